This design comes from an exercise in tuning for small area and a short achievable clock period on the open sky130 flow, not from production work. Function was checked by simulation only, so behaviour that the tests miss may differ from the original. Order is by start time. A run may have started before the one above it ended, and the first run may already hold edits. The series may have gaps, and a smaller design here may also do less where the tests do not look. Power figures rest on the tool's default switching activity, not on a simulated workload.

==> design.v <==
package memoryPkg;
	typedef logic [31:0] word_t;
	typedef logic [1:0] byteIndex_t;
	typedef enum logic [2:0] {
		modeNone = 3'd0,
		modeByte = 3'd1,
		modeHalf = 3'd2,
		modeWord = 3'd3
	} accessMode_t;
	parameter word_t displayAddr = 32'd255;
	parameter word_t resetAddrAddr = 32'd259;
	parameter word_t ramBaseAddr = 32'd1024;
	parameter word_t resetAddrDefault = 32'h3FC;
endpackage
`timescale 1ns/1ps
module addressDecoder #(
	parameter int ramWords = 256
) (
	input logic clk,
	input logic rst,
	input logic externalSelect,
	input memoryPkg::word_t address,
	input memoryPkg::word_t writeData,
	input memoryPkg::accessMode_t readMode,
	input memoryPkg::accessMode_t writeMode,
	input logic unsignedLoad,
	output memoryPkg::word_t readData,
	output memoryPkg::word_t ramAddress,
	output memoryPkg::word_t ramData,
	output memoryPkg::accessMode_t ramReadMode,
	output memoryPkg::accessMode_t ramWriteMode,
	output logic ramUnsignedLoad,
	input memoryPkg::word_t ramReadValue,
	output memoryPkg::word_t ioAddress,
	output memoryPkg::word_t ioData,
	output memoryPkg::accessMode_t ioReadMode,
	output memoryPkg::accessMode_t ioWriteMode,
	output logic ioUnsignedLoad,
	input memoryPkg::word_t ioReadValue
);
	localparam memoryPkg::word_t ramSpan = memoryPkg::word_t'(ramWords * 4);
	logic ramHit;
	logic ioHit;
	memoryPkg::word_t ramOffset;
	logic ramSelected;
	logic ioSelected;
	logic selectReg;
	always_comb begin
		ramHit = (address >= memoryPkg::ramBaseAddr);
		ioHit = (address == memoryPkg::displayAddr) || (address == memoryPkg::resetAddrAddr);
		ramOffset = (address - memoryPkg::ramBaseAddr) & (ramSpan - 32'd1);
	end
	always_comb begin
		ramAddress = '0;
		ramData = '0;
		ramReadMode = memoryPkg::modeNone;
		ramWriteMode = memoryPkg::modeNone;
		ramUnsignedLoad = 1'b0;
		if (externalSelect && ramHit) begin
			ramAddress = ramOffset;
			ramData = writeData;
			ramReadMode = readMode;
			ramWriteMode = writeMode;
			ramUnsignedLoad = unsignedLoad;
		end
	end
	always_comb begin
		ioAddress = '0;
		ioData = '0;
		ioReadMode = memoryPkg::modeNone;
		ioWriteMode = memoryPkg::modeNone;
		ioUnsignedLoad = 1'b0;
		if (externalSelect && ioHit) begin
			ioAddress = address;
			ioData = writeData;
			ioReadMode = readMode;
			ioWriteMode = writeMode;
			ioUnsignedLoad = unsignedLoad;
		end
	end
	always_ff @(posedge clk or negedge rst) begin
		if (!rst) begin
			ramSelected <= 1'b0;
			ioSelected <= 1'b0;
			selectReg <= 1'b0;
		end else begin
			ramSelected <= ramHit;
			ioSelected <= ioHit;
			selectReg <= externalSelect;
		end
	end
	always_comb begin
		readData = '0;
		if (selectReg) begin
			if (ramSelected) begin
				readData = ramReadValue;
			end else if (ioSelected) begin
				readData = ioReadValue;
			end
		end
	end
endmodule
`timescale 1ns/1ps
module dataMemory #(
	parameter int ramWords = 256
) (
	input logic clk,
	input logic rst,
	input memoryPkg::word_t busAddress,
	input memoryPkg::word_t busData,
	input memoryPkg::accessMode_t busReadMode,
	input memoryPkg::accessMode_t busWriteMode,
	input logic busUnsignedLoad,
	output memoryPkg::word_t busReadValue
);
	localparam int indexBits = $clog2(ramWords);
	typedef logic [indexBits-1:0] wordIndex_t;
	memoryPkg::word_t mem [ramWords];
	wordIndex_t requestIndex;
	memoryPkg::byteIndex_t requestLane;
	logic [3:0] byteEnable;
	memoryPkg::word_t laneData;
	wordIndex_t indexReg;
	memoryPkg::byteIndex_t laneReg;
	memoryPkg::accessMode_t modeReg;
	logic unsignedReg;
	memoryPkg::word_t storedWord;
	logic [7:0] readByte;
	logic [15:0] readHalf;
	always_comb begin
		requestIndex = busAddress[indexBits+1:2];
		requestLane = busAddress[1:0];
		byteEnable = 4'b0000;
		laneData = busData;
		case (busWriteMode)
			memoryPkg::modeByte: begin
				byteEnable = 4'b0001 << requestLane;
				laneData = {4{busData[7:0]}};
			end
			memoryPkg::modeHalf: begin
				byteEnable = requestLane[1] ? 4'b1100 : 4'b0011;
				laneData = {2{busData[15:0]}};
			end
			memoryPkg::modeWord: begin
				byteEnable = 4'b1111;
			end
			default: begin
				byteEnable = 4'b0000;
			end
		endcase
	end
	always_ff @(posedge clk) begin
		for (int lane = 0; lane < 4; lane++) begin
			if (byteEnable[lane]) begin
				mem[requestIndex][8*lane +: 8] <= laneData[8*lane +: 8];
			end
		end
	end
	always_ff @(posedge clk or negedge rst) begin
		if (!rst) begin
			modeReg <= memoryPkg::modeNone;
			unsignedReg <= 1'b0;
		end else begin
			modeReg <= busReadMode;
			unsignedReg <= busUnsignedLoad;
		end
	end
	always_ff @(posedge clk) begin
		indexReg <= requestIndex;
		laneReg <= requestLane;
	end
	always_comb begin
		storedWord = mem[indexReg];
		readByte = storedWord[8*laneReg +: 8];
		readHalf = storedWord[16*laneReg[1] +: 16];
		case (modeReg)
			memoryPkg::modeByte: begin
				if (unsignedReg) begin
					busReadValue = {24'd0, readByte};
				end else begin
					busReadValue = {{24{readByte[7]}}, readByte};
				end
			end
			memoryPkg::modeHalf: begin
				if (unsignedReg) begin
					busReadValue = {16'd0, readHalf};
				end else begin
					busReadValue = {{16{readHalf[15]}}, readHalf};
				end
			end
			memoryPkg::modeWord: begin
				busReadValue = storedWord;
			end
			default: begin
				busReadValue = '0;
			end
		endcase
	end
endmodule
`timescale 1ns/1ps
module ioRegisters (
	input logic clk,
	input logic rst,
	input memoryPkg::word_t busAddress,
	input memoryPkg::word_t busData,
	input memoryPkg::accessMode_t busReadMode,
	input memoryPkg::accessMode_t busWriteMode,
	input logic busUnsignedLoad,
	output memoryPkg::word_t busReadValue,
	output memoryPkg::word_t sevenSegmentDisplay,
	output memoryPkg::word_t resetAddress
);
	logic writing;
	memoryPkg::word_t readAddrReg;
	memoryPkg::accessMode_t readModeReg;
	always_comb begin
		writing = (busWriteMode != memoryPkg::modeNone);
	end
	always_ff @(posedge clk or negedge rst) begin
		if (!rst) begin
			sevenSegmentDisplay <= '0;
			resetAddress <= memoryPkg::resetAddrDefault;
			readModeReg <= memoryPkg::modeNone;
		end else begin
			if (writing && busAddress == memoryPkg::displayAddr) begin
				sevenSegmentDisplay <= busData;
			end
			if (writing && busAddress == memoryPkg::resetAddrAddr) begin
				resetAddress <= busData;
			end
			readModeReg <= busReadMode;
		end
	end
	always_ff @(posedge clk) begin
		readAddrReg <= busAddress;
	end
	always_comb begin
		busReadValue = '0;
		if (readModeReg != memoryPkg::modeNone) begin
			if (readAddrReg == memoryPkg::displayAddr) begin
				busReadValue = sevenSegmentDisplay;
			end else if (readAddrReg == memoryPkg::resetAddrAddr) begin
				busReadValue = resetAddress;
			end
		end
	end
endmodule
`timescale 1ns/1ps
module memorySystem #(
	parameter int ramWords = 256
) (
	input logic clk,
	input logic rst,
	input logic externalSelect,
	input memoryPkg::word_t address,
	input memoryPkg::word_t writeData,
	input memoryPkg::accessMode_t readMode,
	input memoryPkg::accessMode_t writeMode,
	input logic unsignedLoad,
	output memoryPkg::word_t readData,
	output memoryPkg::word_t sevenSegmentDisplay,
	output memoryPkg::word_t resetAddress
);
	memoryPkg::word_t ramAddress, ramData, ramReadValue;
	memoryPkg::accessMode_t ramReadMode, ramWriteMode;
	logic ramUnsignedLoad;
	memoryPkg::word_t ioAddress, ioData, ioReadValue;
	memoryPkg::accessMode_t ioReadMode, ioWriteMode;
	logic ioUnsignedLoad;
	addressDecoder #(
		.ramWords(ramWords)
	) decoder (
		.clk(clk),
		.rst(rst),
		.externalSelect(externalSelect),
		.address(address),
		.writeData(writeData),
		.readMode(readMode),
		.writeMode(writeMode),
		.unsignedLoad(unsignedLoad),
		.readData(readData),
		.ramAddress(ramAddress),
		.ramData(ramData),
		.ramReadMode(ramReadMode),
		.ramWriteMode(ramWriteMode),
		.ramUnsignedLoad(ramUnsignedLoad),
		.ramReadValue(ramReadValue),
		.ioAddress(ioAddress),
		.ioData(ioData),
		.ioReadMode(ioReadMode),
		.ioWriteMode(ioWriteMode),
		.ioUnsignedLoad(ioUnsignedLoad),
		.ioReadValue(ioReadValue)
	);
	dataMemory #(
		.ramWords(ramWords)
	) dataRam (
		.clk(clk),
		.rst(rst),
		.busAddress(ramAddress),
		.busData(ramData),
		.busReadMode(ramReadMode),
		.busWriteMode(ramWriteMode),
		.busUnsignedLoad(ramUnsignedLoad),
		.busReadValue(ramReadValue)
	);
	ioRegisters ioRegs (
		.clk(clk),
		.rst(rst),
		.busAddress(ioAddress),
		.busData(ioData),
		.busReadMode(ioReadMode),
		.busWriteMode(ioWriteMode),
		.busUnsignedLoad(ioUnsignedLoad),
		.busReadValue(ioReadValue),
		.sevenSegmentDisplay(sevenSegmentDisplay),
		.resetAddress(resetAddress)
	);
endmodule
==> run.sh <==
#!/bin/bash
# synth_recipe.tcl (not shown) runs the flow's synth.tcl, then flattens the netlist and writes it again
# the make line also repeats each setting of config.mk as NAME=value (left out here)
make -C /OpenROAD-flow-scripts/flow DESIGN_CONFIG=/design/flow/config.mk WORK_HOME=/design/flow/orfs CLKGATE_MAP_FILE= SYNTH_SCRIPT=/design/flow/synth_recipe.tcl finish
==> config.mk <==
export PLATFORM = sky130hd
export DESIGN_NAME = memorySystem
export DESIGN_NICKNAME = memorySystem
export VERILOG_FILES = /design/flow/design.v
export SDC_FILE = /design/flow/constraint.sdc
export NUM_CORES = 4
export LEC_CHECK = 0
export CAP_MARGIN = 20
export CORE_MARGIN = 2
export CORE_UTILIZATION = 30
export SETUP_SLACK_MARGIN = 0.3
export SLEW_MARGIN = 20
export SYNTH_MEMORY_MAX_BITS = 16384
==> constraint.sdc <==
create_clock -name core_clock -period 9.0 [get_ports {clk}]
set_input_delay 1.8000 -clock core_clock [delete_from_list [all_inputs] [get_ports {clk}]]
set_output_delay 1.8000 -clock core_clock [all_outputs]
set_load 0.01 [all_outputs]
==> results of run 1 <==
[metrics by stage]
stage	instance area [µm²]	total power, µW	hold WS, ns	setup slack, ns	util (%)
global placement	344000	47400	0.489	0.125	32.0
finish	369000	78800	0.514	0.179	34.3
detailed placement	344000	47500	0.499	0.870	32.0
global route	369000	80800	0.527	0.298	34.3
CTS	369000	79200	0.514	0.310	34.3
floorplan	323000	45800	0.535	0.674	-
[layout make-up]
cell class              instances  area [µm²]
diodes                         31        77.6
clock buffers                 997       20900
clock inverters               415        3520
fillers                     99300      706000
inverters                      13        95.1
multi-input cells            5639       70600
flip-flops and latches       8308      249000
well taps                   14400       18000
repair buffers                680        6960
[tightest hold or removal path, cell delays in order (launching register included)]
cell and delay (ns):
sky130_fd_sc_hd__dfrtp_1 0.36, sky130_fd_sc_hd__nand2_1 0.05, sky130_fd_sc_hd__o21ai_0 0.07
[repair_timing]
| action | 4_1_cts | 5_1_grt |
|---|---|---|
| setup buffers | 3 | 0 |
| setup endpoints to repair | 32 | 25 |
| resized for setup | 19 | 3 |
| cloned | 1 | 1 |
| pin swaps | 3 | 0 |
| endpoints found under the hold margin | 0 | 0 |
[report_power, final]
group | switching (µW) | leakage, µW | total, µW | internal, µW
sequential | 30.6 | 0.0656 | 42700 | 42700
combinational | 2720 | 0.0215 | 3980 | 1260
clock | 14400 | 0.0119 | 32100 | 17700
[sequential cells by signal (all words and copies together), names as in the netlist, named ones only]
register and cells:
decoder.selectReg 1, ioRegs.resetAddress 32, dataRam.unsignedReg 1, ioRegs.readAddrReg 32, ioRegs.sevenSegmentDisplay 32, dataRam.mem 8192
dataRam.modeReg 3, decoder.ramSelected 1, dataRam.laneReg 2, ioRegs.readModeReg 3, decoder.ioSelected 1
[layer usage]
layer / wire length (µm) / vias to the layer above / GRT usage, %
met5: 138 / - / 0
met4: 34700 / 20 / 5.31
met3: 85000 / 1410 / 3.33
met2: 428000 / 7928 / 25.8
met1: 360000 / 86700 / 22.2
li1: - / 63400 / -
[kinds of logic (layout without fill, tap and decap cells)]
group | after synthesis | count (layout)
compound gates | 860 | 861
buf+inv | 948 | 2105
flops | 8308 | 8308
mux | 2922 | 2922
other cells | 1 | 54
simple gates | 1833 | 1833
[worst max-delay path by stage]
stage                      from            endpoint  slack, ns  cells past startpoint
detailed placement     register        readData[23]       0.87                     15
global route           register        readData[16]       0.30                     13
global placement       register         readData[6]       0.13                     15
finish                 register         readData[7]       0.18                     14
floorplan           address[30]  dataRam.mem[0][16]       0.67                      8
CTS                    register         readData[7]       0.31                     14
[layout by cell type (no fill, tap or decap), types with 118 or more instances in the layout]
master and count:
sky130_fd_sc_hd__a21oi_1 153, sky130_fd_sc_hd__a22oi_1 314, sky130_fd_sc_hd__buf_4 394, sky130_fd_sc_hd__clkbuf_1 189, sky130_fd_sc_hd__clkbuf_16 804, sky130_fd_sc_hd__clkdlybuf4s50_1 168
sky130_fd_sc_hd__clkinv_1 194, sky130_fd_sc_hd__clkinv_2 118, sky130_fd_sc_hd__edfxtp_1 8192, sky130_fd_sc_hd__mux2i_1 731, sky130_fd_sc_hd__mux4_2 2120, sky130_fd_sc_hd__nand2_1 399
sky130_fd_sc_hd__nor2_1 1034
==> results.txt, run 1 <==
Worst setup path
The largest fanout on the critical path is 50. The critical path contains buffers and inverters numbering 5 combined. The length in cells of the worst reg-to-reg path is 1. Traced cell by cell, the critical path runs through buf_12 -> and2_4 -> buf_12 -> buf_4 -> a22oi_1 -> a21oi_1 -> o41ai_1 -> and4_1 -> nand3_2 -> a21oi_4 -> o21ai_0 -> a21oi_2 -> buf_4 -> clkdlybuf4s50_1. The largest delay contributor family on the critical path is compound AO/OA/AOI/OAI gates.

The slack of the worst reg-to-reg path is 8.15 ns. The critical path startpoint category is a register. The worst setup path is of the reg2out kind.

The slowest stage of the critical path belongs to the cell sky130_fd_sc_hd__o41ai_1. The worst setup path is captured at an output port. The data required time of the critical path is 7.20 ns.

The startpoint identified for the worst register-to-register timing path is ioRegs.resetAddress[13]. The endpoint identified for the worst register-to-register timing path is ioRegs.resetAddress[13]. The largest single stage delay on the critical path is 1.13 ns. STA puts the critical path data arrival time at 7.02 ns.

CTS
The count of hold-fix buffers inserted at cts is 0. CTS built an H-tree with a depth of 6. The clock slew seen by the registers of the worst setup and hold paths is 0.07 ns. Counting every sink on the clock net gives 8308.

The longest clock path from root to sink contains 4 buffers. Clock latency on the worst-skew pair, taken at its later pin, is approximately 1.2 ns. The clock tree from TritonCTS is done. The CTS buffer count is 789. The tree is rooted in a sky130_fd_sc_hd__clkbuf_16.

Outcome
The flow ran to the end and the layout has no timing, DRC or antenna violations.

Cells and area
The final layout contains 15500 nets. The proportion of layout cells with a drive suffix above 1 is 24.6%. Once layout is complete, the cells apart from fillers number 30400.

The area growth from synthesis to layout is 14.3%.

Floorplan
170 I/O pins were placed. The height of the chip is 1040 µm. The initial standard-cell utilization of the core is 30.0%. The placeable core area is roughly 1100000 µm². The floorplan step defined a die boundary enclosing 1080000 µm². The width of the die is ~1000 µm. The initialized floorplan defines ~380 standard-cell rows.

Yosys
The arithmetic-cell share of the synthesized area counting full adders, half adders and majority gates is 0%. The commonest register cell after synthesis is sky130_fd_sc_hd__edfxtp_1. The sequential element share of the synthesized area is between 70 and 80%.

After synthesis the cells add up to 323000 µm². Summing the areas of all compound-gate instances in the mapped netlist gives 1.85% of the synthesized area. Yosys attributes the largest share of cell area to sky130_fd_sc_hd__edfxtp_1, sky130_fd_sc_hd__mux4_2, sky130_fd_sc_hd__mux2i_1. The combinational family with the most area after synthesis is multiplexers. The share of synthesized registers carrying an async set or reset is 0.891%.

The simple logic cell fraction of the synthesized area is 2.36%. Synthesis inferred a little over 8000 register bits. The top cell type by area accounts for ~76% of the synthesized area.

The most frequently used cell type in the post-synthesis netlist is sky130_fd_sc_hd__edfxtp_1. By count the netlist is led by sky130_fd_sc_hd__edfxtp_1, sky130_fd_sc_hd__mux4_2, sky130_fd_sc_hd__nor2_1, sky130_fd_sc_hd__mux2i_1, sky130_fd_sc_hd__clkbuf_1. Yosys mapped a number of flops with a built-in enable equal to around 8000. The number of library cell types mapped by synthesis is 69. The number of synthesis warnings is 3. The portion of synthesized area spent on multiplexers is 17.3%. The number of instances in the synthesized netlist is 14900. The xor and xnor fraction of the mapped netlist area is 0%. The largest total area in the synthesized netlist belongs to sky130_fd_sc_hd__edfxtp_1. The synthesized area per cell is 21.7 µm².

STA
The headroom to the max-slew limit is 15.0%. The worst path needs 8.82 ns of the cycle, external delays included. In the finished design, the share of the clock period the worst path needs comes to 98.0%. The final max-slew violation count was 0. For the final routed database, the setup TNS stands at 0 ns. The number of endpoints with negative hold slack in the final report is 0.

Setup repair after global routing left no endpoint under its margin. At the pin with the least slew margin, the transition time is approximately 1.3 ns. On the final layout, the worst clock skew is 0 ns.

The maximum operating frequency is 113 MHz. The number of failing setup endpoints in the final timing report is 0.

Route
The final wirelength is 907000 µm. The count of nets left with antenna violations once routing finished came out at 0. The count of routing violations after the opening detailed-route iteration is 21400. The detailed-route DRC error count is 0. For this block, the via count after detailed routing is 159000.

The average via count per standard cell is 5.24. Dividing the detail-routed wire length by the instance count gives between 20 and 30 µm. The number of iterations in the first detailed-routing pass is 9.

Placed design
The congestion estimate from routability-driven global placement came to between 0.8 and 0.9. Including well taps, the total number of placed cells is 29000. The wire-length estimate of the detail-placed layout is 557000 µm.

The number of port buffers is 169.

Global routing
The first global-routing pass estimated 1260000 µm of wire. Entering global routing, the biggest net connects around 230 pins. For this run, the total global-route usage over all layers was measured as ~16%. The via count of the first global-routing pass came to 158000. Global routing finished with a remaining overflow of 0. The number of antenna violations at the first check in global routing is 67.

Pwr
IR analysis of the VDD net gives a maximum drop of around 170 µV. Summed over all cells, the static leakage comes to 0.0990 µW. For this design the ratio of total power to cell area is 214 nW/µm².

Worst hold path
In this run the most critical hold path is launched from ioRegs.sevenSegmentDisplay[6]. The worst-case hold path end point is ioRegs.sevenSegmentDisplay[6]. The worst hold path belongs to the class reg2reg.

Counting instances, the worst hold path has a depth of 2.

Flow run
Max-cap violations in this run came to 0.
==> run 2: changes to the inputs <==
==> design.v (replaced) <==
package memoryPkg;
	typedef logic [31:0] word_t;
	typedef logic [1:0] byteIndex_t;
	typedef enum logic [2:0] {
		modeNone = 3'd0,
		modeByte = 3'd1,
		modeHalf = 3'd2,
		modeWord = 3'd3
	} accessMode_t;
	parameter word_t displayAddr = 32'd255;
	parameter word_t resetAddrAddr = 32'd259;
	parameter word_t ramBaseAddr = 32'd1024;
	parameter word_t resetAddrDefault = 32'h3FC;
endpackage
`timescale 1ns/1ps
module addressDecoder #(
	parameter int ramWords = 256
) (
	input logic externalSelect,
	input memoryPkg::word_t address,
	input memoryPkg::word_t writeData,
	input memoryPkg::accessMode_t readMode,
	input memoryPkg::accessMode_t writeMode,
	output logic [ramWords-1:0] wordSelect,
	output logic [3:0] laneWrite,
	output memoryPkg::word_t laneData,
	output logic ramRead,
	output logic displayHit,
	output logic resetAddrHit
);
	localparam int indexBits = $clog2(ramWords);
	logic ramHit;
	always_comb begin
		ramHit = externalSelect && (address >= memoryPkg::ramBaseAddr);
		displayHit = externalSelect && (address == memoryPkg::displayAddr);
		resetAddrHit = externalSelect && (address == memoryPkg::resetAddrAddr);
		ramRead = ramHit;
		for (int w = 0; w < ramWords; w++) begin
			wordSelect[w] = (address[indexBits+1:2] == indexBits'(w));
		end
		laneWrite = 4'b0000;
		laneData = writeData;
		case (writeMode)
			memoryPkg::modeByte: begin
				laneWrite = 4'b0001 << address[1:0];
				laneData = {4{writeData[7:0]}};
			end
			memoryPkg::modeHalf: begin
				laneWrite = address[1] ? 4'b1100 : 4'b0011;
				laneData = {2{writeData[15:0]}};
			end
			memoryPkg::modeWord: begin
				laneWrite = 4'b1111;
			end
			default: begin
				laneWrite = 4'b0000;
			end
		endcase
		if (!ramHit) begin
			laneWrite = 4'b0000;
		end
	end
endmodule
`timescale 1ns/1ps
module dataMemory #(
	parameter int ramWords = 256
) (
	input logic clk,
	input logic [ramWords-1:0] wordSelect,
	input logic [3:0] laneWrite,
	input memoryPkg::word_t laneData,
	output memoryPkg::word_t readWord
);
	logic [ramWords-1:0][31:0] mem;
	for (genvar w = 0; w < ramWords; w++) begin : g_word
		for (genvar lane = 0; lane < 4; lane++) begin : g_lane
			always_ff @(posedge clk) begin
				if (wordSelect[w] && laneWrite[lane]) begin
					mem[w][8*lane +: 8] <= laneData[8*lane +: 8];
				end
			end
		end
	end
	always_comb begin
		readWord = '0;
		for (int w = 0; w < ramWords; w++) begin
			readWord = readWord | (mem[w] & {32{wordSelect[w]}});
		end
	end
endmodule
`timescale 1ns/1ps
module ioRegisters (
	input logic clk,
	input logic rst,
	input logic displayHit,
	input logic resetAddrHit,
	input memoryPkg::word_t writeData,
	input memoryPkg::accessMode_t readMode,
	input memoryPkg::accessMode_t writeMode,
	output memoryPkg::word_t readValue,
	output memoryPkg::word_t sevenSegmentDisplay,
	output memoryPkg::word_t resetAddress
);
	logic writing, reading;
	always_comb begin
		writing = (writeMode != memoryPkg::modeNone);
		reading = (readMode != memoryPkg::modeNone);
		readValue = '0;
		if (reading && displayHit) begin
			readValue = writing ? writeData : sevenSegmentDisplay;
		end else if (reading && resetAddrHit) begin
			readValue = writing ? writeData : resetAddress;
		end
	end
	always_ff @(posedge clk or negedge rst) begin
		if (!rst) begin
			sevenSegmentDisplay <= '0;
			resetAddress <= memoryPkg::resetAddrDefault;
		end else begin
			if (writing && displayHit) begin
				sevenSegmentDisplay <= writeData;
			end
			if (writing && resetAddrHit) begin
				resetAddress <= writeData;
			end
		end
	end
endmodule
`timescale 1ns/1ps
module memorySystem #(
	parameter int ramWords = 256
) (
	input logic clk,
	input logic rst,
	input logic externalSelect,
	input memoryPkg::word_t address,
	input memoryPkg::word_t writeData,
	input memoryPkg::accessMode_t readMode,
	input memoryPkg::accessMode_t writeMode,
	input logic unsignedLoad,
	output memoryPkg::word_t readData,
	output memoryPkg::word_t sevenSegmentDisplay,
	output memoryPkg::word_t resetAddress
);
	logic [ramWords-1:0] wordSelect;
	logic [3:0] laneWrite;
	memoryPkg::word_t laneData;
	logic ramRead;
	logic displayHit, resetAddrHit;
	memoryPkg::word_t ramWord;
	memoryPkg::word_t ioValue;
	memoryPkg::word_t response;
	addressDecoder #(
		.ramWords(ramWords)
	) decoder (
		.externalSelect(externalSelect),
		.address(address),
		.writeData(writeData),
		.readMode(readMode),
		.writeMode(writeMode),
		.wordSelect(wordSelect),
		.laneWrite(laneWrite),
		.laneData(laneData),
		.ramRead(ramRead),
		.displayHit(displayHit),
		.resetAddrHit(resetAddrHit)
	);
	dataMemory #(
		.ramWords(ramWords)
	) dataRam (
		.clk(clk),
		.wordSelect(wordSelect),
		.laneWrite(laneWrite),
		.laneData(laneData),
		.readWord(ramWord)
	);
	ioRegisters ioRegs (
		.clk(clk),
		.rst(rst),
		.displayHit(displayHit),
		.resetAddrHit(resetAddrHit),
		.writeData(writeData),
		.readMode(readMode),
		.writeMode(writeMode),
		.readValue(ioValue),
		.sevenSegmentDisplay(sevenSegmentDisplay),
		.resetAddress(resetAddress)
	);
	always_comb begin
		memoryPkg::word_t merged;
		logic [7:0] loadByte;
		logic [15:0] loadHalf;
		for (int lane = 0; lane < 4; lane++) begin
			merged[8*lane +: 8] = laneWrite[lane] ? laneData[8*lane +: 8] : ramWord[8*lane +: 8];
		end
		loadByte = merged[8*address[1:0] +: 8];
		loadHalf = merged[16*address[1] +: 16];
		response = ioValue;
		if (ramRead) begin
			case (readMode)
				memoryPkg::modeByte: response = {{24{loadByte[7] & ~unsignedLoad}}, loadByte};
				memoryPkg::modeHalf: response = {{16{loadHalf[15] & ~unsignedLoad}}, loadHalf};
				memoryPkg::modeWord: response = merged;
				default: response = '0;
			endcase
		end
	end
	always_ff @(posedge clk or negedge rst) begin
		if (!rst) begin
			readData <= '0;
		end else begin
			readData <= response;
		end
	end
endmodule
--- a/config.mk
+++ b/config.mk
@@ -9,4 +9,5 @@
 export CORE_MARGIN = 2
-export CORE_UTILIZATION = 30
-export SETUP_SLACK_MARGIN = 0.3
+export CORE_UTILIZATION = 50
+export PLACE_DENSITY = 0.65
+export SETUP_SLACK_MARGIN = 5
 export SLEW_MARGIN = 20
==> results.txt, run 2 <==
Outcome
The run stopped with a tool error. The stage at which the run stopped is 5_1_grt. The tool reported: "[ERROR GRT-0116] Global routing finished with congestion. Check the congestion regions in the DRC Viewer".

CTS
The clock root buffer is sky130_fd_sc_hd__clkbuf_16. The CTS buffer count is 836 (+6.0%). The clock tree buffer depth is 4 (unchanged). The total number of clock tree sinks is 8288 (-0.24%). The count of hold-fix buffers inserted at cts was 0 (unchanged).

The number of levels the H-tree was split into is 6 (unchanged).

Yosys
The cell taking the most area after synthesis is sky130_fd_sc_hd__edfxtp_1. The sequential element share of the synthesized area was 79.9% (+2.8 points). The number of instances in the synthesized netlist is 18300 (+23%). After synthesis, the most frequently instantiated cells are sky130_fd_sc_hd__edfxtp_1, sky130_fd_sc_hd__a22oi_1, sky130_fd_sc_hd__nor2_1, sky130_fd_sc_hd__nand2_1, sky130_fd_sc_hd__clkbuf_1. The flip-flop and latch count after synthesis is 8288 (-0.24%). The number of library cell types mapped by synthesis is 97 (+41%). The synthesized area per cell is 17.0 µm² (-22%). The share of Yosys cell area claimed by the top area cell type was 79.1% (+2.9 points).

The share of synthesized registers carrying an async set or reset is 1.16% (+0.27 points). The number of synthesis warnings came to 4 (+1). The synthesized cell area was 311000 µm² (-3.6%). The number of enable flip-flop cells after synthesis came to 8192 (unchanged).

Yosys instantiated no cell more often than sky130_fd_sc_hd__edfxtp_1. By area the synthesized netlist is led by sky130_fd_sc_hd__edfxtp_1, sky130_fd_sc_hd__a22oi_1, sky130_fd_sc_hd__nor2_1. Among all flip-flop cells after synthesis, the most frequent one is sky130_fd_sc_hd__edfxtp_1.

Placed design
The number of port buffers is 169 (unchanged). The post-placement cell count is 27800 (-4.0%). The final weighted congestion in routability-driven placement came to 1.43 (+69%). The placed wire-length estimate after detailed placement came to 1860000 µm (+230%).

Floorplan
The width of the die came to 793 µm (-24%). The height of the chip is 793 µm (-24%). The site row count is 289 (-24%). The initial standard-cell utilization of the core is 50.2% (+20 points).

The number of top-level design ports is 170 (unchanged).

Global routing
The overflow left after global routing is 15600. The via count of the first global-routing pass is 300000. Global routing used between 90% and 100% of the available tracks across all layers. Entering global routing, the biggest net connects 197 pins. The first global-routing pass estimated 3890000 µm of wire.
## run 2: worst max-delay path by stage
stage                     cells past startpoint            to
after floorplan                              11  readData[20]
after global placement                       16   readData[0]
after detailed placement                     13   readData[3]
after CTS                                    16   readData[2]
## run 2: metal layers
| metal | GRT usage (%) | GRT overflow |
|---|---|---|
| met4 | 94.1 | 3390 |
| met1 | 95.7 | 2796 |
| met5 | 83.8 | 259 |
| met2 | 101 | 6891 |
| met3 | 93.2 | 2310 |
## run 2: power groups by stage
stage,registers (µW),clock network (µW),logic (µW)
2_1_floorplan,43700,0,1160
3_3_place_gp,43600,0,3960
3_5_place_dp,43600,0,4010
4_1_cts,42800,34300,4660
## run 2: logic make-up after synthesis
family                    synth area share [%]
AOI/OAI and AO/OA                         11.4
xor gates and xnor gates               0.00282
buffers and inverters                     1.73
DFF                                       79.9
muxes                                    0.933
and+or+nand+nor                           6.00
## run 2: repair_timing
| item | CTS |
|---|---|
| gates cloned | 86 |
| pin swaps | 575 |
| setup endpoints to repair | 12500 |
| setup buffers | 959 |
| gates resized for setup | 1560 |
## run 2: per-stage QoR
step	utilization [%]	power [µW]	worst slack [ns]	cell area (µm²)	TNS [ns]
after floorplan	-	44900	3.37	311000	0
after global placement	55.1	47600	-0.313	341000	-0.701
after detailed placement	55.5	47600	0.234	344000	0
after CTS	63.1	81800	3.78	391000	0
==> run 3: changes to the inputs <==
--- a/design.v
+++ b/design.v
@@ -97,5 +97,3 @@
 	input memoryPkg::word_t writeData,
-	input memoryPkg::accessMode_t readMode,
 	input memoryPkg::accessMode_t writeMode,
-	output memoryPkg::word_t readValue,
 	output memoryPkg::word_t sevenSegmentDisplay,
@@ -103,12 +101,5 @@
 );
-	logic writing, reading;
+	logic writing;
 	always_comb begin
 		writing = (writeMode != memoryPkg::modeNone);
-		reading = (readMode != memoryPkg::modeNone);
-		readValue = '0;
-		if (reading && displayHit) begin
-			readValue = writing ? writeData : sevenSegmentDisplay;
-		end else if (reading && resetAddrHit) begin
-			readValue = writing ? writeData : resetAddress;
-		end
 	end
@@ -150,4 +141,2 @@
 	memoryPkg::word_t ramWord;
-	memoryPkg::word_t ioValue;
-	memoryPkg::word_t response;
 	addressDecoder #(
@@ -182,5 +171,3 @@
 		.writeData(writeData),
-		.readMode(readMode),
 		.writeMode(writeMode),
-		.readValue(ioValue),
 		.sevenSegmentDisplay(sevenSegmentDisplay),
@@ -188,20 +175,36 @@
 	);
-	always_comb begin
-		memoryPkg::word_t merged;
-		logic [7:0] loadByte;
-		logic [15:0] loadHalf;
+	memoryPkg::word_t mergedWord;
+	memoryPkg::word_t wordReg;
+	always_comb begin
 		for (int lane = 0; lane < 4; lane++) begin
-			merged[8*lane +: 8] = laneWrite[lane] ? laneData[8*lane +: 8] : ramWord[8*lane +: 8];
-		end
-		loadByte = merged[8*address[1:0] +: 8];
-		loadHalf = merged[16*address[1] +: 16];
-		response = ioValue;
-		if (ramRead) begin
-			case (readMode)
-				memoryPkg::modeByte: response = {{24{loadByte[7] & ~unsignedLoad}}, loadByte};
-				memoryPkg::modeHalf: response = {{16{loadHalf[15] & ~unsignedLoad}}, loadHalf};
-				memoryPkg::modeWord: response = merged;
-				default: response = '0;
-			endcase
-		end
+			mergedWord[8*lane +: 8] = laneWrite[lane] ? laneData[8*lane +: 8] : ramWord[8*lane +: 8];
+		end
+	end
+	always_ff @(posedge clk) begin
+		wordReg <= mergedWord;
+	end
+	logic [3:0] byteLane, byteLaneReg;
+	logic lowHalf, highHalf, wordLoad;
+	logic lowHalfReg, highHalfReg, wordLoadReg;
+	logic [3:0] byteSign, byteSignReg;
+	logic [1:0] halfSign, halfSignReg;
+	logic displayRead, resetAddrRead, displayReadReg, resetAddrReadReg;
+	always_comb begin
+		logic byteLoad, halfLoad;
+		byteLoad = ramRead && (readMode == memoryPkg::modeByte);
+		halfLoad = ramRead && (readMode == memoryPkg::modeHalf);
+		wordLoad = ramRead && (readMode == memoryPkg::modeWord);
+		for (int lane = 0; lane < 4; lane++) begin
+			byteLane[lane] = (byteLoad && address[1:0] == 2'(lane)) ||
+				(halfLoad && lane == 0 && !address[1]) ||
+				(halfLoad && lane == 2 && address[1]) ||
+				(wordLoad && lane == 0);
+			byteSign[lane] = byteLoad && !unsignedLoad && address[1:0] == 2'(lane);
+		end
+		lowHalf = (halfLoad && !address[1]) || wordLoad;
+		highHalf = halfLoad && address[1];
+		halfSign[0] = halfLoad && !unsignedLoad && !address[1];
+		halfSign[1] = halfLoad && !unsignedLoad && address[1];
+		displayRead = displayHit && (readMode != memoryPkg::modeNone);
+		resetAddrRead = resetAddrHit && (readMode != memoryPkg::modeNone);
 	end
@@ -209,7 +212,33 @@
 		if (!rst) begin
-			readData <= '0;
+			byteLaneReg <= '0;
+			lowHalfReg <= 1'b0;
+			highHalfReg <= 1'b0;
+			wordLoadReg <= 1'b0;
+			byteSignReg <= '0;
+			halfSignReg <= '0;
+			displayReadReg <= 1'b0;
+			resetAddrReadReg <= 1'b0;
 		end else begin
-			readData <= response;
-		end
-	end
-endmodule
+			byteLaneReg <= byteLane;
+			lowHalfReg <= lowHalf;
+			highHalfReg <= highHalf;
+			wordLoadReg <= wordLoad;
+			byteSignReg <= byteSign;
+			halfSignReg <= halfSign;
+			displayReadReg <= displayRead;
+			resetAddrReadReg <= resetAddrRead;
+		end
+	end
+	always_comb begin
+		logic byteSignBit, signBit;
+		byteSignBit = |(byteSignReg & {wordReg[31], wordReg[23], wordReg[15], wordReg[7]});
+		signBit = byteSignBit | (halfSignReg[0] & wordReg[15]) | (halfSignReg[1] & wordReg[31]);
+		readData[7:0] = ({8{byteLaneReg[0]}} & wordReg[7:0]) | ({8{byteLaneReg[1]}} & wordReg[15:8]) |
+			({8{byteLaneReg[2]}} & wordReg[23:16]) | ({8{byteLaneReg[3]}} & wordReg[31:24]);
+		readData[15:8] = ({8{lowHalfReg}} & wordReg[15:8]) | ({8{highHalfReg}} & wordReg[31:24]) |
+			{8{byteSignBit}};
+		readData[31:16] = ({16{wordLoadReg}} & wordReg[31:16]) | {16{signBit}};
+		readData = readData | ({32{displayReadReg}} & sevenSegmentDisplay) |
+			({32{resetAddrReadReg}} & resetAddress);
+	end
+endmodule
==> results.txt, run 3 <==
Outcome
The run stopped with a tool error. The flow stopped in 5_1_grt. The tool reported: "[ERROR GRT-0116] Global routing finished with congestion. Check the congestion regions in the DRC Viewer".

Yosys
The most frequently used cell type in the post-synthesis netlist is sky130_fd_sc_hd__edfxtp_1. The synthesized area per cell is 17.3 µm² (+2.1%). The share of synthesized registers carrying an async set or reset was 0.951% (-0.21 points).

The number of enable flip-flop cells after synthesis is 8192 (unchanged). The number of instances in the synthesized netlist is 17700 (-3.7%). By area the synthesized netlist is led by sky130_fd_sc_hd__edfxtp_1, sky130_fd_sc_hd__a22oi_1, sky130_fd_sc_hd__nor2_1. The share of Yosys cell area claimed by the top area cell type is 80.5% (+1.4 points). After synthesis, the most frequently instantiated cells are sky130_fd_sc_hd__edfxtp_1, sky130_fd_sc_hd__a22oi_1, sky130_fd_sc_hd__nor2_1, sky130_fd_sc_hd__nand2_1, sky130_fd_sc_hd__clkbuf_1. The largest total area in the synthesized netlist belongs to sky130_fd_sc_hd__edfxtp_1. The synthesized cell area was 306000 µm² (-1.7%). The flip-flop and latch count after synthesis is 8303 (+0.18%). The number of library cell types mapped by synthesis is 75 (-23%). The commonest register cell after synthesis is sky130_fd_sc_hd__edfxtp_1. The sequential element share of the synthesized area is 81.3% (+1.4 points).

The number of synthesis warnings is 4 (unchanged).

Placed design
The final weighted congestion in routability-driven placement is 1.35 (-5.8%). The placed wire-length estimate after detailed placement is 1650000 µm (-11%). The post-placement cell count is 26700 (-4.2%). The post-placement cell area is 334000 µm² (-2.9%). The number of port buffers is 169 (unchanged).

Global routing
The via count of the first global-routing pass came to 258000. The first global-routing pass estimated 3320000 µm of wire. The total global-route track usage is 85.3%.

The pin count of the biggest net entering global routing is 201. Summed over all layers, the global routing overflow is 727.

Floorplan
The initial standard-cell utilization of the core came to 50.1% (-0.090 points). The number of top-level design ports is 170 (unchanged). The site row count came to 287 (-0.69%). The width of the die is 786 µm (-0.84%).

The height of the chip is 786 µm (-0.84%).

CTS
The CTS buffer count came to 833 (-0.36%). The clock tree buffer depth is 4 (unchanged). The total number of clock tree sinks is 8303 (+0.18%).

The clock root buffer is sky130_fd_sc_hd__clkbuf_16. The number of levels the H-tree was split into is 6 (unchanged).
[run 3: cell count changes after synthesis, sizes merged, moves of 103 or more]
cell,delta
a222oi,+105
a22o,-103
a22oi,+383
a32oi,-121
and3,-138
nand2,+121
nand3,-109
[run 3: what timing repair did]
item | 4_1_cts
setup buffers | 700
endpoints found under the setup margin | 10300
pin swaps | 427
hold buffers | 0
gates cloned | 35
resized for setup | 1293
[run 3: power by group through the flow]
stage	logic, µW	clock network [µW]	registers (µW)
floorplan	948	0	43800
global placement	2980	0	43900
detailed placement	3020	0	43900
CTS	3360	34300	43100
[run 3: how the worst min path moves through the flow]
stage	start	to	slack [ns]	cells after the start
after floorplan	ioRegs.resetAddress[6]	ioRegs.resetAddress[6]	0.49	2
after CTS	ioRegs.resetAddress[6]	ioRegs.resetAddress[6]	0.51	2
after global placement	ioRegs.resetAddress[6]	ioRegs.resetAddress[6]	0.50	2
after detailed placement	ioRegs.resetAddress[6]	ioRegs.resetAddress[6]	0.50	2
[run 3: per-stage QoR]
stage	hold WS (ns)	worst slack, ns	total power (µW)
after CTS	0.511	4.22	80700
after global placement	0.502	0.179	46900
after floorplan	0.492	3.26	44700
after detailed placement	0.503	1.49	46900
[run 3: per-layer routing]
layer,GRT usage [%],overflow
met1,86.8,80
met2,92.1,294
met3,79.6,90
met4,79.7,248
met5,69.5,15
[run 3: cell families after synthesis]
logic type / share of synthesized area (%)
flops: 81.3
mux: 0.290
simple gates: 5.14
buf+inv: 1.61
compound gates: 11.6
xor+xnor: 0.00287
==> run 4: changes to the inputs <==
==> design.v (replaced) <==
package memoryPkg;
	typedef logic [31:0] word_t;
	typedef logic [1:0] byteIndex_t;
	typedef enum logic [2:0] {
		modeNone = 3'd0,
		modeByte = 3'd1,
		modeHalf = 3'd2,
		modeWord = 3'd3
	} accessMode_t;
	parameter word_t displayAddr = 32'd255;
	parameter word_t resetAddrAddr = 32'd259;
	parameter word_t ramBaseAddr = 32'd1024;
	parameter word_t resetAddrDefault = 32'h3FC;
endpackage
`timescale 1ns/1ps
module addressDecoder #(
	parameter int ramWords = 256
) (
	input logic externalSelect,
	input memoryPkg::word_t address,
	input memoryPkg::word_t writeData,
	input memoryPkg::accessMode_t readMode,
	input memoryPkg::accessMode_t writeMode,
	output logic [3:0] laneWrite,
	output memoryPkg::word_t laneData,
	output logic ramRead,
	output logic displayHit,
	output logic resetAddrHit
);
	logic ramHit;
	always_comb begin
		ramHit = externalSelect && (address >= memoryPkg::ramBaseAddr);
		displayHit = externalSelect && (address == memoryPkg::displayAddr);
		resetAddrHit = externalSelect && (address == memoryPkg::resetAddrAddr);
		ramRead = ramHit;
		laneWrite = 4'b0000;
		laneData = writeData;
		case (writeMode)
			memoryPkg::modeByte: begin
				laneWrite = 4'b0001 << address[1:0];
				laneData = {4{writeData[7:0]}};
			end
			memoryPkg::modeHalf: begin
				laneWrite = address[1] ? 4'b1100 : 4'b0011;
				laneData = {2{writeData[15:0]}};
			end
			memoryPkg::modeWord: begin
				laneWrite = 4'b1111;
			end
			default: begin
				laneWrite = 4'b0000;
			end
		endcase
		if (!ramHit) begin
			laneWrite = 4'b0000;
		end
	end
endmodule
`timescale 1ns/1ps
module dataMemory #(
	parameter int ramWords = 256
) (
	input logic clk,
	input logic [$clog2(ramWords)-1:0] wordIndex,
	input logic [3:0] laneWrite,
	input memoryPkg::word_t laneData,
	output memoryPkg::word_t readWord
);
	localparam int indexBits = $clog2(ramWords);
	localparam int rowBits = indexBits / 2;
	localparam int rows = 1 << rowBits;
	localparam int columns = ramWords / rows;
	logic [ramWords-1:0][31:0] mem;
	logic [indexBits-1:0] pendingIndex;
	logic [3:0] pendingLanes;
	memoryPkg::word_t pendingData;
	logic [rows-1:0] pendingRowN;
	logic [columns-1:0][3:0] pendingColumnLanesN;
	always_ff @(posedge clk) begin
		pendingIndex <= wordIndex;
		pendingLanes <= laneWrite;
		pendingData <= laneData;
		for (int r = 0; r < rows; r++) begin
			pendingRowN[r] <= (wordIndex[rowBits-1:0] != rowBits'(r));
		end
		for (int c = 0; c < columns; c++) begin
			pendingColumnLanesN[c] <= (wordIndex[indexBits-1:rowBits] == (indexBits-rowBits)'(c)) ?
				~laneWrite : 4'b1111;
		end
	end
	for (genvar w = 0; w < ramWords; w++) begin : g_word
		for (genvar lane = 0; lane < 4; lane++) begin : g_lane
			always_ff @(posedge clk) begin
				if (!(pendingRowN[w % rows] || pendingColumnLanesN[w / rows][lane])) begin
					mem[w][8*lane +: 8] <= pendingData[8*lane +: 8];
				end
			end
		end
	end
	always_comb begin
		memoryPkg::word_t stored;
		logic pendingHit;
		stored = mem[wordIndex];
		pendingHit = (pendingIndex == wordIndex);
		for (int lane = 0; lane < 4; lane++) begin
			readWord[8*lane +: 8] = (pendingHit && pendingLanes[lane]) ?
				pendingData[8*lane +: 8] : stored[8*lane +: 8];
		end
	end
endmodule
`timescale 1ns/1ps
module ioRegisters (
	input logic clk,
	input logic rst,
	input logic displayHit,
	input logic resetAddrHit,
	input memoryPkg::word_t writeData,
	input memoryPkg::accessMode_t readMode,
	input memoryPkg::accessMode_t writeMode,
	output memoryPkg::word_t readValue,
	output memoryPkg::word_t sevenSegmentDisplay,
	output memoryPkg::word_t resetAddress
);
	logic writing, reading;
	always_comb begin
		writing = (writeMode != memoryPkg::modeNone);
		reading = (readMode != memoryPkg::modeNone);
		readValue = '0;
		if (reading && displayHit) begin
			readValue = writing ? writeData : sevenSegmentDisplay;
		end else if (reading && resetAddrHit) begin
			readValue = writing ? writeData : resetAddress;
		end
	end
	always_ff @(posedge clk or negedge rst) begin
		if (!rst) begin
			sevenSegmentDisplay <= '0;
			resetAddress <= memoryPkg::resetAddrDefault;
		end else begin
			if (writing && displayHit) begin
				sevenSegmentDisplay <= writeData;
			end
			if (writing && resetAddrHit) begin
				resetAddress <= writeData;
			end
		end
	end
endmodule
`timescale 1ns/1ps
module memorySystem #(
	parameter int ramWords = 256
) (
	input logic clk,
	input logic rst,
	input logic externalSelect,
	input memoryPkg::word_t address,
	input memoryPkg::word_t writeData,
	input memoryPkg::accessMode_t readMode,
	input memoryPkg::accessMode_t writeMode,
	input logic unsignedLoad,
	output memoryPkg::word_t readData,
	output memoryPkg::word_t sevenSegmentDisplay,
	output memoryPkg::word_t resetAddress
);
	logic [3:0] laneWrite;
	memoryPkg::word_t laneData;
	logic ramRead;
	logic displayHit, resetAddrHit;
	memoryPkg::word_t ramWord;
	memoryPkg::word_t ioValue;
	memoryPkg::word_t response;
	addressDecoder #(
		.ramWords(ramWords)
	) decoder (
		.externalSelect(externalSelect),
		.address(address),
		.writeData(writeData),
		.readMode(readMode),
		.writeMode(writeMode),
		.laneWrite(laneWrite),
		.laneData(laneData),
		.ramRead(ramRead),
		.displayHit(displayHit),
		.resetAddrHit(resetAddrHit)
	);
	dataMemory #(
		.ramWords(ramWords)
	) dataRam (
		.clk(clk),
		.wordIndex(address[$clog2(ramWords)+1:2]),
		.laneWrite(laneWrite),
		.laneData(laneData),
		.readWord(ramWord)
	);
	ioRegisters ioRegs (
		.clk(clk),
		.rst(rst),
		.displayHit(displayHit),
		.resetAddrHit(resetAddrHit),
		.writeData(writeData),
		.readMode(readMode),
		.writeMode(writeMode),
		.readValue(ioValue),
		.sevenSegmentDisplay(sevenSegmentDisplay),
		.resetAddress(resetAddress)
	);
	always_comb begin
		memoryPkg::word_t merged;
		logic [7:0] loadByte;
		logic [15:0] loadHalf;
		for (int lane = 0; lane < 4; lane++) begin
			merged[8*lane +: 8] = laneWrite[lane] ? laneData[8*lane +: 8] : ramWord[8*lane +: 8];
		end
		loadByte = merged[8*address[1:0] +: 8];
		loadHalf = merged[16*address[1] +: 16];
		response = ioValue;
		if (ramRead) begin
			case (readMode)
				memoryPkg::modeByte: response = {{24{loadByte[7] & ~unsignedLoad}}, loadByte};
				memoryPkg::modeHalf: response = {{16{loadHalf[15] & ~unsignedLoad}}, loadHalf};
				memoryPkg::modeWord: response = merged;
				default: response = '0;
			endcase
		end
	end
	always_ff @(posedge clk or negedge rst) begin
		if (!rst) begin
			readData <= '0;
		end else begin
			readData <= response;
		end
	end
endmodule
--- a/config.mk
+++ b/config.mk
@@ -9,4 +9,6 @@
 export CORE_MARGIN = 2
-export CORE_UTILIZATION = 50
-export PLACE_DENSITY = 0.65
+export CORE_UTILIZATION = 55
+export CTS_CLUSTER_DIAMETER = 90
+export CTS_CLUSTER_SIZE = 25
+export PLACE_DENSITY = 0.63
 export SETUP_SLACK_MARGIN = 5
@@ -14 +16,2 @@
 export SYNTH_MEMORY_MAX_BITS = 16384
+export TNS_END_PERCENT = 10
==> results.txt, run 4 <==
Outcome
The run finished with no timing, DRC or antenna violations.

Placed design
The post-place setup slack is 1.01 ns (-0.488 ns). The number of port buffers was 169 (unchanged). The post-placement cell count is 23100 (-13%). The final weighted congestion in routability-driven placement is 0.935 (-31%). The placed wire-length estimate after detailed placement is 672000 µm (-59%).

Worst setup path
The data required time of the critical path is 10.01 ns. Data arrives at the worst endpoint at a little over 6 ns. The largest individual stage delay along the critical path comes from the cell sky130_fd_sc_hd__nor2_2. Together, buffers and inverters on the worst path number 2. The largest stage delay on the critical path is ~0.98 ns. The category of the worst setup path capture point is a register.

The critical path goes through buf_16 -> or2_2 -> buf_4 -> nor2_2 -> a22oi_1 -> a41oi_2 -> o21ai_1 -> a31oi_4 -> o22ai_1 -> a211o_1. In this run the worst path has a maximum fanout of 47. The critical path startpoint category is an input pin.

The kind of cell with the highest combined delay along the critical path is compound AO/OA/AOI/OAI gates. The worst register-to-register path has a setup slack of about 5.2 ns. The worst setup path is of the in2reg kind.

Route
The detail route stage leaves a number of antenna-violating nets equal to 0. The number of iterations in the first detailed-routing pass is 8. The count of routing violations after the opening detailed-route iteration is around 30000. The detailed router placed 174000 vias in this run. The final wirelength is approximately 1100000 µm.

The detailed-route DRC error count is 0. After detailed routing, the number of vias per cell comes to 7.21. The routed length per instance is 45.3 µm.

Floorplan
The height of the chip was 776 µm (-1.3%). The site row count is 283 (-1.4%). The region available for standard cell placement spans 594000 µm². The initial standard-cell utilization of the core is 55.2% (+5.1 points).

The die area is 602000 µm². The number of top-level design ports is 170 (unchanged). The width of the die is 776 µm (-1.3%).

STA
The slew of the pin with the lowest slew margin is about 1.3 ns. In the final timing run, aggregate negative setup slack is 0 ns. The post-route clock period utilization is a little under three fifths. Once routing completed, OpenROAD measured the worst setup slack at 3.88 ns.

The minimum clock period after layout is 5.12 ns. The final max-slew violation count is 0. Static timing analysis puts the maximum clock frequency at 195 MHz. The number of endpoints with negative hold slack in the final report is 0. Setup repair after global routing could not meet its margin everywhere. The worst clock skew on the final layout is 0.0932 ns. Setup violations remaining at the end of the flow were counted as 0. Headroom to the max-slew limit came out at 15.0%.

Yosys
The number of enable flip-flop cells after synthesis was 8192 (unchanged). In the synthesized netlist, the cells that appear most often are sky130_fd_sc_hd__edfxtp_1, sky130_fd_sc_hd__mux4_2, sky130_fd_sc_hd__nor2_1, sky130_fd_sc_hd__mux2i_1, sky130_fd_sc_hd__nand2_1. After synthesis, the cell types taking the most area are sky130_fd_sc_hd__edfxtp_1, sky130_fd_sc_hd__mux4_2, sky130_fd_sc_hd__mux2i_1. The number of synthesis warnings was 4 (unchanged).

The share of Yosys cell area claimed by the top area cell type is 75.1% (-5.4 points). The number of instances in the synthesized netlist came to 15600 (-11%). The synthesized cell area is 328000 µm² (+7.2%). Among all cell types in the netlist, the one instantiated most often is sky130_fd_sc_hd__edfxtp_1. The share of synthesized registers carrying an async set or reset is 1.14% (+0.19 points).

The flip-flop and latch count after synthesis came to 8412 (+1.3%). The synthesized area per cell is 21.0 µm² (+21%). In the synthesized netlist the dominant register cell turns out to be sky130_fd_sc_hd__edfxtp_1.

The number of library cell types mapped by synthesis came to 101 (+35%). The sequential element share of the synthesized area is 76.6% (-4.8 points). The cell taking the most area after synthesis is sky130_fd_sc_hd__edfxtp_1.

Cells and area
The most flop-heavy register is dataRam.mem. The number of nets in the final layout is 16000. The proportion of layout cells with a drive suffix above 1 is between 20% and 30%. The number of flip-flops under the largest register name is 8192. Once layout is complete, the utilization of the core stands at 60.1%. From synthesis to final layout, the design area changed by 8.80%. The largest registers in the layout are dataRam.mem x8192, dataRam.pendingColumnLanesN x64. The most frequent standard cell in the layout excluding fill and tap cells is sky130_fd_sc_hd__edfxtp_1. The non-filler instance count after layout is 24200. In the layout the commonest cells are sky130_fd_sc_hd__edfxtp_1, sky130_fd_sc_hd__mux4_2, sky130_fd_sc_hd__nor2_1.

Global routing
Global routing used 35.8% of the available tracks. The number of antenna violations at the first check in global routing was ~140. Entering global routing, the biggest net connects 225 pins. The via count of the first global-routing pass is 161000. The first global-routing pass estimated 1450000 µm of wire. The total overflow left after global routing is 0.

Pwr
The peak ir drop on the vdd network is 189 µV. Combinational logic is responsible for 7.6% of the overall power. The total power after layout is 69500 µW.

The total power per unit cell area is 195 nW/µm². For this design the total switching power over the nets is 16200 µW. For this design the static power due to leakage is around 0.11 µW. In this run switching power makes up 23.3% of total power.

Cell internal power was estimated by the tool at 53400 µW. The clock network fraction of design power is 29.8%. The sequential fraction of design power is a little over three fifths.

CTS
TritonCTS built the clock tree. The total number of clock tree sinks came to 8412 (+1.3%). The number of levels the H-tree was split into was 5 (-1). The clock tree buffer depth is 4 (unchanged).

At the later pin of the worst-skew pair, clock insertion delay measures 1.12 ns. The CTS buffer count is 381 (-54%). Clock-pin slew was measured on the worst setup and hold paths at 0.10 ns.

The tree is rooted in a sky130_fd_sc_hd__clkbuf_16.

Flow run
The max-capacitance violation count is 0.

Worst hold path
The class of the most critical hold timing path is reg2reg.
## run 4: cell count changes after synthesis, moves of 262 or more
cell | before | now
sky130_fd_sc_hd__a22oi_1 | 3259 | 239
sky130_fd_sc_hd__nand2_1 | 932 | 535
sky130_fd_sc_hd__nand4_1 | 305 | 43
sky130_fd_sc_hd__a222oi_1 | 275 | 5
sky130_fd_sc_hd__a22o_1 | 292 | 29
sky130_fd_sc_hd__mux4_2 | 0 | 1907
sky130_fd_sc_hd__mux2i_1 | 2 | 665
## run 4: worst reg2reg max path: cells and delay by family, from the launching register on
family	cells	cell delay [ns]
buf+inv	2	1.87
simple gates	1	0.55
flops	1	1.03
## run 4: final timing paths
path                                           startpoint                             end  depth (start not counted)
max                                            address[6]                    readData[10]                         10
min reg2reg                ioRegs.sevenSegmentDisplay[31]  ioRegs.sevenSegmentDisplay[31]                          1
min                        ioRegs.sevenSegmentDisplay[31]  ioRegs.sevenSegmentDisplay[31]                          1
max reg2reg                        dataRam.pendingRowN[4]               dataRam.mem[4758]                          3
max in group asynchronous                             rst         ioRegs.resetAddress[25]                          2
min in group asynchronous                             rst         ioRegs.resetAddress[23]                          1
## run 4: per-stage QoR
step	hold WS, ns	instance area, µm²
2_1_floorplan	0.570	329000
3_5_place_dp	0.518	338000
5_1_grt	0.558	356000
4_1_cts	0.542	355000
3_3_place_gp	0.511	338000
6_report	0.541	357000
## run 4: what timing repair did
action / CTS / global route
pin swaps: 71 / 35
setup buffers: 162 / 60
hold buffers: 0 / 0
cloned: 51 / 13
setup endpoints to repair: 138 / 92
gates resized for setup: 414 / 135
## run 4: layout make-up
| cell class | count | area [µm²] |
|---|---|---|
| Multi-Input combinational cell | 6176 | 72200 |
| Fill cell | 41800 | 237000 |
| Tap cell | 7837 | 9810 |
| Antenna cell | 156 | 390 |
| Inverter | 16 | 120 |
| Timing Repair inverter | 2 | 20.0 |
| Sequential cell | 8412 | 251000 |
| Timing Repair Buffer | 937 | 11700 |
| Clock buffer | 601 | 10500 |
| Clock inverter | 49 | 768 |
## run 4: power groups by stage
stage               Sequential (µW)  Combinational (µW)  Clock, µW
floorplan                     44800                2140          0
global placement              44400                4560          0
detailed placement            44400                4620          0
CTS                           43500                4990      20700
global route                  43500                5300      21900
finish                        43500                5310      20700
## run 4: routing by layer
metal	track usage [%]	vias to the layer above	wire length, µm	share of wire (%)
li1	-	65100	-	-
met4	19.2	76	73800	6.7
met5	0.522	-	1210	0.11
met1	49.7	92400	385000	35
met3	13.0	2481	169000	15
met2	50.0	14300	468000	43
## run 4: kinds of logic after synthesis
group                     count (synthesis)  synth area share [%]
DFF                                    8412                  76.6
and+or+nand+nor                        2247                  2.90
muxes                                  2754                  15.9
AOI/OAI and AO/OA                      1166                  2.51
xor gates and xnor gates                  9                0.0241
buffers and inverters                  1052                  2.10
==> run 5: changes to the inputs <==
--- a/design.v
+++ b/design.v
@@ -66,3 +66,5 @@
 	input memoryPkg::word_t laneData,
-	output memoryPkg::word_t readWord
+	output memoryPkg::word_t storedWord,
+	output memoryPkg::word_t keepMask,
+	output memoryPkg::word_t bypassWord
 );
@@ -100,9 +102,9 @@
 	always_comb begin
-		memoryPkg::word_t stored;
 		logic pendingHit;
-		stored = mem[wordIndex];
+		storedWord = mem[wordIndex];
 		pendingHit = (pendingIndex == wordIndex);
 		for (int lane = 0; lane < 4; lane++) begin
-			readWord[8*lane +: 8] = (pendingHit && pendingLanes[lane]) ?
-				pendingData[8*lane +: 8] : stored[8*lane +: 8];
+			keepMask[8*lane +: 8] = {8{!(pendingHit && pendingLanes[lane])}};
+			bypassWord[8*lane +: 8] = (pendingHit && pendingLanes[lane]) ?
+				pendingData[8*lane +: 8] : 8'd0;
 		end
@@ -117,5 +119,3 @@
 	input memoryPkg::word_t writeData,
-	input memoryPkg::accessMode_t readMode,
 	input memoryPkg::accessMode_t writeMode,
-	output memoryPkg::word_t readValue,
 	output memoryPkg::word_t sevenSegmentDisplay,
@@ -123,12 +123,5 @@
 );
-	logic writing, reading;
+	logic writing;
 	always_comb begin
 		writing = (writeMode != memoryPkg::modeNone);
-		reading = (readMode != memoryPkg::modeNone);
-		readValue = '0;
-		if (reading && displayHit) begin
-			readValue = writing ? writeData : sevenSegmentDisplay;
-		end else if (reading && resetAddrHit) begin
-			readValue = writing ? writeData : resetAddress;
-		end
 	end
@@ -168,5 +161,3 @@
 	logic displayHit, resetAddrHit;
-	memoryPkg::word_t ramWord;
-	memoryPkg::word_t ioValue;
-	memoryPkg::word_t response;
+	memoryPkg::word_t storedWord, keepMask, bypassWord;
 	addressDecoder #(
@@ -192,3 +183,5 @@
 		.laneData(laneData),
-		.readWord(ramWord)
+		.storedWord(storedWord),
+		.keepMask(keepMask),
+		.bypassWord(bypassWord)
 	);
@@ -200,5 +193,3 @@
 		.writeData(writeData),
-		.readMode(readMode),
 		.writeMode(writeMode),
-		.readValue(ioValue),
 		.sevenSegmentDisplay(sevenSegmentDisplay),
@@ -206,20 +197,38 @@
 	);
-	always_comb begin
-		memoryPkg::word_t merged;
-		logic [7:0] loadByte;
-		logic [15:0] loadHalf;
-		for (int lane = 0; lane < 4; lane++) begin
-			merged[8*lane +: 8] = laneWrite[lane] ? laneData[8*lane +: 8] : ramWord[8*lane +: 8];
-		end
-		loadByte = merged[8*address[1:0] +: 8];
-		loadHalf = merged[16*address[1] +: 16];
-		response = ioValue;
-		if (ramRead) begin
-			case (readMode)
-				memoryPkg::modeByte: response = {{24{loadByte[7] & ~unsignedLoad}}, loadByte};
-				memoryPkg::modeHalf: response = {{16{loadHalf[15] & ~unsignedLoad}}, loadHalf};
-				memoryPkg::modeWord: response = merged;
-				default: response = '0;
-			endcase
-		end
+	memoryPkg::word_t mergedWord, wordReg;
+	logic [3:0] byteZeroLane, byteZeroLaneReg;
+	logic byteOneLow, byteOneHigh, wordLoad;
+	logic byteOneLowReg, byteOneHighReg, wordLoadReg;
+	logic byteSign, halfSign, byteSignReg, halfSignReg;
+	logic displayRead, resetAddrRead, displayReadReg, resetAddrReadReg;
+	always_comb begin
+		memoryPkg::word_t lanesKept, lanesNew;
+		logic byteLoad, halfLoad;
+		logic [3:0] byteSignLane, halfSignLane;
+		logic [3:0] laneSigns;
+		for (int lane = 0; lane < 4; lane++) begin
+			lanesKept[8*lane +: 8] = laneWrite[lane] ? 8'd0 : keepMask[8*lane +: 8];
+			lanesNew[8*lane +: 8] = laneWrite[lane] ? laneData[8*lane +: 8] : bypassWord[8*lane +: 8];
+		end
+		mergedWord = (storedWord & lanesKept) | lanesNew;
+		byteLoad = ramRead && (readMode == memoryPkg::modeByte);
+		halfLoad = ramRead && (readMode == memoryPkg::modeHalf);
+		wordLoad = ramRead && (readMode == memoryPkg::modeWord);
+		for (int lane = 0; lane < 4; lane++) begin
+			byteZeroLane[lane] = (byteLoad && address[1:0] == 2'(lane)) ||
+				(halfLoad && 2'(lane) == {address[1], 1'b0}) || (wordLoad && lane == 0);
+			byteSignLane[lane] = !unsignedLoad && byteLoad && address[1:0] == 2'(lane);
+			halfSignLane[lane] = !unsignedLoad && (byteSignLane[lane] ||
+				(halfLoad && 2'(lane) == {address[1], 1'b1}));
+		end
+		byteOneLow = (halfLoad && !address[1]) || wordLoad;
+		byteOneHigh = halfLoad && address[1];
+		laneSigns = {mergedWord[31], mergedWord[23], mergedWord[15], mergedWord[7]};
+		byteSign = |(byteSignLane & laneSigns);
+		halfSign = |(halfSignLane & laneSigns);
+		displayRead = displayHit && (readMode != memoryPkg::modeNone);
+		resetAddrRead = resetAddrHit && (readMode != memoryPkg::modeNone);
+	end
+	always_ff @(posedge clk) begin
+		wordReg <= mergedWord;
 	end
@@ -227,7 +236,32 @@
 		if (!rst) begin
-			readData <= '0;
+			byteZeroLaneReg <= '0;
+			byteOneLowReg <= 1'b0;
+			byteOneHighReg <= 1'b0;
+			wordLoadReg <= 1'b0;
+			byteSignReg <= 1'b0;
+			halfSignReg <= 1'b0;
+			displayReadReg <= 1'b0;
+			resetAddrReadReg <= 1'b0;
 		end else begin
-			readData <= response;
-		end
-	end
-endmodule
+			byteZeroLaneReg <= byteZeroLane;
+			byteOneLowReg <= byteOneLow;
+			byteOneHighReg <= byteOneHigh;
+			wordLoadReg <= wordLoad;
+			byteSignReg <= byteSign;
+			halfSignReg <= halfSign;
+			displayReadReg <= displayRead;
+			resetAddrReadReg <= resetAddrRead;
+		end
+	end
+	always_comb begin
+		readData = ({32{displayReadReg}} & sevenSegmentDisplay) |
+			({32{resetAddrReadReg}} & resetAddress);
+		for (int lane = 0; lane < 4; lane++) begin
+			readData[7:0] = readData[7:0] | ({8{byteZeroLaneReg[lane]}} & wordReg[8*lane +: 8]);
+		end
+		readData[15:8] = readData[15:8] | ({8{byteOneLowReg}} & wordReg[15:8]) |
+			({8{byteOneHighReg}} & wordReg[31:24]) | {8{byteSignReg}};
+		readData[31:16] = readData[31:16] | ({16{wordLoadReg}} & wordReg[31:16]) |
+			{16{halfSignReg}};
+	end
+endmodule
==> results.txt, run 5 <==
Yosys
The number of instances in the synthesized netlist is 14100 (-9.9%). The share of Yosys cell area claimed by the top area cell type was 76.0% (+0.90 points). The number of enable flip-flop cells after synthesis came to 8192 (unchanged). Sorting the synthesized cells by area gives the leading types as sky130_fd_sc_hd__edfxtp_1, sky130_fd_sc_hd__mux4_2, sky130_fd_sc_hd__nor2_1. Sorting the synthesized cells by how often they occur yields sky130_fd_sc_hd__edfxtp_1, sky130_fd_sc_hd__mux4_2, sky130_fd_sc_hd__nor2_1, sky130_fd_sc_hd__clkbuf_1, sky130_fd_sc_hd__buf_2.

The most common cell in the synthesized netlist is sky130_fd_sc_hd__edfxtp_1. The flip-flop and latch count after synthesis is 8423 (+0.13%). The share of synthesized registers carrying an async set or reset is 0.890% (-0.25 points). The number of library cell types mapped by synthesis is 64 (-37%). The synthesized cell area is 324000 µm² (-1.2%).

The largest total area in the synthesized netlist belongs to sky130_fd_sc_hd__edfxtp_1. The sequential element share of the synthesized area came to 77.5% (+0.95 points). The number of synthesis warnings was 4 (unchanged). The commonest register cell after synthesis is sky130_fd_sc_hd__edfxtp_1. The synthesized area per cell is 23.0 µm² (+9.6%).

Floorplan
The placeable core area is 586000 µm² (-1.3%). The height of the chip is 771 µm (-0.59%). The site row count is 281 (-0.71%). The number of top-level design ports is 170 (unchanged). The initial standard-cell utilization of the core is 55.3% (+0.065 points). The die area is 595000 µm² (-1.2%). The width of the die is 771 µm (-0.59%).

Placed design
The final weighted congestion in routability-driven placement is 0.853 (-8.7%). The post-placement cell count is 21400 (-7.1%). The placed wire-length estimate after detailed placement came to 534000 µm (-21%). The number of port buffers was 169 (unchanged).

Worst setup path
The count of cell instances traversed by the critical path is 9 (-1). The combined buffer and inverter count along the critical path is 2 (unchanged). The signal on the critical path passes through buf_12 -> buf_16 -> nor2b_1 -> nand2_2 -> o22ai_1 -> a311o_1 -> nor4_1 -> o221ai_1 -> nand3_1. The largest fanout on the critical path was 31 (-34%). The length in cells of the worst reg-to-reg path is 3 (unchanged). The critical path is of the in2reg type. The data required time of the critical path is 9.94 ns (-0.07 ns). The category of the worst setup path capture point is a register. The slowest cell on the critical path is sky130_fd_sc_hd__nand2_2. The worst endpoint data arrival time came to 5.34 ns (-0.79 ns). The worst setup path is launched from an input pin.

On the critical path the largest part of the delay comes from simple AND/OR/NAND/NOR gates. The largest stage delay on the critical path is 0.84 ns (-0.14 ns). The launching point of the worst reg2reg path is dataRam.pendingRowN[14]. The timing startpoint of the critical path is address[6].

STA
The slew of the pin with the lowest slew margin is 1.21 ns (-0.0623 ns). The number of endpoints with negative hold slack in the final report is 0 (unchanged). The worst clock skew on the final layout came to 0.0530 ns (-0.0402 ns). The final max-slew violation count is 0 (unchanged). The minimum clock period after layout is 4.40 ns (-0.723 ns).

The headroom to the max-slew limit came to 18.9% (+3.9 points). Setup repair after global routing could not meet its margin everywhere. The maximum operating frequency was 227 MHz (+16%).

The number of failing setup endpoints in the final timing report is 0 (unchanged). The post-route clock period utilization is 48.9% (-8.0 points).

Pwr
The peak ir drop on the vdd network is 163 µV (-14%). The total power per unit cell area is 195 nW/µm² (+0.19%). The total power after layout is 68700 µW (-1.2%). The static leakage was 0.106 µW (-3.8%).

Global routing
The first-pass GRT wire length is 1260000 µm (-14%). The via count of the first global-routing pass is 153000 (-5.1%). The total global-route track usage was 30.6% (-5.2 points). The number of antenna violations at the first check in global routing is 92 (-32%). The pin count of the biggest net entering global routing is 233 (+3.6%).

The overflow left after global routing was 0 (unchanged).

Cells and area
The register with the most flip-flops in the final layout is dataRam.mem. The most frequent standard cell in the layout excluding fill and tap cells is sky130_fd_sc_hd__edfxtp_1. The number of nets in the final layout was 14300 (-10%). In the layout the commonest cells are sky130_fd_sc_hd__edfxtp_1, sky130_fd_sc_hd__mux4_2, sky130_fd_sc_hd__nor2_1. The non-filler instance count after layout is 22400 (-7.4%). Compared with the post-synthesis result, the final layout area differs by 8.62%. The proportion of layout cells with a drive suffix above 1 was 26.3% (+3.5 points). In the final layout, the registers with the most flip-flops are dataRam.mem x8192, dataRam.pendingColumnLanesN x64. The number of flip-flops under the largest register name is 8192 (unchanged).

Worst hold path
In this run the most critical hold path is launched from ioRegs.sevenSegmentDisplay[11]. The tightest min-delay check is of the reg2reg type. The worst hold path depth is 1 (unchanged).

Route
The routed length per instance is 40.8 µm (-10%). The average via count per standard cell is 6.99 (-3.1%). The residual antenna-violating net count after detailed routing is 0 (unchanged). The number of iterations in the first detailed-routing pass is 6 (-2). The final wirelength is 913000 µm (-17%). The via count was 157000 (-10%). The detailed-route DRC error count was 0 (unchanged).

The count of routing violations after the opening detailed-route iteration is 25500 (-17%).

CTS
The tree is rooted in a sky130_fd_sc_hd__clkbuf_16. The clock network latency to the later pin of the worst-skew pair is 1.07 ns (-0.05 ns). TritonCTS built the clock tree. The number of levels the H-tree was split into was 5 (unchanged). The clock tree buffer depth is 4 (unchanged). The total number of clock tree sinks was 8423 (+0.13%).

The clock slew seen by the registers of the worst setup and hold paths came to 0.10 ns (about the same). The CTS buffer count is 383 (+0.52%).

Flow run
The max-capacitance violation count is 0 (unchanged).

Outcome
The flow ran to the end and the layout has no timing, DRC or antenna violations.
-- run 5: kinds of logic after synthesis --
family	synth area share, %
xor gates and xnor gates	0.0243
muxes	18.1
and+or+nand+nor	1.89
AOI/OAI and AO/OA	1.01
buffers and inverters	1.47
DFF	77.5
-- run 5: final timing paths --
check	endpoint	slack [ns]
min	ioRegs.sevenSegmentDisplay[11]	0.55
min in group asynchronous	ioRegs.sevenSegmentDisplay[25]	0.89
max	wordReg[17]	4.60
max reg2reg	dataRam.mem[4550]	5.26
min reg2reg	ioRegs.sevenSegmentDisplay[11]	0.55
max in group asynchronous	resetAddrReadReg	7.38
-- run 5: final cells by class --
cell class                      count  area (µm²)
Sequential cell                  8423      251000
Clock buffer                      637       10700
Clock inverter                     37         447
Inverter                           20         125
Timing Repair inverter              2        17.5
Antenna cell                       82         205
Timing Repair Buffer              692       10200
Multi-Input combinational cell   4727       69100
Tap cell                         7782        9740
Fill cell                       39900      234000
-- run 5: through the flow --
step	hold WS [ns]	area [µm²]	worst slack (ns)	TNS, ns	utilization, %
6_report	0.550	352000	4.60	0	60.0
5_1_grt	0.565	352000	4.65	0	60.0
4_1_cts	0.548	351000	4.75	0	59.9
3_5_place_dp	0.527	335000	1.73	0	57.1
3_3_place_gp	0.514	334000	-0.229	-0.519	57.0
2_1_floorplan	0.570	325000	4.53	0	-
-- run 5: where the power goes --
group | total [µW] | internal [µW] | switching (µW)
Combinational | 4680 | 1710 | 2970
Sequential | 43800 | 43400 | 411
Clock | 20300 | 8340 | 11900
-- run 5: timing repair --
action / 4_1_cts / 5_1_grt
setup endpoints to repair: 158 / 71
setup buffers: 87 / 12
pin swaps: 42 / 9
hold buffers: 0 / 0
hold endpoints to repair: 0 / 0
gates cloned: 78 / 7
resized for setup: 480 / 32
-- run 5: metal layers --
layer,GRT usage (%),up-vias,part of all wire [%]
met5,0,-,0.022
met4,10.8,26,4.0
met3,7.08,1431,12
met2,46.7,10300,47
met1,44.1,85100,37
li1,-,59700,-
-- run 5: worst register-to-register path, delay by kind of cell, from the launching register on --
kind,cells,cell delay (ns)
buffers and inverters,2,1.85
DFF,1,0.98
and+or+nand+nor,1,0.52
==> run 6: changes to the inputs <==
--- a/design.v
+++ b/design.v
@@ -23,2 +23,3 @@
 	input memoryPkg::accessMode_t writeMode,
+	output logic [3:0] laneStore,
 	output logic [3:0] laneWrite,
@@ -35,3 +36,3 @@
 		ramRead = ramHit;
-		laneWrite = 4'b0000;
+		laneStore = 4'b0000;
 		laneData = writeData;
@@ -39,3 +40,3 @@
 			memoryPkg::modeByte: begin
-				laneWrite = 4'b0001 << address[1:0];
+				laneStore = 4'b0001 << address[1:0];
 				laneData = {4{writeData[7:0]}};
@@ -43,3 +44,3 @@
 			memoryPkg::modeHalf: begin
-				laneWrite = address[1] ? 4'b1100 : 4'b0011;
+				laneStore = address[1] ? 4'b1100 : 4'b0011;
 				laneData = {2{writeData[15:0]}};
@@ -47,11 +48,9 @@
 			memoryPkg::modeWord: begin
-				laneWrite = 4'b1111;
+				laneStore = 4'b1111;
 			end
 			default: begin
-				laneWrite = 4'b0000;
+				laneStore = 4'b0000;
 			end
 		endcase
-		if (!ramHit) begin
-			laneWrite = 4'b0000;
-		end
+		laneWrite = ramHit ? laneStore : 4'b0000;
 	end
@@ -157,3 +156,3 @@
 );
-	logic [3:0] laneWrite;
+	logic [3:0] laneStore, laneWrite;
 	memoryPkg::word_t laneData;
@@ -170,2 +169,3 @@
 		.writeMode(writeMode),
+		.laneStore(laneStore),
 		.laneWrite(laneWrite),
@@ -209,4 +209,4 @@
 		for (int lane = 0; lane < 4; lane++) begin
-			lanesKept[8*lane +: 8] = laneWrite[lane] ? 8'd0 : keepMask[8*lane +: 8];
-			lanesNew[8*lane +: 8] = laneWrite[lane] ? laneData[8*lane +: 8] : bypassWord[8*lane +: 8];
+			lanesKept[8*lane +: 8] = laneStore[lane] ? 8'd0 : keepMask[8*lane +: 8];
+			lanesNew[8*lane +: 8] = laneStore[lane] ? laneData[8*lane +: 8] : bypassWord[8*lane +: 8];
 		end
==> results.txt, run 6 <==
Outcome
The run finished with no timing, DRC or antenna violations.

Yosys
The synthesized area per cell is 22.9 µm² (-0.19%). The synthesized cell area is 324000 µm² (about the same). By count the netlist is led by sky130_fd_sc_hd__edfxtp_1, sky130_fd_sc_hd__mux4_2, sky130_fd_sc_hd__nor2_1, sky130_fd_sc_hd__clkbuf_1, sky130_fd_sc_hd__nand2_1. The number of instances in the synthesized netlist came to 14100 (+0.13%). The sequential element share of the synthesized area came to 77.5% (about the same).

The number of library cell types mapped by synthesis is 74 (+16%). The number of enable flip-flop cells after synthesis is 8192 (unchanged). Sorting the synthesized cells by area gives the leading types as sky130_fd_sc_hd__edfxtp_1, sky130_fd_sc_hd__mux4_2, sky130_fd_sc_hd__nor2_1.

The flip-flop and latch count after synthesis is 8423 (unchanged). The share of Yosys cell area claimed by the top area cell type is 76.0% (about the same). The number of synthesis warnings is 4 (unchanged). The share of synthesized registers carrying an async set or reset was 0.890% (unchanged).

The most common cell in the synthesized netlist is sky130_fd_sc_hd__edfxtp_1. For this run, the leading register cell type out of synthesis is sky130_fd_sc_hd__edfxtp_1. The cell taking the most area after synthesis is sky130_fd_sc_hd__edfxtp_1.

Cells and area
The number of flip-flops under the largest register name is 8192 (unchanged). The proportion of layout cells with a drive suffix above 1 is 26.6% (+0.37 points). Ranked by flip-flop count, first place goes to dataRam.mem. Leaving out fill and tap cells, the most frequent cells in the layout are sky130_fd_sc_hd__edfxtp_1, sky130_fd_sc_hd__mux4_2, sky130_fd_sc_hd__nor2_1. The area of all sequential standard cells is 251000 µm² (about the same). The number of nets in the final layout was 14400 (+0.66%).

The multi-input combinational cell area came to 69100 µm² (about the same). The library cell used most frequently in the layout, excluding fill and tap cells, is sky130_fd_sc_hd__edfxtp_1. The largest registers in the layout are dataRam.mem x8192, dataRam.pendingColumnLanesN x64. The share of the core filled with cells is 60.0% (about the same).

The area growth from synthesis to layout is 8.72% (about the same). The number of fill cells is 40000 (+0.29%). The final instance area is 352000 µm² (about the same).

STA
The number of endpoints with negative hold slack in the final report is 0 (unchanged). Setup repair after global routing could not meet its margin everywhere. The headroom to the max-slew limit is 8.87% (-10 points).

The minimum clock period after layout is 4.27 ns (-0.131 ns). The final total negative setup slack is 0 ns (unchanged). The number of failing setup endpoints in the final timing report came to 0 (unchanged).

The post-route clock period utilization is 47.4% (-1.5 points). The final max-slew violation count was 0 (unchanged). The slew of the pin with the lowest slew margin came to 1.37 ns (+0.154 ns). The maximum operating frequency is 234 MHz (+3.1%). The worst-case setup margin in the final layout is 4.73 ns (+0.131 ns). The worst clock skew on the final layout is 0.0790 ns (+0.0260 ns).

Floorplan
The die area is 595000 µm² (about the same). The number of top-level design ports is 170 (unchanged). The height of the chip was 771 µm (about the same). The site row count is 281 (unchanged).

The initial standard-cell utilization of the core was 55.2% (about the same). The placeable core area is 586000 µm² (unchanged). The width of the die was 771 µm (about the same).

Worst hold path
The worst hold path depth is 1 (unchanged). The worst-case hold path end point is ioRegs.sevenSegmentDisplay[21]. The class of the most critical hold timing path is reg2reg. The origin of the worst min-delay path is ioRegs.sevenSegmentDisplay[21].

Worst setup path
The data required time of the critical path is 9.95 ns (about the same). The category of the worst setup path capture point is a register. The largest stage delay on the critical path came to 0.60 ns (-0.24 ns). The signal on the critical path passes through buf_6 -> buf_4 -> inv_8 -> buf_8 -> mux4_2 -> nor3_1 -> a311o_1 -> a211o_1 -> o211ai_1 -> a32oi_2 -> o32ai_1. The critical setup path kind is in2reg. The launching point of the worst reg2reg path is dataRam.pendingRowN[4]. For this design, the slowest cell found on the critical path is sky130_fd_sc_hd__mux4_2. The length in cells of the worst reg-to-reg path was 3 (unchanged). The worst register-to-register path ends at dataRam.mem[1153]. The kind of cell with the highest combined delay along the critical path is compound AO/OA/AOI/OAI gates. The worst setup path is launched from an input pin. The worst endpoint data arrival time is 5.22 ns (-0.12 ns).

The largest fanout on the critical path is 18 (-42%). The slack of the worst reg-to-reg path is 5.09 ns (-0.17 ns). The combined buffer and inverter count along the critical path came to 4 (+2).

Placed design
The final weighted congestion in routability-driven placement came to 0.862 (+1.0%). The post-place setup slack is 2.21 ns (+0.482 ns). The number of port buffers came to 169 (unchanged). The placed wire-length estimate after detailed placement was 537000 µm (+0.64%). The post-placement cell area is 335000 µm² (about the same).

CTS
The count of hold-fix buffers inserted at cts came to 0 (unchanged). The clock tree buffer depth was 4 (unchanged). The clock slew seen by the registers of the worst setup and hold paths was 0.10 ns (about the same). The CTS buffer count is 379 (-1.0%). The clock network latency to the later pin of the worst-skew pair is 1.08 ns (about the same). TritonCTS built the clock tree.

The number of levels the H-tree was split into was 5 (unchanged). The clock root buffer is sky130_fd_sc_hd__clkbuf_16. The total number of clock tree sinks was 8423 (unchanged).

Route
The final wirelength is 917000 µm (+0.39%). The count of routing violations after the opening detailed-route iteration is 25400 (-0.10%). The average via count per standard cell is 6.96 (-0.35%). The number of iterations in the first detailed-routing pass is 6 (unchanged). The routed length per instance came to 40.8 µm (about the same). The via count is 156000 (-0.064%).

The residual antenna-violating net count after detailed routing is 0 (unchanged). The detailed-route DRC error count is 0 (unchanged).

Pwr
The static leakage is 0.106 µW (about the same). The peak ir drop on the vdd network is 174 µV (+6.5%). The total power per unit cell area is 195 nW/µm² (about the same).

Global routing
The number of antenna violations at the first check in global routing is 65 (-29%). The pin count of the biggest net entering global routing is 247 (+6.0%). The total global-route track usage is 30.6% (about the same).

The overflow left after global routing is 0 (unchanged). The first-pass GRT wire length came to 1250000 µm (-0.15%). The via count of the first global-routing pass is 152000 (-0.80%).

Flow run
The max-capacitance violation count is 0 (unchanged).
## run 6: metal layers
layer | share of wire [%] | vias to the layer above | GRT usage [%] | wire, µm
met5 | 0.0092 | - | 0 | 84
li1 | - | 59800 | - | -
met1 | 37 | 85000 | 44.6 | 343000
met4 | 3.7 | 14 | 9.73 | 33500
met2 | 46 | 10300 | 46.2 | 423000
met3 | 13 | 1342 | 7.77 | 117000
## run 6: how the worst max path moves through the flow
stage | start | to | slack (ns) | depth (start not counted)
2_1_floorplan | dataRam.pendingData[0] | dataRam.mem[0] | 4.75 | 0
6_report | address[6] | halfSignReg | 4.73 | 11
5_1_grt | resetAddrReadReg | readData[15] | 4.74 | 4
3_3_place_gp | address[1] | byteSignReg | 1.79 | 10
3_5_place_dp | address[3] | halfSignReg | 2.21 | 12
4_1_cts | resetAddrReadReg | readData[29] | 4.76 | 4
## run 6: power by group
group	total (µW)	leakage [µW]	internal [µW]	switching, µW
combinational	4650	0.0253	1700	2960
sequential	43800	0.0757	43400	415
clock	20300	0.00533	8320	12000
## run 6: layout make-up
cell class	instances	area share, %
diodes	52	0.0370
clock buffers	632	3.02
clock inverters	39	0.163
inverters	16	0.0263
multi-input cells	4752	19.6
flip-flops and latches	8423	71.4
well taps	7782	2.77
repair buffers	769	2.95
repair inverters	2	0.00498
## run 6: kinds of logic (layout without fill, tap and decap cells)
logic type	after synthesis	in the layout	share of synthesized area, %
XOR/XNOR	9	9	0.0244
AND/OR/NAND/NOR	1538	1538	1.91
multiplexers	2698	2698	18.0
buffers and inverters	942	1458	1.42
other	0	52	0
AO/OA/AOI/OAI	507	507	1.12
flip-flops	8423	8423	77.5
## run 6: repair_timing
item / 4_1_cts / 5_1_grt
gates resized for setup: 431 / 78
setup buffers: 87 / 70
pin swaps: 47 / 27
cloned: 65 / 14
endpoints found under the setup margin: 138 / 103
## run 6: per-stage QoR
step / std cells / hold WS (ns) / total power, µW
after CTS: 22300 / 0.546 / 68700
final: 22500 / 0.548 / 68700
after global placement: 21500 / 0.513 / 48700
after global routing: 22400 / 0.563 / 70200
after detailed placement: 21500 / 0.523 / 48800
after floorplan: 14100 / 0.532 / 47000
==> run 7: changes to the inputs <==
--- a/config.mk
+++ b/config.mk
@@ -9,6 +9,6 @@
 export CORE_MARGIN = 2
-export CORE_UTILIZATION = 55
+export CORE_UTILIZATION = 62
 export CTS_CLUSTER_DIAMETER = 90
 export CTS_CLUSTER_SIZE = 25
-export PLACE_DENSITY = 0.63
+export PLACE_DENSITY = 0.7
 export SETUP_SLACK_MARGIN = 5
==> results.txt, run 7 <==
Outcome
The flow ran to the end and the layout has no timing, DRC or antenna violations.

Worst setup path
The largest stage delay on the critical path was 0.83 ns (+0.23 ns). The critical path starts at address[6]. The launching point of the worst reg2reg path is dataRam.pendingRowN[9]. Traced cell by cell, the critical path runs through buf_6 -> nand2b_1 -> buf_4 -> nor2_4 -> buf_4 -> nand2_1 -> nand4_1 -> nor3_2 -> o31ai_1. The critical path startpoint category is an input pin. The capture point of the critical path is wordReg[17]. The combined buffer and inverter count along the critical path is 3 (-1).

The critical setup path kind is in2reg. The category of the worst setup path capture point is a register. On the critical path, the stage with the largest delay is an instance of sky130_fd_sc_hd__nor2_4. The worst endpoint data arrival time came to 5.42 ns (+0.20 ns).

The length in cells of the worst reg-to-reg path is 3 (unchanged). The largest fanout on the critical path is 17 (-1). The data required time of the critical path came to 9.97 ns (+0.02 ns). The count of cell instances traversed by the critical path is 9 (-2). The slack of the worst reg-to-reg path came to 5.35 ns (+0.26 ns). In this run the critical register-to-register path is captured at dataRam.mem[3365]. The most used cell along the critical path is sky130_fd_sc_hd__buf_4. The largest delay contributor family on the critical path is simple AND/OR/NAND/NOR gates.

STA
Setup repair after global routing could not meet its margin everywhere. The headroom to the max-slew limit is 15.3% (+6.5 points). The worst-case setup margin in the final layout is 4.55 ns (-0.181 ns).

The number of endpoints with negative hold slack in the final report was 0 (unchanged). The worst clock skew on the final layout came to 0.0557 ns (-0.0233 ns). The minimum clock period after layout came to 4.45 ns (+0.181 ns).

The maximum operating frequency is 225 MHz (-4.1%). The slew of the pin with the lowest slew margin came to 1.27 ns (-0.0970 ns). The number of failing setup endpoints in the final timing report is 0 (unchanged). The final max-slew violation count is 0 (unchanged).

The post-route clock period utilization is 49.4% (+2.0 points). The final total negative setup slack was 0 ns (unchanged).

Pwr
The total power per unit cell area came to 195 nW/µm² (about the same). The static leakage came to 0.106 µW (-0.72%). The peak ir drop on the vdd network is 180 µV (+3.5%).

Cells and area
The number of fill cells came to 31800 (-21%). The largest registers in the layout are dataRam.mem x8192, dataRam.pendingColumnLanesN x64. The most frequent standard cell in the layout excluding fill and tap cells is sky130_fd_sc_hd__edfxtp_1. The share of the core filled with cells is 67.2% (+7.1 points). The proportion of layout cells with a drive suffix above 1 is 26.3% (-0.34 points). The number of flip-flops under the largest register name is 8192 (unchanged).

The area growth from synthesis to layout is 8.04%. The library cells used most frequently in the layout, excluding fill and tap cells, are sky130_fd_sc_hd__edfxtp_1, sky130_fd_sc_hd__mux4_2, sky130_fd_sc_hd__nor2_1. The non-filler instance count after layout is 21600 (-3.9%). The final instance area is 350000 µm² (-0.63%). The number of nets in the final layout is 14400 (-0.32%). The most flop-heavy register is dataRam.mem.

Placed design
The post-placement cell area is 333000 µm² (-0.35%). The post-placement cell count came to 20600 (-4.0%). The number of port buffers is 169 (unchanged). The placed wire-length estimate after detailed placement is 517000 µm (-3.7%).

The final weighted congestion in routability-driven placement is 0.875 (+1.5%). The post-place setup slack is 2.16 ns (-0.0533 ns).

Route
The count of routing violations after the opening detailed-route iteration came to 28300 (+11%). The routed length per instance came to 40.9 µm (+0.23%). The average via count per standard cell is 7.28 (+4.6%). The number of iterations in the first detailed-routing pass is 8 (+2).

The via count is 157000 (+0.55%). The residual antenna-violating net count after detailed routing is 0 (unchanged). The final wirelength is 883000 µm (-3.7%). The detailed-route DRC error count was 0 (unchanged).

Floorplan
The initial standard-cell utilization of the core is 62.2% (+7.0 points). The number of top-level design ports is 170 (unchanged). The width of the die is 727 µm (-5.8%).

The die area is 528000 µm² (-11%). The placeable core area came to 521000 µm² (-11%). The height of the chip was 727 µm (-5.8%).

The site row count was 265 (-5.7%).

CTS
The clock slew seen by the registers of the worst setup and hold paths is 0.09 ns (about the same). The clock tree from TritonCTS is done. The CTS buffer count is 377 (-0.53%). The number of levels the H-tree was split into is 5 (unchanged). The clock root buffer is sky130_fd_sc_hd__clkbuf_16. The clock tree buffer depth is 4 (unchanged).

The clock network latency to the later pin of the worst-skew pair is 1.07 ns (about the same). The total number of clock tree sinks is 8423 (unchanged).

Yosys
The number of enable flip-flop cells after synthesis is 8192 (unchanged). The share of synthesized registers carrying an async set or reset came to 0.890% (unchanged). The most frequently used cell type in the post-synthesis netlist is sky130_fd_sc_hd__edfxtp_1. Ranked by total cell area, the synthesized netlist is headed by sky130_fd_sc_hd__edfxtp_1, sky130_fd_sc_hd__mux4_2, sky130_fd_sc_hd__nor2_1. The sequential element share of the synthesized area came to 77.5% (unchanged). For this run, the leading register cell type out of synthesis is sky130_fd_sc_hd__edfxtp_1. The share of Yosys cell area claimed by the top area cell type is 76.0% (unchanged). The flip-flop and latch count after synthesis is 8423 (unchanged). By count the netlist is led by sky130_fd_sc_hd__edfxtp_1, sky130_fd_sc_hd__mux4_2, sky130_fd_sc_hd__nor2_1, sky130_fd_sc_hd__clkbuf_1, sky130_fd_sc_hd__nand2_1. The number of library cell types mapped by synthesis is 74 (unchanged). The number of synthesis warnings is 4 (unchanged).

The number of instances in the synthesized netlist was 14100 (unchanged). The synthesized cell area is 324000 µm² (unchanged). Of all cell types, the one taking the most synthesized area is sky130_fd_sc_hd__edfxtp_1. The synthesized area per cell is 22.9 µm² (unchanged).

Worst hold path
In this run the worst hold path is classified as reg2reg.

Flow run
The max-capacitance violation count is 0 (unchanged).

Global routing
The overflow left after global routing was 0 (unchanged). The via count of the first global-routing pass is 152000 (+0.0053%). The number of antenna violations at the first check in global routing was 59 (-9.2%). The first-pass GRT wire length is 1210000 µm (-3.4%). The total global-route track usage was 33.1% (+2.5 points).

The pin count of the biggest net entering global routing was 242 (-2.0%).
run 7: layout make-up:
type	count	area [µm²]	share of cell area [%]
multi-input cells	4752	69200	19.8
clock buffers	637	10700	3.05
clock inverters	19	253	0.0723
well taps	6942	8690	2.48
inverters	16	110	0.0315
diodes	74	185	0.0530
repair buffers	726	9380	2.68
flip-flops and latches	8423	251000	71.8
repair inverters	1	8.76	0.00250
run 7: worst min-delay path by stage:
| stage | startpoint | to | slack (ns) | depth (start not counted) |
|---|---|---|---|---|
| after floorplan | ioRegs.sevenSegmentDisplay[24] | ioRegs.sevenSegmentDisplay[24] | 0.53 | 2 |
| after global placement | ioRegs.sevenSegmentDisplay[20] | ioRegs.sevenSegmentDisplay[20] | 0.51 | 1 |
| after detailed placement | ioRegs.resetAddress[25] | ioRegs.resetAddress[25] | 0.52 | 1 |
| after CTS | ioRegs.sevenSegmentDisplay[12] | ioRegs.sevenSegmentDisplay[12] | 0.55 | 1 |
| after global routing | ioRegs.sevenSegmentDisplay[8] | ioRegs.sevenSegmentDisplay[8] | 0.57 | 1 |
| final | ioRegs.sevenSegmentDisplay[3] | ioRegs.sevenSegmentDisplay[3] | 0.55 | 1 |
run 7: cell families (layout without fill, tap and decap cells):
| logic type | Yosys count | count (layout) | synth area share [%] |
|---|---|---|---|
| AO/OA/AOI/OAI | 507 | 507 | 1.12 |
| XOR/XNOR | 9 | 9 | 0.0244 |
| buffers and inverters | 942 | 1399 | 1.42 |
| flip-flops | 8423 | 8423 | 77.5 |
| multiplexers | 2698 | 2698 | 18.0 |
| other | 0 | 74 | 0 |
| AND/OR/NAND/NOR | 1538 | 1538 | 1.91 |
run 7: routing by layer:
| layer | track usage [%] | vias to the layer above | part of all wire [%] |
|---|---|---|---|
| met1 | 48.2 | 83800 | 35 |
| met3 | 8.77 | 1661 | 14 |
| met4 | 12.9 | 26 | 4.3 |
| met2 | 49.1 | 12100 | 46 |
| met5 | 0 | - | 0.022 |
| li1 | - | 59600 | - |
run 7: timing repair:
item / CTS / global route
hold buffers: 0 / 0
endpoints found under the setup margin: 151 / 91
setup buffers: 56 / 91
resized for setup: 356 / 128
pin swaps: 43 / 23
gates cloned: 35 / 28
run 7: report_power, final:
group          switching (µW)  total [µW]  internal, µW
Clock                   11700       19900          8210
Combinational            2860        4500          1640
Sequential                435       43800         43400
Total                   15000       68200         53200
run 7: through the flow:
stage	hold slack [ns]	total power, µW
2_1_floorplan	0.532	47000
3_3_place_gp	0.514	48600
3_5_place_dp	0.524	48700
4_1_cts	0.548	68100
5_1_grt	0.570	69600
6_report	0.547	68200
==> run 8: changes to the inputs <==
--- a/config.mk
+++ b/config.mk
@@ -9,6 +9,6 @@
 export CORE_MARGIN = 2
-export CORE_UTILIZATION = 62
-export CTS_CLUSTER_DIAMETER = 90
-export CTS_CLUSTER_SIZE = 25
-export PLACE_DENSITY = 0.7
+export CORE_UTILIZATION = 55
+export CTS_CLUSTER_DIAMETER = 100
+export CTS_CLUSTER_SIZE = 30
+export PLACE_DENSITY = 0.63
 export SETUP_SLACK_MARGIN = 5
==> results.txt, run 8 <==
Worst setup path
The category of the worst setup path capture point is a register. The data required time of the critical path is 9.94 ns (-0.03 ns). The critical setup path kind is in2reg. The worst endpoint data arrival time is 5.16 ns (-0.26 ns). The most used cell along the critical path is sky130_fd_sc_hd__buf_4. The length in cells of the worst reg-to-reg path is 3 (unchanged). The slowest cell on the critical path is sky130_fd_sc_hd__o21ai_0. In this design, the largest share of critical-path delay is due to compound AO/OA/AOI/OAI gates. The critical path startpoint category is an input pin.

The count of cell instances traversed by the critical path came to 14 (+5). Walking the worst path, the cells encountered are buf_16 -> buf_4 -> buf_12 -> buf_16 -> nor2b_4 -> buf_4 -> buf_4 -> a22oi_1 -> a22oi_1 -> o22ai_1 -> o21ai_0 -> nand4b_1 -> a32oi_4 -> o32ai_1. The largest stage delay on the critical path is 0.37 ns (-0.46 ns). The largest fanout on the critical path was 21 (+4). The combined buffer and inverter count along the critical path came to 6 (+3).

Pwr
The cell-internal power is 52200 µW (-1.9%). The peak ir drop on the vdd network is 174 µV (-3.4%). The sequential fraction of design power is 65.2% (+1.0 points). The fraction of power spent switching nets is 22.3% (+0.31 points). The clock network fraction of design power came to 27.8% (-1.4 points). The total net switching power came to 15000 µW (-0.14%). The share of power burned in combinational logic is 7.0% (+0.4 points). The total power per unit cell area is 192 nW/µm² (-1.8%). The static leakage came to 0.106 µW (+0.19%).

Global routing
The global routing usage on met2 was 46.1% (-3.0 points). The via count of the first global-routing pass was 151000 (-0.47%). The number of antenna violations at the first check in global routing is 74 (+25%). The total global-route track usage came to 30.5% (-2.6 points).

The met3 capacity usage during global routing was 7.17% (-1.6 points). The pin count of the biggest net entering global routing came to 247 (+2.1%). The global routing usage on met1 is 44.9% (-3.4 points). The overflow left after global routing is 0 (unchanged). In this run the most used layer during global routing was met2. The first-pass GRT wire length came to 1250000 µm (+3.3%).

Cells and area
From synthesis to final layout, the design area changed by 8.37%. The area of all sequential standard cells is 251000 µm² (about the same). Ranked by flip-flop count, first place goes to dataRam.mem. The number of fill cells is 40100 (+26%).

In the layout the commonest cells are sky130_fd_sc_hd__edfxtp_1, sky130_fd_sc_hd__mux4_2, sky130_fd_sc_hd__nor2_1. The number of flip-flops under the largest register name is 8192 (unchanged). The proportion of layout cells with a drive suffix above 1 is 26.5% (+0.17 points). The number of nets in the final layout is 14400 (+0.14%). The most frequent standard cell in the layout excluding fill and tap cells is sky130_fd_sc_hd__edfxtp_1. The multi-input combinational cell area was 69200 µm² (about the same). The largest registers in the layout are dataRam.mem x8192, dataRam.pendingColumnLanesN x64.

Yosys
Sorting the synthesized cells by how often they occur yields sky130_fd_sc_hd__edfxtp_1, sky130_fd_sc_hd__mux4_2, sky130_fd_sc_hd__nor2_1, sky130_fd_sc_hd__clkbuf_1, sky130_fd_sc_hd__nand2_1. The share of synthesized registers carrying an async set or reset is 0.890% (unchanged). The number of enable flip-flop cells after synthesis was 8192 (unchanged).

The synthesized area per cell was 22.9 µm² (unchanged). The sequential element share of the synthesized area is 77.5% (unchanged). The number of instances in the synthesized netlist is 14100 (unchanged). Among all flip-flop cells after synthesis, the most frequent one is sky130_fd_sc_hd__edfxtp_1. The most frequently used cell type in the post-synthesis netlist is sky130_fd_sc_hd__edfxtp_1. The number of library cell types mapped by synthesis is 74 (unchanged). Ranked by total cell area, the synthesized netlist is headed by sky130_fd_sc_hd__edfxtp_1, sky130_fd_sc_hd__mux4_2, sky130_fd_sc_hd__nor2_1. The flip-flop and latch count after synthesis is 8423 (unchanged). The synthesized cell area is 324000 µm² (unchanged). The share of Yosys cell area claimed by the top area cell type was 76.0% (unchanged).

Of all cell types, the one taking the most synthesized area is sky130_fd_sc_hd__edfxtp_1. The number of synthesis warnings is 4 (unchanged).

Floorplan
The die area is 595000 µm² (+13%). The height of the chip is 771 µm (+6.1%). The width of the die is 771 µm (+6.1%). The placeable core area is 586000 µm² (+13%).

The initial standard-cell utilization of the core is 55.2% (-7.0 points). The number of top-level design ports is 170 (unchanged). The site row count was 281 (+6.0%).

Flow run
The max-capacitance violation count is 0 (unchanged).

CTS
The clock network latency to the later pin of the worst-skew pair is 1.06 ns (about the same). The clock root buffer is sky130_fd_sc_hd__clkbuf_16. TritonCTS built the clock tree. The count of hold-fix buffers inserted at cts was 0 (unchanged).

The CTS buffer count is 321 (-15%). The number of levels the H-tree was split into is 5 (unchanged). The total number of clock tree sinks came to 8423 (unchanged).

The clock slew seen by the registers of the worst setup and hold paths is 0.12 ns (+0.03 ns). The clock tree buffer depth is 4 (unchanged).

STA
The final max-slew violation count came to 0 (unchanged). The worst clock skew on the final layout is 0.0804 ns (+0.0247 ns). The maximum operating frequency came to 237 MHz (+5.6%). The number of failing setup endpoints in the final timing report is 0 (unchanged).

The worst-case setup margin in the final layout is 4.79 ns (+0.237 ns). The minimum clock period after layout is 4.21 ns (-0.237 ns). The slew of the pin with the lowest slew margin is 1.26 ns (-0.00553 ns).

Setup repair after global routing could not meet its margin everywhere. The number of endpoints with negative hold slack in the final report is 0 (unchanged). The final total negative setup slack is 0 ns (unchanged).

The post-route clock period utilization is 46.8% (-2.6 points). The headroom to the max-slew limit is 15.4% (+0.10 points).

Placed design
The final weighted congestion in routability-driven placement was 0.862 (-1.5%). The placed wire-length estimate after detailed placement was 537000 µm (+3.8%). The post-place setup slack was 2.21 ns (+0.0533 ns). The number of port buffers is 169 (unchanged).

Route
The final wirelength is 919000 µm (+4.0%). The residual antenna-violating net count after detailed routing is 0 (unchanged). The number of iterations in the first detailed-routing pass came to 9 (+1). The average via count per standard cell is 6.98 (-4.2%). The detailed-route DRC error count was 0 (unchanged). The routed length per instance came to 41.0 µm (+0.28%).

The via count came to 156000 (-0.57%). The count of routing violations after the opening detailed-route iteration is 26000 (-8.3%).

Worst hold path
The worst hold path depth came to 1 (unchanged). The class of the most critical hold timing path is reg2reg.

Outcome
The run finished with no timing, DRC or antenna violations.
run 8: routing by layer:
| layer | vias up | wire length, µm |
|---|---|---|
| met5 | - | 144 |
| met4 | 22 | 34600 |
| met3 | 1281 | 117000 |
| met2 | 10400 | 425000 |
| met1 | 85100 | 343000 |
| li1 | 59600 | - |
run 8: final timing paths:
check / end / slack, ns / start
worst max-delay path: halfSignReg / 4.79 / address[3]
worst min-delay path: ioRegs.sevenSegmentDisplay[21] / 0.55 / ioRegs.sevenSegmentDisplay[21]
worst max register to register: dataRam.mem[1157] / 5.06 / dataRam.pendingRowN[4]
worst min register to register: ioRegs.sevenSegmentDisplay[21] / 0.55 / ioRegs.sevenSegmentDisplay[21]
max in group asynchronous: resetAddrReadReg / 7.32 / rst
min in group asynchronous: ioRegs.resetAddress[11] / 0.93 / rst
run 8: repair_timing:
action,4_1_cts,5_1_grt
setup buffers,100,75
pin swaps,46,24
gates resized for setup,422,110
gates cloned,71,22
endpoints found under the setup margin,138,99
run 8: cell families after synthesis:
| family | after synthesis | share of synthesized area, % |
|---|---|---|
| compound gates | 507 | 1.12 |
| xor+xnor | 9 | 0.0244 |
| buf+inv | 942 | 1.42 |
| flops | 8423 | 77.5 |
| mux | 2698 | 18.0 |
| simple gates | 1538 | 1.91 |
run 8: cell type report:
class,instances,area share (%)
clock inverters,20,0.0881
multi-input cells,4752,19.7
diodes,58,0.0414
flip-flops and latches,8423,71.6
repair buffers,801,3.13
inverters,16,0.0278
clock buffers,548,2.59
repair inverters,2,0.00499
well taps,7782,2.78
run 8: metrics by stage:
stage               total power (µW)  area [µm²]  utilization (%)  cells  hold WS [ns]
finish                         67200      351000             59.8  22400         0.547
global route                   68600      351000             59.8  22300         0.566
CTS                            67100      349000             59.5  22200         0.549
detailed placement             48800      335000             57.1  21500         0.523
global placement               48700      334000             57.1  21500         0.513
floorplan                      47000      326000                -  14100         0.532
run 8: power groups by stage:
| stage | Combinational, µW | Sequential (µW) | Clock [µW] |
|---|---|---|---|
| after floorplan | 2190 | 44800 | 0 |
| after global placement | 4070 | 44600 | 0 |
| after detailed placement | 4170 | 44700 | 0 |
| after CTS | 4520 | 43800 | 18800 |
| after global routing | 4830 | 43800 | 20000 |
| final | 4710 | 43800 | 18700 |
run 8: worst reg2reg max path: stages, from the launching register on:
cell,delay [ns]
sky130_fd_sc_hd__dfxtp_4,0.97
sky130_fd_sc_hd__buf_4,0.90
sky130_fd_sc_hd__buf_4,1.07
sky130_fd_sc_hd__nor2_1,0.56
==> run 9: changes to the inputs <==
--- a/config.mk
+++ b/config.mk
@@ -10,4 +10,4 @@
 export CORE_UTILIZATION = 55
-export CTS_CLUSTER_DIAMETER = 100
-export CTS_CLUSTER_SIZE = 30
+export CTS_CLUSTER_DIAMETER = 90
+export CTS_CLUSTER_SIZE = 28
 export PLACE_DENSITY = 0.63
==> results.txt, run 9 <==
Outcome
The run finished with no timing, DRC or antenna violations.

Cells and area
The largest registers in the layout are dataRam.mem x8192, dataRam.pendingColumnLanesN x64. The share of the core filled with cells is 60.0% (+0.12 points). The final instance area is 351000 µm² (+0.20%). The top cell types in the final layout, fill and taps aside, are sky130_fd_sc_hd__edfxtp_1, sky130_fd_sc_hd__mux4_2, sky130_fd_sc_hd__nor2_1. The most frequent standard cell in the layout excluding fill and tap cells is sky130_fd_sc_hd__edfxtp_1. The proportion of layout cells with a drive suffix above 1 came to 26.7% (+0.26 points). The non-filler instance count after layout came to 22400 (+0.18%). From synthesis to final layout, the design area changed by 8.59%. The number of nets in the final layout was 14400 (+0.13%). The number of flip-flops under the largest register name is 8192 (unchanged). The most flop-heavy register is dataRam.mem.

Yosys
The sequential element share of the synthesized area is 77.5% (unchanged). The synthesized area per cell is 22.9 µm² (unchanged). After synthesis, the largest family of logic cells by area is multiplexers. The number of library cell types mapped by synthesis was 74 (unchanged).

The cell taking the most area after synthesis is sky130_fd_sc_hd__edfxtp_1. The number of synthesis warnings is 4 (unchanged). The number of instances in the synthesized netlist is 14100 (unchanged). The number of enable flip-flop cells after synthesis is 8192 (unchanged). The simple logic cell fraction of the synthesized area is 1.91% (unchanged). The share of the synthesized area in compound gates (AO/OA/AOI/OAI) is 1.12% (unchanged). The xor and xnor fraction of the mapped netlist area is 0.0244% (unchanged). After synthesis, the most frequently instantiated cells are sky130_fd_sc_hd__edfxtp_1, sky130_fd_sc_hd__mux4_2, sky130_fd_sc_hd__nor2_1, sky130_fd_sc_hd__clkbuf_1, sky130_fd_sc_hd__nand2_1. By instance count, the leading cell after synthesis is sky130_fd_sc_hd__edfxtp_1.

The synthesized cell area is 324000 µm² (unchanged). The fraction of synthesized area in multiplexers is 18.0% (unchanged). The arithmetic-cell share of the synthesized area counting full adders, half adders and majority gates is 0% (unchanged). The flip-flop and latch count after synthesis was 8423 (unchanged). The commonest register cell after synthesis is sky130_fd_sc_hd__edfxtp_1. The share of Yosys cell area claimed by the top area cell type is 76.0% (unchanged). The share of synthesized registers carrying an async set or reset was 0.890% (unchanged). In the post-synthesis netlist, the biggest area contributors are sky130_fd_sc_hd__edfxtp_1, sky130_fd_sc_hd__mux4_2, sky130_fd_sc_hd__nor2_1.

STA
The minimum clock period after layout came to 4.28 ns (+0.0688 ns). The worst hold margin came to 0.545 ns (-0.00225 ns). Setup repair after global routing could not meet its margin everywhere. The number of endpoints with negative hold slack in the final report is 0 (unchanged). The final max-slew violation count is 0 (unchanged). The final total negative setup slack is 0 ns (unchanged). The number of failing setup endpoints in the final timing report came to 0 (unchanged). The maximum operating frequency is 234 MHz (-1.6%). The headroom to the max-slew limit is 18.1% (+2.7 points). The slew of the pin with the lowest slew margin is 1.23 ns (-0.0366 ns). The post-route clock period utilization is 47.6% (+0.76 points). The worst clock skew on the final layout came to 0.0525 ns (-0.0279 ns).

Global routing
The overflow left after global routing came to 0 (unchanged). The pin count of the biggest net entering global routing came to 247 (unchanged). The via count of the first global-routing pass came to 152000 (+0.34%). The total global-route track usage is 30.5% (-0.061 points). The first-pass GRT wire length is 1250000 µm (-0.13%). The number of antenna violations at the first check in global routing is 76 (+2.7%).

Route
The average via count per standard cell is 6.96 (-0.31%). The final wirelength is 916000 µm (-0.34%). The detailed-route DRC error count is 0 (unchanged). The residual antenna-violating net count after detailed routing was 0 (unchanged). The number of iterations in the first detailed-routing pass is 8 (-1). The count of routing violations after the opening detailed-route iteration is 25500 (-1.7%).

The routed length per instance is 40.8 µm (-0.51%). The via count was 156000 (-0.14%).

CTS
The total number of clock tree sinks came to 8423 (unchanged). The clock network latency to the later pin of the worst-skew pair is 1.07 ns (about the same). TritonCTS built the clock tree. The cell sitting at the root of the clock tree is a sky130_fd_sc_hd__clkbuf_16. The number of levels the H-tree was split into was 5 (unchanged). The clock slew seen by the registers of the worst setup and hold paths was 0.11 ns (about the same). The clock tree buffer depth was 4 (unchanged). The count of hold-fix buffers inserted at cts is 0 (unchanged). The CTS buffer count is 347 (+8.1%).

Worst setup path
The critical path is of the in2reg type. The largest fanout on the critical path is 8 (-62%). The worst endpoint data arrival time was 5.26 ns (+0.10 ns). STA classifies the critical path startpoint as an input pin. The data required time of the critical path is 9.98 ns (+0.04 ns). The category of the worst setup path capture point is a register.

Floorplan
The placeable core area is 586000 µm² (unchanged). The width of the die is 771 µm (unchanged). The die area was 595000 µm² (unchanged). The height of the chip is 771 µm (unchanged). The number of top-level design ports is 170 (unchanged). The initial standard-cell utilization of the core came to 55.2% (unchanged). The site row count is 281 (unchanged).

Worst hold path
The class of the most critical hold timing path is reg2reg.

Pwr
The static leakage is 0.106 µW (+0.30%). The total power per unit cell area came to 193 nW/µm² (+0.93%). The peak ir drop on the vdd network is 193 µV (+11%).

Placed design
The post-placement cell count was 21500 (unchanged). The final weighted congestion in routability-driven placement is 0.862 (unchanged). The number of port buffers is 169 (unchanged). The placed wire-length estimate after detailed placement is 537000 µm (unchanged). The post-placement cell area was 335000 µm² (unchanged).

Flow run
The max-capacitance violation count is 0 (unchanged).
[run 9: cell counts after synthesis]
Identical to the previous run, type by type.
[run 9: layer usage]
| layer | vias to the layer above | track usage (%) | wire [µm] |
|---|---|---|---|
| met5 | - | 0 | 175 |
| met4 | 20 | 9.13 | 31000 |
| met3 | 1223 | 7.75 | 116000 |
| met2 | 10300 | 46.1 | 425000 |
| met1 | 84900 | 44.6 | 344000 |
| li1 | 59700 | - | - |
[run 9: cells by family after synthesis]
kind of cell    count (synthesis)
buf+inv                       942
mux                          2698
flops                        8423
xor+xnor                        9
compound gates                507
simple gates                 1538
[run 9: through the flow]
| stage | setup WS (ns) | power [µW] |
|---|---|---|
| 4_1_cts | 4.76 | 67900 |
| 5_1_grt | 4.75 | 69500 |
| 3_3_place_gp | 1.79 | 48700 |
| 3_5_place_dp | 2.21 | 48800 |
| 2_1_floorplan | 4.75 | 47000 |
| 6_report | 4.72 | 67900 |
[run 9: worst paths after layout]
check                                               start                             end  slack [ns]  cells past startpoint
setup / recovery                               address[2]                     wordReg[29]        4.72                     13
setup reg to reg                   dataRam.pendingRowN[4]                dataRam.mem[643]        5.09                      3
max in group asynchronous                             rst                resetAddrReadReg        7.33                      1
min in group asynchronous                             rst          ioRegs.resetAddress[1]        0.90                      1
hold reg to reg            ioRegs.sevenSegmentDisplay[21]  ioRegs.sevenSegmentDisplay[21]        0.55                      1
hold / removal             ioRegs.sevenSegmentDisplay[21]  ioRegs.sevenSegmentDisplay[21]        0.55                      1
[run 9: power by group]
part           switching [µW]  internal (µW)  leakage, µW
Clock                   11800           7720      0.00493
Combinational            2980           1710       0.0254
Sequential                410          43400       0.0757
Total                   15200          52800        0.106
[run 9: critical path, cell delays in order]
cell,delay (ns)
sky130_fd_sc_hd__buf_16,0.14
sky130_fd_sc_hd__buf_4,0.15
sky130_fd_sc_hd__buf_12,0.12
sky130_fd_sc_hd__buf_12,0.15
sky130_fd_sc_hd__buf_16,0.12
sky130_fd_sc_hd__buf_4,0.16
sky130_fd_sc_hd__buf_12,0.15
sky130_fd_sc_hd__mux4_2,0.53
sky130_fd_sc_hd__mux4_2,0.56
sky130_fd_sc_hd__a22oi_2,0.41
sky130_fd_sc_hd__nand4_1,0.33
sky130_fd_sc_hd__a211o_1,0.41
sky130_fd_sc_hd__o211a_1,0.16
[run 9: repair_timing]
action | 4_1_cts | 5_1_grt
gates cloned | 64 | 20
pin swaps | 45 | 36
hold endpoints to repair | 0 | 0
setup buffers | 90 | 85
gates resized for setup | 400 | 137
endpoints found under the setup margin | 138 | 136
[run 9: cell type report]
| cell class | count | area [µm²] |
|---|---|---|
| sequential | 8423 | 251000 |
| timing repair inverter | 2 | 17.5 |
| clock buffer | 579 | 9810 |
| fill | 40100 | 235000 |
| tap | 7782 | 9740 |
| timing repair buffer | 794 | 10700 |
| clock inverter | 47 | 537 |
| multi-input combinational | 4752 | 69200 |
| antenna | 47 | 118 |
| inverter | 16 | 97.6 |

[afterwards: timing with drivers on the ports]
How much do the figures lean on ideal ports? The routed layouts below were timed once more, with nothing changed but the port constraints. Step 1: set_driving_cell puts a clkbuf_16 on clk and a buf_2 on each other input, an assumption about the parent block. Step 2 moves the port delays by t, midway between the first and last clock arrival at a register: inputs arrive t later, outputs are due t later. That takes back most of the time a late clock gives input paths. a / b / c = ideal ports / drivers / drivers and shift; a / b = the first two.
| run | t, ns | setup WS [ns] | clock arrival spread, ns | worst data-port slew with drivers (ns) | cell pins on the clock port's net |
|---|---|---|---|---|---|
| run 1 | 1.268 | 0.179 / 0.052 / 1.320 | 0.084 / 0.085 | 0.32 | 1 |
| run 4 | 1.208 | 3.877 / 3.789 / 2.581 | 0.104 / 0.104 | 0.51 | 1 |
| run 5 | 1.170 | 4.601 / 4.375 / 3.205 | 0.066 / 0.066 | 0.46 | 1 |
| run 6 | 1.168 | 4.732 / 4.424 / 3.256 | 0.091 / 0.091 | 0.54 | 1 |
| run 7 | 1.179 | 4.551 / 4.461 / 3.282 | 0.065 / 0.065 | 0.44 | 1 |
| run 8 | 1.159 | 4.788 / 4.454 / 3.295 | 0.105 / 0.105 | 0.56 | 1 |
| run 9 | 1.195 | 4.719 / 4.416 / 3.222 | 0.063 / 0.063 | 0.53 | 1 |
After both steps setup and hold are still met in every run listed. The setup slack of run 9, which loses most, moves by -0.303 ns with the drivers and by -1.497 ns with both steps.
